This is an optimization exercise on Yosys and OpenROAD, whose aim is small area and a short achievable clock period, not a production implementation. RTL that was checked went through simulation tests only; none was proved equivalent to the original. Order is by start time. A run may have started before the one above it ended, and the first run may already hold edits. Not every run is shown, and edits may drop behaviour that the tests do not exercise. The RTL of runs 2 and 3 was laid out without a check of its function. No activity file was given, so power comes from the tool's default toggle rates.

## flow/run.sh

```bash
#!/bin/bash
# synth_recipe.tcl (not shown) runs the flow's synth.tcl, then flattens the netlist and writes it again
# the make line also repeats each setting of config.mk as NAME=value (left out here)
make -C /OpenROAD-flow-scripts/flow DESIGN_CONFIG=/design/flow/config.mk WORK_HOME=/design/flow/orfs CLKGATE_MAP_FILE= SYNTH_SCRIPT=/design/flow/synth_recipe.tcl finish
```

## flow/config.mk

```make
export PLATFORM = sky130hd
export DESIGN_NAME = gpt_timer
export DESIGN_NICKNAME = gpt_timer
export VERILOG_FILES = /design/flow/design.v
export SDC_FILE = /design/flow/constraint.sdc
export NUM_CORES = 4
export LEC_CHECK = 0
export CAP_MARGIN = 20
export CORE_MARGIN = 2
export CORE_UTILIZATION = 40
export SLEW_MARGIN = 20
```

## flow/constraint.sdc

```tcl
create_clock -name core_clock -period 7.0 [get_ports {aclk_i}]
set_input_delay 1.4000 -clock core_clock [delete_from_list [all_inputs] [get_ports {aclk_i}]]
set_output_delay 1.4000 -clock core_clock [all_outputs]
set_load 0.01 [all_outputs]
```

## flow/design.v

```verilog
`timescale 1ns/1ps
module gpt_apb_regs #(
  parameter int CH_NUM = 4
) (
  input  logic                 aclk_i,
  input  logic                 reset_i,
  input  logic                 psel_i,
  input  logic                 penable_i,
  input  logic                 pwrite_i,
  input  logic [7:0]           paddr_i,
  input  logic [31:0]          pwdata_i,
  output logic [31:0]          prdata_o,
  output logic                 pready_o,
  output logic                 pslverr_o,
  input  logic [31:0]          cnt_i,
  input  logic                 uev_i,
  input  logic [CH_NUM-1:0]    match_i,
  output logic                 cen_o,
  output logic                 dir_o,
  output logic                 ug_o,
  output logic                 apre_o,
  output logic [15:0]          psc_o,
  output logic [31:0]          arr_o,
  output logic [3*CH_NUM-1:0]  mode_o,
  output logic [CH_NUM-1:0]    cc_en_o,
  output logic [CH_NUM-1:0]    cc_pol_o,
  output logic [32*CH_NUM-1:0] ccr_o,
  output logic [1:0]           mms_o,
  output logic                 irq_o
);
  localparam logic [7:0] ADDR_CR1   = 8'h00;
  localparam logic [7:0] ADDR_CR2   = 8'h04;
  localparam logic [7:0] ADDR_DIER  = 8'h0C;
  localparam logic [7:0] ADDR_SR    = 8'h10;
  localparam logic [7:0] ADDR_EGR   = 8'h14;
  localparam logic [7:0] ADDR_CCMR1 = 8'h18;
  localparam logic [7:0] ADDR_CCMR2 = 8'h1C;
  localparam logic [7:0] ADDR_CCER  = 8'h20;
  localparam logic [7:0] ADDR_CNT   = 8'h24;
  localparam logic [7:0] ADDR_PSC   = 8'h28;
  localparam logic [7:0] ADDR_ARR   = 8'h2C;
  localparam logic [7:0] ADDR_CCR1  = 8'h34;
  localparam int CR1_CEN          = 0;
  localparam int CR1_OPM          = 3;
  localparam int CR1_DIR          = 4;
  localparam int CR1_APRE         = 7;
  localparam int CR2_MMS_LSB      = 4;
  localparam int SR_UIF           = 0;
  localparam int SR_CC1IF         = 1;
  localparam int EGR_UG           = 0;
  localparam int CCMR_OC_EVEN_LSB = 4;
  localparam int CCMR_OC_ODD_LSB  = 12;
  localparam int CCER_STRIDE      = 4;
  localparam int CCER_POL_OFS     = 1;
  logic              cen_q;
  logic              opm_q;
  logic              dir_q;
  logic              apre_q;
  logic [1:0]        mms_q;
  logic [CH_NUM:0]   dier_q;
  logic [CH_NUM:0]   sr_q;
  logic [15:0]       psc_q;
  logic [31:0]       arr_q;
  logic [2:0]        mode_q [0:CH_NUM-1];
  logic [CH_NUM-1:0] cc_en_q;
  logic [CH_NUM-1:0] cc_pol_q;
  logic [31:0]       ccr_q [0:CH_NUM-1];
  logic              ug_q;
  logic              irq_q;
  logic              access;
  logic              wr_en;
  logic              addr_hit;
  logic [31:0]       rdata;
  logic [CH_NUM:0]   sr_keep;
  logic [CH_NUM:0]   sr_set;
  function automatic logic [7:0] ccmr_addr(int idx);
    ccmr_addr = (idx < 2) ? ADDR_CCMR1 : ADDR_CCMR2;
  endfunction
  function automatic int ccmr_lsb(int idx);
    ccmr_lsb = (idx % 2 == 0) ? CCMR_OC_EVEN_LSB : CCMR_OC_ODD_LSB;
  endfunction
  function automatic logic [7:0] ccr_addr(int idx);
    ccr_addr = ADDR_CCR1 + 8'(4 * idx);
  endfunction
  assign access = psel_i && penable_i;
  assign wr_en  = access && pwrite_i && addr_hit;
  always_comb begin
    addr_hit = 1'b1;
    rdata    = '0;
    case (paddr_i)
      ADDR_CR1: begin
        rdata[CR1_CEN]  = cen_q;
        rdata[CR1_OPM]  = opm_q;
        rdata[CR1_DIR]  = dir_q;
        rdata[CR1_APRE] = apre_q;
      end
      ADDR_CR2:  rdata[CR2_MMS_LSB +: 2] = mms_q;
      ADDR_DIER: rdata[CH_NUM:0] = dier_q;
      ADDR_SR:   rdata[CH_NUM:0] = sr_q;
      ADDR_EGR:  rdata = '0;
      ADDR_CCER: begin
        for (int i = 0; i < CH_NUM; i++) begin
          rdata[CCER_STRIDE * i]                = cc_en_q[i];
          rdata[CCER_STRIDE * i + CCER_POL_OFS] = cc_pol_q[i];
        end
      end
      ADDR_CNT:  rdata = cnt_i;
      ADDR_PSC:  rdata[15:0] = psc_q;
      ADDR_ARR:  rdata = arr_q;
      default: begin
        addr_hit = 1'b0;
        for (int i = 0; i < CH_NUM; i++) begin
          if (paddr_i == ccmr_addr(i)) begin
            addr_hit = 1'b1;
            rdata[ccmr_lsb(i) +: 3] = mode_q[i];
          end
          if (paddr_i == ccr_addr(i)) begin
            addr_hit = 1'b1;
            rdata    = ccr_q[i];
          end
        end
      end
    endcase
  end
  assign prdata_o  = rdata;
  assign pready_o  = 1'b1;
  assign pslverr_o = access && !addr_hit;
  assign sr_keep = (wr_en && paddr_i == ADDR_SR) ? pwdata_i[CH_NUM:0] : '1;
  always_comb begin
    sr_set                     = '0;
    sr_set[SR_UIF]             = uev_i;
    sr_set[SR_CC1IF +: CH_NUM] = match_i;
  end
  always_ff @(posedge aclk_i) begin
    if (reset_i) begin
      cen_q    <= 1'b0;
      opm_q    <= 1'b0;
      dir_q    <= 1'b0;
      apre_q   <= 1'b0;
      mms_q    <= 2'd0;
      dier_q   <= '0;
      sr_q     <= '0;
      psc_q    <= '0;
      arr_q    <= '1;
      cc_en_q  <= '0;
      cc_pol_q <= '0;
      ug_q     <= 1'b0;
      irq_q    <= 1'b0;
      for (int i = 0; i < CH_NUM; i++) begin
        mode_q[i] <= 3'd0;
        ccr_q[i]  <= '0;
      end
    end else begin
      ug_q  <= wr_en && (paddr_i == ADDR_EGR) && pwdata_i[EGR_UG];
      sr_q  <= (sr_q & sr_keep) | sr_set;
      irq_q <= |(sr_q & dier_q);
      if (uev_i && opm_q) begin
        cen_q <= 1'b0;
      end
      if (wr_en) begin
        case (paddr_i)
          ADDR_CR1: begin
            cen_q  <= pwdata_i[CR1_CEN];
            opm_q  <= pwdata_i[CR1_OPM];
            dir_q  <= pwdata_i[CR1_DIR];
            apre_q <= pwdata_i[CR1_APRE];
          end
          ADDR_CR2:  mms_q  <= pwdata_i[CR2_MMS_LSB +: 2];
          ADDR_DIER: dier_q <= pwdata_i[CH_NUM:0];
          ADDR_PSC:  psc_q  <= pwdata_i[15:0];
          ADDR_ARR:  arr_q  <= pwdata_i;
          ADDR_CCER: begin
            for (int i = 0; i < CH_NUM; i++) begin
              cc_en_q[i]  <= pwdata_i[CCER_STRIDE * i];
              cc_pol_q[i] <= pwdata_i[CCER_STRIDE * i + CCER_POL_OFS];
            end
          end
          default: begin
            for (int i = 0; i < CH_NUM; i++) begin
              if (paddr_i == ccmr_addr(i)) begin
                mode_q[i] <= pwdata_i[ccmr_lsb(i) +: 3];
              end
              if (paddr_i == ccr_addr(i)) begin
                ccr_q[i] <= pwdata_i;
              end
            end
          end
        endcase
      end
    end
  end
  assign cen_o  = cen_q;
  assign dir_o  = dir_q;
  assign ug_o   = ug_q;
  assign apre_o = apre_q;
  assign psc_o  = psc_q;
  assign arr_o  = arr_q;
  always_comb begin
    for (int i = 0; i < CH_NUM; i++) begin
      mode_o[3*i +: 3]   = mode_q[i];
      ccr_o[32*i +: 32]  = ccr_q[i];
    end
  end
  assign cc_en_o  = cc_en_q;
  assign cc_pol_o = cc_pol_q;
  assign mms_o    = mms_q;
  assign irq_o    = irq_q;
endmodule
`timescale 1ns/1ps
module gpt_time_base (
  input  logic        aclk_i,
  input  logic        reset_i,
  input  logic        cen_i,
  input  logic        dir_i,
  input  logic        ug_i,
  input  logic        apre_i,
  input  logic [15:0] psc_i,
  input  logic [31:0] arr_i,
  output logic [31:0] cnt_o,
  output logic        uev_o
);
  logic [15:0] psc_cnt;
  logic [15:0] psc_shadow;
  logic [31:0] arr_shadow;
  logic [31:0] arr_eff;
  logic [31:0] cnt_q;
  logic        tick;
  logic        wrap;
  assign arr_eff = apre_i ? arr_shadow : arr_i;
  assign tick  = cen_i && (psc_cnt == psc_shadow);
  assign wrap  = dir_i ? (cnt_q == '0) : (cnt_q >= arr_eff);
  assign uev_o = ug_i || (tick && wrap);
  assign cnt_o = cnt_q;
  always_ff @(posedge aclk_i) begin
    if (reset_i) begin
      psc_cnt    <= '0;
      psc_shadow <= '0;
      arr_shadow <= '1;
    end else begin
      if (ug_i || tick) begin
        psc_cnt <= '0;
      end else if (cen_i) begin
        psc_cnt <= psc_cnt + 1'b1;
      end
      if (uev_o) begin
        psc_shadow <= psc_i;
      end
      if (uev_o || !apre_i) begin
        arr_shadow <= arr_i;
      end
    end
  end
  always_ff @(posedge aclk_i) begin
    if (reset_i) begin
      cnt_q <= '0;
    end else if (ug_i) begin
      cnt_q <= dir_i ? arr_i : '0;
    end else if (tick) begin
      if (dir_i) begin
        cnt_q <= wrap ? arr_i : cnt_q - 1'b1;
      end else begin
        cnt_q <= wrap ? '0 : cnt_q + 1'b1;
      end
    end
  end
endmodule
`timescale 1ns/1ps
module gpt_oc_channel (
  input  logic        aclk_i,
  input  logic        reset_i,
  input  logic [2:0]  mode_i,
  input  logic        cc_en_i,
  input  logic        cc_pol_i,
  input  logic [31:0] ccr_i,
  input  logic [31:0] cnt_i,
  input  logic        dir_i,
  output logic        match_o,
  output logic        oc_ref_o,
  output logic        ch_o
);
  localparam logic [2:0] OC_FROZEN     = 3'd0;
  localparam logic [2:0] OC_ACTIVE     = 3'd1;
  localparam logic [2:0] OC_INACTIVE   = 3'd2;
  localparam logic [2:0] OC_TOGGLE     = 3'd3;
  localparam logic [2:0] OC_FORCE_LOW  = 3'd4;
  localparam logic [2:0] OC_FORCE_HIGH = 3'd5;
  localparam logic [2:0] OC_PWM1       = 3'd6;
  localparam logic [2:0] OC_PWM2       = 3'd7;
  logic eq;
  logic eq_q;
  logic pwm_on;
  logic oc_ref_q;
  assign eq      = (cnt_i == ccr_i);
  assign match_o = eq && !eq_q;
  assign pwm_on = dir_i ? (cnt_i <= ccr_i) : (cnt_i < ccr_i);
  always_ff @(posedge aclk_i) begin
    if (reset_i) begin
      eq_q     <= 1'b1;
      oc_ref_q <= 1'b0;
    end else begin
      eq_q <= eq;
      case (mode_i)
        OC_ACTIVE:     oc_ref_q <= oc_ref_q | eq;
        OC_INACTIVE:   oc_ref_q <= oc_ref_q & !eq;
        OC_TOGGLE:     oc_ref_q <= oc_ref_q ^ match_o;
        OC_FORCE_LOW:  oc_ref_q <= 1'b0;
        OC_FORCE_HIGH: oc_ref_q <= 1'b1;
        OC_PWM1:       oc_ref_q <= pwm_on;
        OC_PWM2:       oc_ref_q <= !pwm_on;
        default:       oc_ref_q <= oc_ref_q;
      endcase
    end
  end
  assign oc_ref_o = oc_ref_q;
  assign ch_o     = cc_en_i && (oc_ref_q ^ cc_pol_i);
endmodule
`timescale 1ns/1ps
module gpt_timer #(
  parameter int CH_NUM = 4
) (
  input  logic              aclk_i,
  input  logic              reset_i,
  input  logic              psel_i,
  input  logic              penable_i,
  input  logic              pwrite_i,
  input  logic [7:0]        paddr_i,
  input  logic [31:0]       pwdata_i,
  output logic [31:0]       prdata_o,
  output logic              pready_o,
  output logic              pslverr_o,
  output logic [CH_NUM-1:0] ch_o,
  output logic              irq_o,
  output logic              trg_o
);
  localparam logic [1:0] MMS_UPDATE = 2'd0;
  localparam logic [1:0] MMS_ENABLE = 2'd1;
  localparam logic [1:0] MMS_OC1REF = 2'd2;
  logic                 cen;
  logic                 dir;
  logic                 ug;
  logic                 apre;
  logic [15:0]          psc;
  logic [31:0]          arr;
  logic [3*CH_NUM-1:0]  mode;
  logic [CH_NUM-1:0]    cc_en;
  logic [CH_NUM-1:0]    cc_pol;
  logic [32*CH_NUM-1:0] ccr;
  logic [1:0]           mms;
  logic [31:0]          cnt;
  logic                 uev;
  logic [CH_NUM-1:0]    match;
  logic [CH_NUM-1:0]    oc_ref;
  logic                 trg_q;
  gpt_apb_regs #(
    .CH_NUM (CH_NUM)
  ) regs_i (
    .aclk_i    (aclk_i),
    .reset_i   (reset_i),
    .psel_i    (psel_i),
    .penable_i (penable_i),
    .pwrite_i  (pwrite_i),
    .paddr_i   (paddr_i),
    .pwdata_i  (pwdata_i),
    .prdata_o  (prdata_o),
    .pready_o  (pready_o),
    .pslverr_o (pslverr_o),
    .cnt_i     (cnt),
    .uev_i     (uev),
    .match_i   (match),
    .cen_o     (cen),
    .dir_o     (dir),
    .ug_o      (ug),
    .apre_o    (apre),
    .psc_o     (psc),
    .arr_o     (arr),
    .mode_o    (mode),
    .cc_en_o   (cc_en),
    .cc_pol_o  (cc_pol),
    .ccr_o     (ccr),
    .mms_o     (mms),
    .irq_o     (irq_o)
  );
  gpt_time_base time_base_i (
    .aclk_i  (aclk_i),
    .reset_i (reset_i),
    .cen_i   (cen),
    .dir_i   (dir),
    .ug_i    (ug),
    .apre_i  (apre),
    .psc_i   (psc),
    .arr_i   (arr),
    .cnt_o   (cnt),
    .uev_o   (uev)
  );
  for (genvar i = 0; i < CH_NUM; i++) begin : g_ch
    gpt_oc_channel channel_i (
      .aclk_i   (aclk_i),
      .reset_i  (reset_i),
      .mode_i   (mode[3*i +: 3]),
      .cc_en_i  (cc_en[i]),
      .cc_pol_i (cc_pol[i]),
      .ccr_i    (ccr[32*i +: 32]),
      .cnt_i    (cnt),
      .dir_i    (dir),
      .match_o  (match[i]),
      .oc_ref_o (oc_ref[i]),
      .ch_o     (ch_o[i])
    );
  end
  always_ff @(posedge aclk_i) begin
    if (reset_i) begin
      trg_q <= 1'b0;
    end else begin
      case (mms)
        MMS_UPDATE: trg_q <= uev;
        MMS_ENABLE: trg_q <= cen;
        MMS_OC1REF: trg_q <= oc_ref[0];
        default:    trg_q <= 1'b0;
      endcase
    end
  end
  assign trg_o = trg_q;
endmodule
```

==> results of run 1 <==
## power by group
| group | total, W | switching, W | internal (W) | leakage [nW] |
|---|---|---|---|---|
| logic | 0.000205 | 0.000138 | 0.0000678 | 5.37 |
| clock network | 0.00195 | 0.000828 | 0.00112 | 0.562 |
| registers | 0.00182 | 0.00000290 | 0.00182 | 2.57 |
| total | 0.00397 | 0.000969 | 0.00301 | 8.51 |
## per-layer routing
metal / up-vias / routed length (um)
met5: - / 13
met2: 857 / 33700
met1: 9328 / 32400
met3: 200 / 6380
li1: 8820 / -
met4: 2 / 3180
## stage by stage
step / power, W / setup slack [ns] / cell area [um2] / hold WS [ns]
global route: 0.00407 / 0.687 / 22100 / 0.469
CTS: 0.00399 / 0.911 / 22000 / 0.457
finish: 0.00397 / 0.827 / 22100 / 0.455
global placement: 0.00206 / 0.966 / 20900 / 0.443
floorplan: 0.00197 / 2.35 / 19600 / 0.436
detailed placement: 0.00206 / 0.944 / 20900 / 0.449
## final timing paths
check             depth (start not counted)  slack [ns]                                 endpoint
setup / recovery                          8        0.83                             prdata_o[12]
hold / removal                            2        0.46         regs_i.ccr_q[3][14]$_SDFFE_PP0P_
setup reg to reg                          9        1.94  time_base_i.arr_shadow[28]$_SDFFE_PP1P_
hold reg to reg                           2        0.46         regs_i.ccr_q[3][14]$_SDFFE_PP0P_
## state kept, by name, summed over array words and instances (netlist names), 2 cells and up
name	flops
regs_i.ccr_q	128
regs_i.arr_q	32
time_base_i.arr_shadow	32
time_base_i.cnt_q	32
regs_i.psc_q	16
time_base_i.psc_cnt	16
time_base_i.psc_shadow	16
regs_i.mode_q	12
regs_i.dier_q	5
regs_i.sr_q	5
g_ch.channel_i.eq_q	4
g_ch.channel_i.oc_ref_q	4
regs_i.cc_en_q	4
regs_i.cc_pol_q	4
regs_i.mms_q	2
## cell type report
cell class / instances / area, um2 / area share
tap: 622 / 778 / 0.0353
multi-input combinational: 1865 / 12000 / 0.546
clock buffer: 46 / 1000 / 0.0453
sequential: 319 / 6390 / 0.290
timing repair buffer: 120 / 1100 / 0.0501
clock inverter: 14 / 163 / 0.00738
inverter: 154 / 578 / 0.0262
## cells in the mapped netlist, types with 49 or more instances
| cell type | number |
|---|---|
| nor2_1 | 146 |
| ha_1 | 164 |
| o21ai_0 | 96 |
| clkbuf_1 | 135 |
| a21oi_1 | 267 |
| o22ai_1 | 51 |
| nand4_1 | 49 |
| inv_1 | 153 |
| dfxtp_1 | 319 |
| nand2_1 | 459 |
| mux2i_1 | 166 |
| a21o_1 | 51 |
## worst max-delay path: stages
cell,delay (ns)
clkdlybuf4s50_1,0.48
nor2_1,0.42
nand3b_1,0.44
nor2_1,0.75
buf_4,0.32
a221oi_1,0.11
a21oi_1,0.26
clkdlybuf4s50_1,0.59
## kinds of logic (layout without fill, tap and decap cells)
family	after synthesis	in the layout	synth area share
AO/OA/AOI/OAI	625	625	0.198
other	1	1	0.000191
XOR/XNOR	72	72	0.0322
flip-flops	319	319	0.326
adder cells (fa/ha/maj)	164	164	0.105
buffers and inverters	317	334	0.0636
multiplexers	167	167	0.0854
AND/OR/NAND/NOR	836	836	0.190
==> flow_metrics.py, run 1 <==
metrics = {
    "setup_path": {
        "criticalPathCategory": "in2out",
        "cp-end-kind": "output pin",
        "arrival_ns": 4.77,
        "r2r_start": "time_base_i.cnt_q[12]$_SDFFE_PP0P_",
        "critPathMaxFanout": 9,
        "crit_required_ns": 5.60,
        "startpoint_type": "input pin",
        "critical_path.startpoint": "paddr_i[1]",
    },
    "pwr": {
        "power_density_mw_per_mm2": 180,
        "ir_drop_mv": 0.154,
        "p_leak_nw": 8.51,
    },
    "cts": {
        "cts_setup_buffers": 0,
        "cts_root_buf": "clkbuf_16",
        "path_clk_slew_ns": 0.06,
        "cts_buffers": 36,
        "htree_levels": 2,
        "postCtsResizedCells": 0,
        "clkLatencyLatePin_ns": 0.57,
        "cts_hold_buf": 0,
        "clockBufferDepth": 3,
        "cts_tree": "built",
        "cts_sinks": 319,
    },
    "timing": {
        "final_max_slew_viol_count": 0,
        "hold_violations": 0,
        "max_freq_ghz": 0.162,
        "clock_skew_ns": 0.0154,
        "rsz0062_at_grt": "false",
        "setup_viol": 0,
        "worstMarginPinSlew_ns": 1.09,
        "timing.final.crit_share": 0.882,
        "period_needed_ns": 6.17,
        "final.setup.tns_ns": 0,
        "max_slew_margin": 0.272,
    },
    "synth": {
        "synth-edff-count": 0,
        "synth_top_area_cell": "dfxtp_1",
        "synth_warnings": 6,
        "synth_nets": 2710,
        "yosys_most_used_dff": "dfxtp_1",
        "postSynthAreaPerCell_um2": 7.83,
        "synth_area_mm2": 0.0196,
        "synth_cell_types": 74,
        "netlist.area_leader.share": 0.326,
        "yosys-top-cells-area": "dfxtp_1 (33%), ha_1 (10%), nand2_1 (8.8%), mux2i_1 (8.5%), a21oi_1 (6.8%)",
        "async_reset_ff_frac": 0,
        "synth-seq-cells": 319,
        "synthCells": 2501,
        "yosysSeqAreaShare": 0.326,
    },
    "route": {
        "wire_per_inst_um": 24.1,
        "drc": 0,
        "drtIter0Drc": 2192,
        "ant_nets": 0,
        "routed_wl_um": 75700,
        "drt-pass1-iter-count": 8,
        "vias_per_cell": 6.12,
        "vias": 19200,
    },
    "grt": {
        "grt_util_met2": 0.461,
        "grt-ovfl-total": 0,
        "grt_pass1_vias": 18200,
        "gr-max-usage-layer": "met2",
        "grtUsageMet1": 0.400,
        "grtUsageTotal": 0.295,
        "antenna_found_initial": 2,
        "grtUsageMet3": 0.0507,
        "grt_max_degree": 89,
        "grt_pass1_wl_um": 114000,
    },
    "worst_hold_path": {
        "holdCritPathClass": "reg2reg",
        "hold_path_startpoint": "regs_i.ccr_q[3][14]$_SDFFE_PP0P_",
    },
    "cells_and_area": {
        "diodes": 0,
        "fin_util": 0.453,
        "fin_nets": 2705,
        "stdcell_count": 3140,
        "nFillCells": 4740,
        "layout-drive-gt1-share": 0.0544,
        "final_common_cell": "nand2_1",
        "area_delta_synth_final_pct": 12.6,
        "final_cell_mix": "nand2_1 (459), dfxtp_1 (318), a21oi_1 (267), mux2i_1 (166), ha_1 (164)",
    },
    "outcome": {
        "status": "timing/DRC/antenna clean",
    },
    "die": {
        "initial_utilization": 0.403,
        "dieArea_mm2": 0.0508,
        "die_width_um": 225,
        "core-area_mm2": 0.0486,
        "ios": 85,
        "die_h_um": 225,
        "row_count": 81,
    },
    "place": {
        "hpwl_um": 53300,
        "io_buffers": 83,
        "gp_congestion": 0.951,
        "placed_cells": 3080,
    },
    "flow_run": {
        "max-cap-violations": 0,
    },
}
==> run 2, diff against run 1 <==
==> flow/design.v (replaced) <==
`timescale 1ns/1ps
module gpt_time_base (
  input  logic        aclk_i,
  input  logic        reset_i,
  input  logic        cen_i,
  input  logic        dir_i,
  input  logic        ug_i,
  input  logic [15:0] psc_i,
  input  logic [31:0] arr_i,
  input  logic [31:0] arr_d_i,
  input  logic        apre_d_i,
  output logic [31:0] cnt_o,
  output logic [31:0] cnt_d_o,
  output logic        uev_o
);
  logic [15:0] psc_rem;
  logic [15:0] psc_sh;
  logic [31:0] eff_q;
  logic [31:0] cnt_q;
  logic [15:0] psc_sh_d;
  logic [15:0] psc_rem_d;
  logic [31:0] eff_d;
  logic        tick;
  logic        wrap;
  logic        wrap_up;
  logic [31:0] e0, l0;
  logic [15:0] e1, l1;
  logic [7:0]  e2, l2;
  logic [3:0]  e3, l3;
  logic [1:0]  e4, l4;
  assign e0 = ~(cnt_q ^ eff_q);
  assign l0 = ~cnt_q & eff_q;
  for (genvar i = 0; i < 16; i++) begin : g_l1
    assign e1[i] = e0[2*i+1] & e0[2*i];
    assign l1[i] = l0[2*i+1] | (e0[2*i+1] & l0[2*i]);
  end
  for (genvar i = 0; i < 8; i++) begin : g_l2
    assign e2[i] = e1[2*i+1] & e1[2*i];
    assign l2[i] = l1[2*i+1] | (e1[2*i+1] & l1[2*i]);
  end
  for (genvar i = 0; i < 4; i++) begin : g_l3
    assign e3[i] = e2[2*i+1] & e2[2*i];
    assign l3[i] = l2[2*i+1] | (e2[2*i+1] & l2[2*i]);
  end
  for (genvar i = 0; i < 2; i++) begin : g_l4
    assign e4[i] = e3[2*i+1] & e3[2*i];
    assign l4[i] = l3[2*i+1] | (e3[2*i+1] & l3[2*i]);
  end
  assign wrap_up = !(l4[1] | (e4[1] & l4[0]));
  logic [31:0] pf [0:5];
  logic [31:0] tgl;
  assign pf[0] = cnt_q ^ {32{dir_i}};
  for (genvar k = 0; k < 5; k++) begin : g_pf
    for (genvar i = 0; i < 32; i++) begin : g_bit
      if (((i >> k) & 1) == 1) begin : g_and
        assign pf[k+1][i] = pf[k][i] & pf[k][((i >> k) << k) - 1];
      end else begin : g_pass
        assign pf[k+1][i] = pf[k][i];
      end
    end
  end
  assign tgl = {pf[5][30:0], 1'b1};
  assign tick  = cen_i && (psc_rem == 16'd0);
  assign wrap  = dir_i ? (cnt_q == 32'd0) : wrap_up;
  assign uev_o = ug_i || (tick && wrap);
  assign psc_sh_d  = reset_i ? 16'd0 : (uev_o ? psc_i : psc_sh);
  assign psc_rem_d = reset_i ? 16'd0 :
                     (ug_i || tick) ? psc_sh_d :
                     cen_i ? psc_rem - 16'd1 : psc_rem;
  assign cnt_d_o = reset_i ? 32'd0 :
                   uev_o ? (arr_i & {32{dir_i}}) :
                   tick ? (cnt_q ^ tgl) : cnt_q;
  assign eff_d = apre_d_i ? (uev_o ? arr_i : eff_q) : arr_d_i;
  always_ff @(posedge aclk_i) begin
    psc_sh  <= psc_sh_d;
    psc_rem <= psc_rem_d;
    cnt_q   <= cnt_d_o;
    eff_q   <= eff_d;
  end
  assign cnt_o = cnt_q;
endmodule
`timescale 1ns/1ps
module gpt_oc_channel (
  input  logic [2:0]  mode_i,
  input  logic [31:0] ccr_i,
  input  logic [31:0] cnt_i,
  input  logic        dir_i,
  input  logic        eq_q_i,
  input  logic        oc_ref_i,
  output logic        eq_o,
  output logic        match_o,
  output logic        oc_ref_d_o
);
  logic [31:0] e0, l0;
  logic [15:0] e1, l1;
  logic [7:0]  e2, l2;
  logic [3:0]  e3, l3;
  logic [1:0]  e4, l4;
  logic        lt;
  logic        pwm_on;
  assign e0 = ~(cnt_i ^ ccr_i);
  assign l0 = ~cnt_i & ccr_i;
  for (genvar i = 0; i < 16; i++) begin : g_l1
    assign e1[i] = e0[2*i+1] & e0[2*i];
    assign l1[i] = l0[2*i+1] | (e0[2*i+1] & l0[2*i]);
  end
  for (genvar i = 0; i < 8; i++) begin : g_l2
    assign e2[i] = e1[2*i+1] & e1[2*i];
    assign l2[i] = l1[2*i+1] | (e1[2*i+1] & l1[2*i]);
  end
  for (genvar i = 0; i < 4; i++) begin : g_l3
    assign e3[i] = e2[2*i+1] & e2[2*i];
    assign l3[i] = l2[2*i+1] | (e2[2*i+1] & l2[2*i]);
  end
  for (genvar i = 0; i < 2; i++) begin : g_l4
    assign e4[i] = e3[2*i+1] & e3[2*i];
    assign l4[i] = l3[2*i+1] | (e3[2*i+1] & l3[2*i]);
  end
  assign eq_o = e4[1] & e4[0];
  assign lt   = l4[1] | (e4[1] & l4[0]);
  assign match_o = eq_o & !eq_q_i;
  assign pwm_on  = lt | (dir_i & eq_o);
  always_comb begin
    case (mode_i)
      3'd1:    oc_ref_d_o = oc_ref_i | eq_o;
      3'd2:    oc_ref_d_o = oc_ref_i & !eq_o;
      3'd3:    oc_ref_d_o = oc_ref_i ^ match_o;
      3'd4:    oc_ref_d_o = 1'b0;
      3'd5:    oc_ref_d_o = 1'b1;
      3'd6:    oc_ref_d_o = pwm_on;
      3'd7:    oc_ref_d_o = !pwm_on;
      default: oc_ref_d_o = oc_ref_i;
    endcase
  end
endmodule
`timescale 1ns/1ps
module gpt_timer #(
  parameter int CH_NUM = 4
) (
  input  logic              aclk_i,
  input  logic              reset_i,
  input  logic              psel_i,
  input  logic              penable_i,
  input  logic              pwrite_i,
  input  logic [7:0]        paddr_i,
  input  logic [31:0]       pwdata_i,
  output logic [31:0]       prdata_o,
  output logic              pready_o,
  output logic              pslverr_o,
  output logic [CH_NUM-1:0] ch_o,
  output logic              irq_o,
  output logic              trg_o
);
  logic        cen_q, opm_q, dir_q, apre_q;
  logic [1:0]  mms_q;
  logic [4:0]  dier_q;
  logic [4:0]  sr_q;
  logic [15:0] psc_q;
  logic [31:0] arr_q;
  logic [2:0]  mode_q [0:3];
  logic [3:0]  cc_en_q, cc_pol_q;
  logic [31:0] ccr_q [0:3];
  logic        ug_q, irq_q, trg_q;
  logic [3:0]  eq_q, oc_ref_q, ch_q;
  logic [31:0] prdata_q;
  logic        pslverr_q;
  logic        cen_d, opm_d, dir_d, apre_d;
  logic [1:0]  mms_d;
  logic [4:0]  dier_d;
  logic [4:0]  sr_d;
  logic [15:0] psc_d;
  logic [31:0] arr_d;
  logic [2:0]  mode_d [0:3];
  logic [3:0]  cc_en_d, cc_pol_d;
  logic [31:0] ccr_d [0:3];
  logic [3:0]  eq_d, oc_ref_d;
  logic [31:0] cnt, cnt_d;
  logic        uev;
  logic [3:0]  eq, match;
  logic a_cr1, a_cr2, a_dier, a_sr, a_egr, a_ccmr1, a_ccmr2, a_ccer;
  logic a_cnt, a_psc, a_arr;
  logic [3:0] a_ccr;
  logic hit;
  logic wr;
  assign a_cr1   = paddr_i == 8'h00;
  assign a_cr2   = paddr_i == 8'h04;
  assign a_dier  = paddr_i == 8'h0C;
  assign a_sr    = paddr_i == 8'h10;
  assign a_egr   = paddr_i == 8'h14;
  assign a_ccmr1 = paddr_i == 8'h18;
  assign a_ccmr2 = paddr_i == 8'h1C;
  assign a_ccer  = paddr_i == 8'h20;
  assign a_cnt   = paddr_i == 8'h24;
  assign a_psc   = paddr_i == 8'h28;
  assign a_arr   = paddr_i == 8'h2C;
  assign a_ccr[0] = paddr_i == 8'h34;
  assign a_ccr[1] = paddr_i == 8'h38;
  assign a_ccr[2] = paddr_i == 8'h3C;
  assign a_ccr[3] = paddr_i == 8'h40;
  assign hit = a_cr1 | a_cr2 | a_dier | a_sr | a_egr | a_ccmr1 | a_ccmr2 |
               a_ccer | a_cnt | a_psc | a_arr | (|a_ccr);
  assign wr = psel_i & penable_i & pwrite_i;
  logic [4:0] sr_keep;
  logic [4:0] sr_set;
  assign sr_keep = (wr & a_sr) ? pwdata_i[4:0] : 5'h1F;
  assign sr_set  = {match, uev};
  always_comb begin
    if (reset_i) begin
      cen_d    = 1'b0;
      opm_d    = 1'b0;
      dir_d    = 1'b0;
      apre_d   = 1'b0;
      mms_d    = 2'd0;
      dier_d   = 5'd0;
      sr_d     = 5'd0;
      psc_d    = 16'd0;
      arr_d    = 32'hFFFF_FFFF;
      cc_en_d  = 4'd0;
      cc_pol_d = 4'd0;
      for (int i = 0; i < 4; i++) begin
        mode_d[i] = 3'd0;
        ccr_d[i]  = 32'd0;
      end
    end else begin
      cen_d    = cen_q & !(uev & opm_q);
      opm_d    = opm_q;
      dir_d    = dir_q;
      apre_d   = apre_q;
      if (wr & a_cr1) begin
        cen_d  = pwdata_i[0];
        opm_d  = pwdata_i[3];
        dir_d  = pwdata_i[4];
        apre_d = pwdata_i[7];
      end
      mms_d    = (wr & a_cr2)  ? pwdata_i[5:4]  : mms_q;
      dier_d   = (wr & a_dier) ? pwdata_i[4:0]  : dier_q;
      sr_d     = (sr_q & sr_keep) | sr_set;
      psc_d    = (wr & a_psc)  ? pwdata_i[15:0] : psc_q;
      arr_d    = (wr & a_arr)  ? pwdata_i       : arr_q;
      mode_d[0] = (wr & a_ccmr1) ? pwdata_i[6:4]   : mode_q[0];
      mode_d[1] = (wr & a_ccmr1) ? pwdata_i[14:12] : mode_q[1];
      mode_d[2] = (wr & a_ccmr2) ? pwdata_i[6:4]   : mode_q[2];
      mode_d[3] = (wr & a_ccmr2) ? pwdata_i[14:12] : mode_q[3];
      for (int i = 0; i < 4; i++) begin
        cc_en_d[i]  = (wr & a_ccer) ? pwdata_i[4*i]     : cc_en_q[i];
        cc_pol_d[i] = (wr & a_ccer) ? pwdata_i[4*i + 1] : cc_pol_q[i];
        ccr_d[i]    = (wr & a_ccr[i]) ? pwdata_i : ccr_q[i];
      end
    end
  end
  gpt_time_base time_base_i (
    .aclk_i   (aclk_i),
    .reset_i  (reset_i),
    .cen_i    (cen_q),
    .dir_i    (dir_q),
    .ug_i     (ug_q),
    .psc_i    (psc_q),
    .arr_i    (arr_q),
    .arr_d_i  (arr_d),
    .apre_d_i (apre_d),
    .cnt_o    (cnt),
    .cnt_d_o  (cnt_d),
    .uev_o    (uev)
  );
  for (genvar i = 0; i < 4; i++) begin : g_ch
    logic oc_next;
    gpt_oc_channel channel_i (
      .mode_i     (mode_q[i]),
      .ccr_i      (ccr_q[i]),
      .cnt_i      (cnt),
      .dir_i      (dir_q),
      .eq_q_i     (eq_q[i]),
      .oc_ref_i   (oc_ref_q[i]),
      .eq_o       (eq[i]),
      .match_o    (match[i]),
      .oc_ref_d_o (oc_next)
    );
    assign oc_ref_d[i] = !reset_i & oc_next;
    assign eq_d[i]     = reset_i | eq[i];
  end
  logic [31:0] rd_d;
  always_comb begin
    rd_d = 32'd0;
    if (a_cr1) begin
      rd_d[0] = cen_d;
      rd_d[3] = opm_d;
      rd_d[4] = dir_d;
      rd_d[7] = apre_d;
    end
    if (a_cr2)   rd_d[5:4] = rd_d[5:4] | mms_d;
    if (a_dier)  rd_d[4:0] = rd_d[4:0] | dier_d;
    if (a_sr)    rd_d[4:0] = rd_d[4:0] | sr_d;
    if (a_ccmr1) begin
      rd_d[6:4]   = rd_d[6:4]   | mode_d[0];
      rd_d[14:12] = rd_d[14:12] | mode_d[1];
    end
    if (a_ccmr2) begin
      rd_d[6:4]   = rd_d[6:4]   | mode_d[2];
      rd_d[14:12] = rd_d[14:12] | mode_d[3];
    end
    if (a_ccer) begin
      for (int i = 0; i < 4; i++) begin
        rd_d[4*i]     = rd_d[4*i]     | cc_en_d[i];
        rd_d[4*i + 1] = rd_d[4*i + 1] | cc_pol_d[i];
      end
    end
    if (a_cnt)   rd_d       = rd_d | cnt_d;
    if (a_psc)   rd_d[15:0] = rd_d[15:0] | psc_d;
    if (a_arr)   rd_d       = rd_d | arr_d;
    for (int i = 0; i < 4; i++) begin
      if (a_ccr[i]) rd_d = rd_d | ccr_d[i];
    end
  end
  always_ff @(posedge aclk_i) begin
    cen_q    <= cen_d;
    opm_q    <= opm_d;
    dir_q    <= dir_d;
    apre_q   <= apre_d;
    mms_q    <= mms_d;
    dier_q   <= dier_d;
    sr_q     <= sr_d;
    psc_q    <= psc_d;
    arr_q    <= arr_d;
    cc_en_q  <= cc_en_d;
    cc_pol_q <= cc_pol_d;
    for (int i = 0; i < 4; i++) begin
      mode_q[i] <= mode_d[i];
      ccr_q[i]  <= ccr_d[i];
    end
    eq_q     <= eq_d;
    oc_ref_q <= oc_ref_d;
    ch_q     <= cc_en_d & (oc_ref_d ^ cc_pol_d);
    prdata_q  <= rd_d;
    pslverr_q <= !hit;
    if (reset_i) begin
      ug_q  <= 1'b0;
      irq_q <= 1'b0;
      trg_q <= 1'b0;
    end else begin
      ug_q  <= wr & a_egr & pwdata_i[0];
      irq_q <= |(sr_q & dier_q);
      case (mms_q)
        2'd0:    trg_q <= uev;
        2'd1:    trg_q <= cen_q;
        2'd2:    trg_q <= oc_ref_q[0];
        default: trg_q <= 1'b0;
      endcase
    end
  end
  assign prdata_o  = prdata_q;
  assign pready_o  = 1'b1;
  assign pslverr_o = pslverr_q;
  assign ch_o      = ch_q;
  assign irq_o     = irq_q;
  assign trg_o     = trg_q;
endmodule
==> run 2 against run 1 <==
  * Still clean
  * Synthesized cell count decreased by 4.7%
  * Hold slack improved by 0.028 ns
  * Sequential power increased by 13%
  * Die area increased by 0.86%
  * Routed wire length increased by 7.7%
  * Critical endpoint is now prdata_q[25]$_DFF_P_
  * Highest routed layer is now met4
==> flow_metrics.py, run 2 <==
metrics = {
    "cells_and_area": {
        "layout-drive-gt1-share": 0.0737,
        "fin_area_mm2": 0.0227,
        "fin_nets": 2612,
        "largest_reg_flops": 128,
        "area_delta_synth_final_pct": 14.9,
        "final_common_cell": "nand2_1",
        "fin_util": 0.465,
        "final_cell_mix": "nand2_1 (443), dfxtp_1 (323), a21oi_1 (218), ha_1 (160), nor2_1 (143)",
        "top_register": "ccr_q",
    },
    "synth": {
        "synthMuxAreaShare": 0.0578,
        "yosys.area_share.simple": 0.229,
        "synth_cell_types": 78,
        "synth_top_area_cell": "dfxtp_1",
        "netlist.area_leader.share": 0.328,
        "async_reset_ff_frac": 0,
        "synth_nets": 2589,
        "yosys_most_used_dff": "dfxtp_1",
        "synth_adder_area_share": 0.101,
        "synth-seq-cells": 356,
        "synth_area_mm2": 0.0198,
        "synth-edff-count": 32,
        "postSynthAreaPerCell_um2": 8.29,
        "synthTopCellsByCount": "nand2_1 (443), dfxtp_1 (324), a21oi_1 (219), ha_1 (160), nor2_1 (152)",
        "synth_warnings": 12,
        "synth-xor-area-share": 0.0253,
        "synth_compound_area_frac": 0.170,
        "synthCells": 2384,
        "yosys-top-cells-area": "dfxtp_1 (33%), ha_1 (10%), nand2_1 (8.4%), a21oi_1 (5.5%), edfxtp_1 (4.9%)",
        "synth.most_common_cell": "nand2_1",
        "synth_comb_area_leader": "simple AND/OR/NAND/NOR gates",
        "yosysSeqAreaShare": 0.377,
    },
    "grt": {
        "grt-ovfl-total": 0,
        "grt_max_degree": 109,
        "grt_pass1_wl_um": 119000,
        "grtUsageTotal": 0.315,
        "antenna_found_initial": 0,
        "grt_pass1_vias": 18200,
    },
    "cts": {
        "htree_levels": 2,
        "cts_tree": "built",
        "cts_sinks": 356,
        "path_clk_slew_ns": 0.06,
        "clkLatencyLatePin_ns": 0.60,
        "cts_hold_buf": 0,
        "cts_buffers": 42,
        "clockBufferDepth": 3,
        "postCtsResizedCells": 0,
        "cts_setup_buffers": 0,
        "cts_root_buf": "clkbuf_16",
    },
    "die": {
        "ios": 85,
        "dieArea_mm2": 0.0512,
        "die_h_um": 226,
        "core-area_mm2": 0.0488,
        "die_width_um": 226,
        "initial_utilization": 0.405,
        "row_count": 81,
    },
    "timing": {
        "max_slew_margin": 0.265,
        "final_max_slew_viol_count": 0,
        "timing.final.crit_share": 0.654,
        "final.setup.tns_ns": 0,
        "setup_viol": 0,
        "timing.final.ws_setup_ns": 2.42,
        "hold_violations": 0,
        "rsz0062_at_grt": "false",
        "max_freq_ghz": 0.219,
        "clock_skew_ns": 0.0170,
        "worstMarginPinSlew_ns": 1.10,
        "period_needed_ns": 4.58,
    },
    "setup_path": {
        "critPathMaxFanout": 24,
        "path_cells": "clkdlybuf4s50_1, nor4bb_1, nand2_1, nor2_4, nand2_1, a21oi_1, a221oi_1, o211ai_1, a21o_1",
        "crit_required_ns": 7.53,
        "cpPeakStageDelay_ns": 0.82,
        "crit_top_cell": "nand2_1",
        "cp-end-kind": "register",
        "slowest_stage": "nor2_4",
        "arrival_ns": 5.10,
        "r2r_cells": 10,
        "criticalPathCategory": "in2reg",
        "startpoint_type": "input pin",
    },
    "worst_hold_path": {
        "holdCritPathClass": "reg2reg",
        "holdPathStages": 2,
    },
    "place": {
        "hpwl_um": 59600,
        "dp_slack_ns": 1.96,
        "placed_area_mm2": 0.0212,
        "io_buffers": 83,
        "gp_congestion": 0.953,
    },
    "outcome": {
        "status": "timing/DRC/antenna clean",
    },
    "pwr": {
        "power_density_mw_per_mm2": 202,
        "power_w": 0.00459,
        "p_leak_nw": 8.39,
        "ir_drop_mv": 0.154,
    },
    "route": {
        "routed_wl_um": 81500,
        "wire_per_inst_um": 26.3,
        "drc": 0,
        "drt-pass1-iter-count": 8,
        "ant_nets": 0,
        "vias_per_cell": 6.12,
        "drtIter0Drc": 1929,
        "vias": 19000,
    },
    "flow_run": {
        "max-cap-violations": 0,
    },
}
[run 2: changes by cell type in the layout (fill, tap and decap cells not counted), moves of 31 or more]
cell,delta
mux2_2,+31
o21ai_0,-34
a21oi_1,-49
edfxtp_1,+32
xor2_1,-31
mux2i_1,-89
nor3_1,+32
nand3_1,+86
inv_1,-107
[run 2: area by class of cell]
class	instances	area [um2]
Multi-Input combinational cell	1832	11600
Fill cell	4855	26100
Sequential cell	356	7450
Antenna cell	1	2.50
Inverter	47	176
Timing Repair Buffer	128	1180
Tap cell	664	831
Clock buffer	56	1200
Clock inverter	22	255
[run 2: logic make-up (layout without fill, tap and decap cells)]
group | count (synthesis) | after routing
XOR/XNOR | 57 | 57
flip-flops | 356 | 356
AO/OA/AOI/OAI | 530 | 530
adder cells (fa/ha/maj) | 160 | 160
multiplexers | 110 | 110
other | 1 | 2
AND/OR/NAND/NOR | 974 | 974
buffers and inverters | 196 | 253
[run 2: power by group]
group	switching [W]	internal, W
Combinational	0.000131	0.0000490
Sequential	0.00000433	0.00206
Clock	0.000977	0.00137
Total	0.00111	0.00348
[run 2: metrics by stage]
step | std cells | hold slack [ns]
floorplan | 2384 | 0.448
global placement | 3027 | 0.461
detailed placement | 3027 | 0.471
CTS | 3105 | 0.479
global route | 3105 | 0.508
finish | 3106 | 0.483
[run 2: per-layer routing]
| metal | up-vias | track usage | routed length (um) |
|---|---|---|---|
| met1 | 9200 | 0.388 | 32700 |
| met2 | 907 | 0.530 | 38400 |
| li1 | 8692 | - | - |
| met5 | - | 0 | 0 |
| met4 | 0 | 0.181 | 4990 |
| met3 | 214 | 0.0397 | 5500 |
[run 2: path summary, 6_finish.rpt]
kind | startpoint | endpoint | slack [ns]
max | paddr_i[4] | prdata_q[25]$_DFF_P_ | 2.42
min | ccr_q[1][5]$_DFF_P_ | ccr_q[1][5]$_DFF_P_ | 0.48
max reg2reg | time_base_i.cnt_q[25]$_DFF_P_ | time_base_i.eff_q[18]$_DFFE_PP_ | 2.55
min reg2reg | ccr_q[1][5]$_DFF_P_ | ccr_q[1][5]$_DFF_P_ | 0.48
[run 2: critical path, delay by kind of cell]
kind | cells | cell delay, ns
AND/OR/NAND/NOR | 4 | 2.34
buffers and inverters | 1 | 0.72
AO/OA/AOI/OAI | 4 | 0.63
==> run 3, diff against run 2 <==
--- a/flow/design.v
+++ b/flow/design.v
@@ -9,5 +9,5 @@
   input  logic [31:0] arr_i,
   input  logic [31:0] arr_d_i,
-  input  logic        apre_d_i,
+  input  logic        eff_load_i,
   output logic [31:0] cnt_o,
   output logic [31:0] cnt_d_o,
@@ -71,5 +71,5 @@
                    uev_o ? (arr_i & {32{dir_i}}) :
                    tick ? (cnt_q ^ tgl) : cnt_q;
-  assign eff_d = apre_d_i ? (uev_o ? arr_i : eff_q) : arr_d_i;
+  assign eff_d = eff_load_i ? arr_d_i : (uev_o ? arr_i : eff_q);
   always_ff @(posedge aclk_i) begin
     psc_sh  <= psc_sh_d;
@@ -200,8 +200,18 @@
   assign hit = a_cr1 | a_cr2 | a_dier | a_sr | a_egr | a_ccmr1 | a_ccmr2 |
                a_ccer | a_cnt | a_psc | a_arr | (|a_ccr);
-  assign wr = psel_i & penable_i & pwrite_i;
+  logic w_cr1, w_cr2, w_dier, w_sr, w_egr, w_ccmr1, w_ccmr2, w_ccer;
+  logic w_psc, w_arr;
+  logic [3:0] w_ccr;
+  logic [13:0] wsel_q, wsel_d;
+  logic setup_wr;
+  assign setup_wr = psel_i & !penable_i & pwrite_i;
+  assign wsel_d = {14{setup_wr}} & {a_ccr, a_arr, a_psc, a_ccer, a_ccmr2,
+                                    a_ccmr1, a_egr, a_sr, a_dier, a_cr2, a_cr1};
+  assign wr = psel_i & penable_i;
+  assign {w_ccr, w_arr, w_psc, w_ccer, w_ccmr2, w_ccmr1, w_egr, w_sr, w_dier,
+          w_cr2, w_cr1} = wsel_q & {14{wr}};
   logic [4:0] sr_keep;
   logic [4:0] sr_set;
-  assign sr_keep = (wr & a_sr) ? pwdata_i[4:0] : 5'h1F;
+  assign sr_keep = w_sr ? pwdata_i[4:0] : 5'h1F;
   assign sr_set  = {match, uev};
   always_comb begin
@@ -227,5 +237,5 @@
       dir_d    = dir_q;
       apre_d   = apre_q;
-      if (wr & a_cr1) begin
+      if (w_cr1) begin
         cen_d  = pwdata_i[0];
         opm_d  = pwdata_i[3];
@@ -233,17 +243,17 @@
         apre_d = pwdata_i[7];
       end
-      mms_d    = (wr & a_cr2)  ? pwdata_i[5:4]  : mms_q;
-      dier_d   = (wr & a_dier) ? pwdata_i[4:0]  : dier_q;
+      mms_d    = w_cr2  ? pwdata_i[5:4]  : mms_q;
+      dier_d   = w_dier ? pwdata_i[4:0]  : dier_q;
       sr_d     = (sr_q & sr_keep) | sr_set;
-      psc_d    = (wr & a_psc)  ? pwdata_i[15:0] : psc_q;
-      arr_d    = (wr & a_arr)  ? pwdata_i       : arr_q;
-      mode_d[0] = (wr & a_ccmr1) ? pwdata_i[6:4]   : mode_q[0];
-      mode_d[1] = (wr & a_ccmr1) ? pwdata_i[14:12] : mode_q[1];
-      mode_d[2] = (wr & a_ccmr2) ? pwdata_i[6:4]   : mode_q[2];
-      mode_d[3] = (wr & a_ccmr2) ? pwdata_i[14:12] : mode_q[3];
+      psc_d    = w_psc  ? pwdata_i[15:0] : psc_q;
+      arr_d    = w_arr  ? pwdata_i       : arr_q;
+      mode_d[0] = w_ccmr1 ? pwdata_i[6:4]   : mode_q[0];
+      mode_d[1] = w_ccmr1 ? pwdata_i[14:12] : mode_q[1];
+      mode_d[2] = w_ccmr2 ? pwdata_i[6:4]   : mode_q[2];
+      mode_d[3] = w_ccmr2 ? pwdata_i[14:12] : mode_q[3];
       for (int i = 0; i < 4; i++) begin
-        cc_en_d[i]  = (wr & a_ccer) ? pwdata_i[4*i]     : cc_en_q[i];
-        cc_pol_d[i] = (wr & a_ccer) ? pwdata_i[4*i + 1] : cc_pol_q[i];
-        ccr_d[i]    = (wr & a_ccr[i]) ? pwdata_i : ccr_q[i];
+        cc_en_d[i]  = w_ccer ? pwdata_i[4*i]     : cc_en_q[i];
+        cc_pol_d[i] = w_ccer ? pwdata_i[4*i + 1] : cc_pol_q[i];
+        ccr_d[i]    = w_ccr[i] ? pwdata_i : ccr_q[i];
       end
     end
@@ -258,5 +268,5 @@
     .arr_i    (arr_q),
     .arr_d_i  (arr_d),
-    .apre_d_i (apre_d),
+    .eff_load_i (reset_i | !apre_q | (w_cr1 & !pwdata_i[7])),
     .cnt_o    (cnt),
     .cnt_d_o  (cnt_d),
@@ -332,4 +342,5 @@
     ch_q     <= cc_en_d & (oc_ref_d ^ cc_pol_d);
     prdata_q  <= rd_d;
+    wsel_q    <= wsel_d;
     pslverr_q <= !hit;
     if (reset_i) begin
@@ -338,5 +349,5 @@
       trg_q <= 1'b0;
     end else begin
-      ug_q  <= wr & a_egr & pwdata_i[0];
+      ug_q  <= w_egr & pwdata_i[0];
       irq_q <= |(sr_q & dier_q);
       case (mms_q)
--- a/flow/config.mk
+++ b/flow/config.mk
@@ -9,3 +9,4 @@
 export CORE_MARGIN = 2
 export CORE_UTILIZATION = 40
+export SETUP_SLACK_MARGIN = 3.8
 export SLEW_MARGIN = 20
==> run 3 against run 2 <==
  * Fmax grew 44%
  * Synthesized cell count shrank 1.4%
  * Largest power group unchanged
  * Combinational power decreased by 28%
  * Via count increased by 0.39%
  * Cell area grew 4.9%
  * Setup slack gained 1.4 ns
  * Hold slack got worse by 0.024 ns
  * Critical path depth unchanged
  * Highest routed layer unchanged
==> flow_metrics.py, run 3 <==
metrics = {
    "timing": {
        "max_freq_ghz": 0.314,
        "final.setup.tns_ns": 0,
        "period_needed_ns": 3.18,
        "worstMarginPinSlew_ns": 1.01,
        "max_slew_margin": 0.324,
        "timing.final.crit_share": 0.455,
        "hold_violations": 0,
        "rsz0062_at_grt": "false",
        "final_max_slew_viol_count": 0,
        "clock_skew_ns": 0.0360,
        "setup_viol": 0,
    },
    "synth": {
        "synth_cell_types": 80,
        "synth_comb_area_leader": "simple AND/OR/NAND/NOR gates",
        "netlist.area_leader.share": 0.343,
        "yosys.area_share.simple": 0.225,
        "synth-edff-count": 32,
        "synth_compound_area_frac": 0.166,
        "synthTopCellsByCount": "nand2_1 (449), dfxtp_1 (338), a21oi_1 (218), nor2_1 (175), ha_1 (160)",
        "synth_warnings": 12,
        "synth-xor-area-share": 0.0258,
        "synth-seq-cells": 370,
        "yosys-top-cells-area": "dfxtp_1 (34%), ha_1 (10%), nand2_1 (8.5%), a21oi_1 (5.5%), edfxtp_1 (4.9%)",
        "synthMuxAreaShare": 0.0501,
        "synth.most_common_cell": "nand2_1",
        "postSynthAreaPerCell_um2": 8.39,
        "synth_area_mm2": 0.0197,
        "synth_nets": 2556,
        "async_reset_ff_frac": 0,
        "synth_top_area_cell": "dfxtp_1",
        "synthCells": 2351,
        "yosysSeqAreaShare": 0.392,
        "yosys_most_used_dff": "dfxtp_1",
        "synth_adder_area_share": 0.101,
    },
    "grt": {
        "grt_pass1_vias": 18400,
        "antenna_found_initial": 1,
        "grt_max_degree": 107,
        "grt-ovfl-total": 0,
        "grt_pass1_wl_um": 119000,
        "grtUsageTotal": 0.314,
    },
    "place": {
        "placed_area_mm2": 0.0211,
        "hpwl_um": 55400,
        "gp_congestion": 0.959,
        "io_buffers": 83,
    },
    "setup_path": {
        "critical_path.startpoint": "paddr_i[6]",
        "startpoint_type": "input pin",
        "cp-end-kind": "register",
        "critPathMaxFanout": 32,
        "r2r_cells": 10,
        "arrival_ns": 3.69,
        "r2r_slack_ns": 3.82,
        "criticalPathCategory": "in2reg",
        "r2r_start": "time_base_i.cnt_q[10]$_DFF_P_",
        "crit_required_ns": 7.50,
        "r2r-end": "prdata_q[0]$_DFF_P_",
        "endpoint": "prdata_q[13]$_DFF_P_",
    },
    "route": {
        "vias_per_cell": 6.08,
        "drt-pass1-iter-count": 7,
        "drc": 0,
        "vias": 19100,
        "drtIter0Drc": 2418,
        "routed_wl_um": 81800,
        "wire_per_inst_um": 26.1,
        "ant_nets": 0,
    },
    "pwr": {
        "power_w": 0.00456,
        "p_leak_nw": 8.94,
        "power_density_mw_per_mm2": 191,
        "ir_drop_mv": 0.164,
    },
    "cts": {
        "cts_hold_buf": 0,
        "htree_levels": 2,
        "clkLatencyLatePin_ns": 0.61,
        "cts_buffers": 41,
        "cts_sinks": 370,
        "cts_tree": "built",
        "path_clk_slew_ns": 0.06,
        "cts_root_buf": "clkbuf_16",
        "clockBufferDepth": 3,
    },
    "cells_and_area": {
        "largest_reg_flops": 128,
        "top_register": "ccr_q",
        "fin_nets": 2644,
        "final_cell_mix": "nand2_1 (448), dfxtp_1 (320), a21oi_1 (216), nor2_1 (164), ha_1 (160)",
        "layout-drive-gt1-share": 0.133,
        "fin_area_mm2": 0.0238,
        "final_common_cell": "nand2_1",
        "area_delta_synth_final_pct": 20.7,
    },
    "die": {
        "die_h_um": 226,
        "ios": 85,
        "initial_utilization": 0.404,
        "row_count": 81,
        "core-area_mm2": 0.0488,
        "die_width_um": 226,
        "dieArea_mm2": 0.0511,
    },
    "flow_run": {
        "max-cap-violations": 0,
    },
    "outcome": {
        "status": "timing/DRC/antenna clean",
    },
    "worst_hold_path": {
        "holdCritPathClass": "reg2reg",
    },
}
run 3: cells by family after synthesis:
family	count (synthesis)
muxes	95
adders and majority gates	160
buffers and inverters	191
and+or+nand+nor	960
xor gates and xnor gates	58
other	1
DFF	370
AOI/OAI and AO/OA	516
run 3: what timing repair did:
action | in CTS | in global routing
gates cloned | 5 | 3
pin swaps | 20 | 9
setup endpoints to repair | 302 | 97
setup buffers | 45 | 27
gates resized for setup | 98 | 62
run 3: area by class of cell:
type | instances | area, um2
Fill cell | 4764 | 25000
Multi-Input combinational cell | 1793 | 11700
Sequential cell | 370 | 7760
Timing Repair Buffer | 185 | 1870
Clock buffer | 58 | 1190
Tap cell | 664 | 831
Clock inverter | 18 | 219
Inverter | 48 | 210
Antenna cell | 1 | 2.50
run 3: stage by stage:
| stage | cells | hold WS, ns | util | setup WS (ns) |
|---|---|---|---|---|
| after detailed placement | 2980 | 0.451 | 0.431 | 1.84 |
| after global routing | 3136 | 0.485 | 0.488 | 3.77 |
| after global placement | 2980 | 0.440 | 0.431 | 1.94 |
| after CTS | 3106 | 0.459 | 0.478 | 3.77 |
| after floorplan | 2351 | 0.430 | - | 3.80 |
| final | 3137 | 0.459 | 0.488 | 3.82 |
run 3: how the worst min path moves through the flow:
stage / startpoint / endpoint / slack (ns) / depth (start not counted)
finish: time_base_i.psc_sh[1]$_DFF_P_ / time_base_i.psc_sh[1]$_DFF_P_ / 0.46 / 2
floorplan: wsel_q[4]$_DFF_P_ / ug_q$_SDFF_PP0_ / 0.43 / 2
detailed placement: time_base_i.psc_sh[1]$_DFF_P_ / time_base_i.psc_sh[1]$_DFF_P_ / 0.45 / 2
CTS: time_base_i.psc_sh[1]$_DFF_P_ / time_base_i.psc_sh[1]$_DFF_P_ / 0.46 / 2
global placement: time_base_i.psc_sh[1]$_DFF_P_ / time_base_i.psc_sh[1]$_DFF_P_ / 0.44 / 2
global route: time_base_i.psc_sh[1]$_DFF_P_ / time_base_i.psc_sh[1]$_DFF_P_ / 0.49 / 2
run 3: layer usage:
metal / global-route usage / part of all wire
met5: 0 / 0
met2: 0.500 / 0.45
met3: 0.0500 / 0.095
met4: 0.185 / 0.064
met1: 0.403 / 0.39
run 3: where the power goes:
part | switching (W) | internal (W)
clock | 0.000985 | 0.00131
sequential | 0.000000797 | 0.00213
combinational | 0.0000911 | 0.0000393
total | 0.00108 | 0.00348
run 3: critical path, stage by stage:
cell and delay, ns:
clkdlybuf4s50_1 0.52, nor2_1 0.13, nand3_2 0.22, nor2_4 0.06, buf_6 0.23, a22o_1 0.29
a221oi_1 0.34, nand4_1 0.17, a211o_1 0.30
==> run 4, diff against run 3 <==
--- a/flow/design.v
+++ b/flow/design.v
@@ -12,4 +12,5 @@
   output logic [31:0] cnt_o,
   output logic [31:0] cnt_d_o,
+  output logic [31:0] cnt_nr_o,
   output logic        uev_o
 );
@@ -68,7 +69,7 @@
                      (ug_i || tick) ? psc_sh_d :
                      cen_i ? psc_rem - 16'd1 : psc_rem;
-  assign cnt_d_o = reset_i ? 32'd0 :
-                   uev_o ? (arr_i & {32{dir_i}}) :
-                   tick ? (cnt_q ^ tgl) : cnt_q;
+  assign cnt_nr_o = uev_o ? (arr_i & {32{dir_i}}) :
+                    tick ? (cnt_q ^ tgl) : cnt_q;
+  assign cnt_d_o  = reset_i ? 32'd0 : cnt_nr_o;
   assign eff_d = eff_load_i ? arr_d_i : (uev_o ? arr_i : eff_q);
   always_ff @(posedge aclk_i) begin
@@ -175,5 +176,5 @@
   logic [31:0] ccr_d [0:3];
   logic [3:0]  eq_d, oc_ref_d;
-  logic [31:0] cnt, cnt_d;
+  logic [31:0] cnt, cnt_d, cnt_nr;
   logic        uev;
   logic [3:0]  eq, match;
@@ -271,4 +272,5 @@
     .cnt_o    (cnt),
     .cnt_d_o  (cnt_d),
+    .cnt_nr_o (cnt_nr),
     .uev_o    (uev)
   );
@@ -293,31 +295,31 @@
     rd_d = 32'd0;
     if (a_cr1) begin
-      rd_d[0] = cen_d;
-      rd_d[3] = opm_d;
-      rd_d[4] = dir_d;
-      rd_d[7] = apre_d;
+      rd_d[0] = cen_q & !(uev & opm_q);
+      rd_d[3] = opm_q;
+      rd_d[4] = dir_q;
+      rd_d[7] = apre_q;
     end
-    if (a_cr2)   rd_d[5:4] = rd_d[5:4] | mms_d;
-    if (a_dier)  rd_d[4:0] = rd_d[4:0] | dier_d;
-    if (a_sr)    rd_d[4:0] = rd_d[4:0] | sr_d;
+    if (a_cr2)   rd_d[5:4] = rd_d[5:4] | mms_q;
+    if (a_dier)  rd_d[4:0] = rd_d[4:0] | dier_q;
+    if (a_sr)    rd_d[4:0] = rd_d[4:0] | sr_q | sr_set;
     if (a_ccmr1) begin
-      rd_d[6:4]   = rd_d[6:4]   | mode_d[0];
-      rd_d[14:12] = rd_d[14:12] | mode_d[1];
+      rd_d[6:4]   = rd_d[6:4]   | mode_q[0];
+      rd_d[14:12] = rd_d[14:12] | mode_q[1];
     end
     if (a_ccmr2) begin
-      rd_d[6:4]   = rd_d[6:4]   | mode_d[2];
-      rd_d[14:12] = rd_d[14:12] | mode_d[3];
+      rd_d[6:4]   = rd_d[6:4]   | mode_q[2];
+      rd_d[14:12] = rd_d[14:12] | mode_q[3];
     end
     if (a_ccer) begin
       for (int i = 0; i < 4; i++) begin
-        rd_d[4*i]     = rd_d[4*i]     | cc_en_d[i];
-        rd_d[4*i + 1] = rd_d[4*i + 1] | cc_pol_d[i];
+        rd_d[4*i]     = rd_d[4*i]     | cc_en_q[i];
+        rd_d[4*i + 1] = rd_d[4*i + 1] | cc_pol_q[i];
       end
     end
-    if (a_cnt)   rd_d       = rd_d | cnt_d;
-    if (a_psc)   rd_d[15:0] = rd_d[15:0] | psc_d;
-    if (a_arr)   rd_d       = rd_d | arr_d;
+    if (a_cnt)   rd_d       = rd_d | cnt_nr;
+    if (a_psc)   rd_d[15:0] = rd_d[15:0] | psc_q;
+    if (a_arr)   rd_d       = rd_d | arr_q;
     for (int i = 0; i < 4; i++) begin
-      if (a_ccr[i]) rd_d = rd_d | ccr_d[i];
+      if (a_ccr[i]) rd_d = rd_d | ccr_q[i];
     end
   end
--- a/flow/config.mk
+++ b/flow/config.mk
@@ -9,4 +9,4 @@
 export CORE_MARGIN = 2
 export CORE_UTILIZATION = 40
-export SETUP_SLACK_MARGIN = 3.8
+export SETUP_SLACK_MARGIN = 4.1
 export SLEW_MARGIN = 20
==> run 4 against run 3 <==
  * Sequential cell count is the same
  * Clock power down 3%
  * Count of clock-buffer cells in the layout grew 3
  * Synthesized area is 1.8% lower
  * Sequential share of layout area shrank 0.67 points
  * Combinational power grew 34%
  * Fmax is 10% higher
  * Clock skew is 0.021 ns lower
  * Cell area rose by 3.1%
  * Power decreased by 0.91%
  * Sequential power hardly changed
  * Non-clock buffer count increased by 16
==> flow_metrics.py, run 4 <==
metrics = {
    "route": {
        "drtIter0Drc": 2286,
        "vias_per_cell": 6.13,
        "routed_wl_um": 76000,
        "ant_nets": 0,
        "drt-pass1-iter-count": 6,
        "drc": 0,
        "wire_per_inst_um": 25.0,
        "vias": 18600,
    },
    "pwr": {
        "seqPwrFrac": 0.471,
        "p_int_w": 0.00346,
        "p_leak_nw": 9.14,
        "p_sw_frac": 0.234,
        "pwr-share-comb": 0.038,
        "ir_drop_mv": 0.157,
        "power_density_mw_per_mm2": 184,
        "p_sw_w": 0.00106,
        "clockPowerShare": 0.490,
        "power_w": 0.00452,
    },
    "timing": {
        "worstMarginPinSlew_ns": 0.942,
        "max_slew_margin": 0.372,
        "max_freq_ghz": 0.346,
        "setup_viol": 0,
        "final.setup.tns_ns": 0,
        "final_max_slew_viol_count": 0,
        "hold_violations": 0,
        "timing.final.crit_share": 0.413,
        "timing.final.ws_setup_ns": 4.11,
        "clock_skew_ns": 0.0152,
        "rsz0062_at_grt": "true",
        "period_needed_ns": 2.89,
    },
    "synth": {
        "synth_nets": 2488,
        "synth.most_common_cell": "nand2_1",
        "yosys_most_used_dff": "dfxtp_1",
        "yosysSeqAreaShare": 0.399,
        "synth_warnings": 12,
        "synthTopCellsByCount": "nand2_1 (480), dfxtp_1 (338), a21oi_1 (248), ha_1 (160), nor2_1 (119)",
        "yosys-top-cells-area": "dfxtp_1 (35%), ha_1 (10%), nand2_1 (9.3%), a21oi_1 (6.4%), edfxtp_1 (5.0%)",
        "postSynthAreaPerCell_um2": 8.48,
        "async_reset_ff_frac": 0,
        "synthCells": 2283,
        "synth_top_area_cell": "dfxtp_1",
        "netlist.area_leader.share": 0.349,
        "synth-seq-cells": 370,
        "synth-edff-count": 32,
        "synth_area_mm2": 0.0194,
        "synth_cell_types": 87,
    },
    "place": {
        "placed_cells": 2869,
        "hpwl_um": 48400,
        "dp_slack_ns": 2.27,
        "gp_congestion": 0.948,
        "io_buffers": 83,
    },
    "setup_path": {
        "arrival_ns": 3.40,
        "cp-end-kind": "register",
        "startpoint_type": "input pin",
        "crit_required_ns": 7.51,
        "crit_family": "simple AND/OR/NAND/NOR gates",
        "critPathMaxFanout": 7,
        "slowest_stage": "nor2_2",
        "critical_path_buf_inv_count": 1,
        "path_cells": "clkdlybuf4s50_1, nor2_4, nand3b_1, nor2_2, a22o_1, a221oi_1, and3_1, o21ai_1",
        "criticalPathCategory": "in2reg",
        "r2r_slack_ns": 4.11,
        "cpPeakStageDelay_ns": 0.46,
    },
    "worst_hold_path": {
        "holdCritPathClass": "reg2reg",
    },
    "grt": {
        "grt-ovfl-total": 0,
        "grtUsageTotal": 0.292,
        "grt_pass1_vias": 17800,
        "grt_max_degree": 109,
        "grt_pass1_wl_um": 111000,
        "antenna_found_initial": 0,
    },
    "cells_and_area": {
        "layout-drive-gt1-share": 0.188,
        "final_common_cell": "nand2_1",
        "fin_util": 0.514,
        "top_register": "ccr_q",
        "stdcell_count": 3039,
        "fin_nets": 2597,
        "diodes": 0,
        "largest_reg_flops": 128,
        "area_delta_synth_final_pct": 26.7,
        "nFillCells": 4332,
        "final_cell_mix": "nand2_1 (476), dfxtp_1 (302), a21oi_1 (240), ha_1 (122), nor2_1 (106)",
    },
    "outcome": {
        "status": "timing/DRC/antenna clean",
    },
    "cts": {
        "cts_tree": "built",
        "htree_levels": 2,
        "cts_buffers": 41,
        "clkLatencyLatePin_ns": 0.59,
        "cts_root_buf": "clkbuf_16",
        "path_clk_slew_ns": 0.06,
        "clockBufferDepth": 3,
        "cts_sinks": 370,
    },
    "die": {
        "core-area_mm2": 0.0477,
        "die_width_um": 224,
        "row_count": 80,
        "dieArea_mm2": 0.0502,
        "initial_utilization": 0.406,
        "die_h_um": 224,
        "ios": 85,
    },
    "flow_run": {
        "max-cap-violations": 0,
    },
}
## run 4: changes by cell type in the layout (fill, tap and decap cells not counted), sizes merged, moves of 20 or more
cell and delta:
a21oi +30, a222oi +35, a22oi -24, clkdlybuf4s50 -20, mux2i -27, nand2 +32, nand3 +27, nand4 -21
nor2 -57
## run 4: final timing paths
path / depth (start not counted) / end / start
min reg2reg: 2 / ccr_q[1][11]$_SDFFE_PP0P_ / ccr_q[1][11]$_SDFFE_PP0P_
max: 8 / prdata_q[13]$_DFF_P_ / paddr_i[1]
min: 2 / ccr_q[1][11]$_SDFFE_PP0P_ / ccr_q[1][11]$_SDFFE_PP0P_
max reg2reg: 10 / ch_q[3]$_DFF_P_ / time_base_i.cnt_q[6]$_SDFF_PP0_
## run 4: worst min-delay path, stage by stage (launching register included)
cell	delay, ns
dfxtp_1	0.33
nand2_1	0.06
a21oi_1	0.05
## run 4: area by class of cell
class,count,area (um2),share of cell area
clock buffer,61,1200,0.0491
clock inverter,14,149,0.00606
inverter,52,262,0.0107
multi-input combinational,1726,12200,0.496
sequential,370,7840,0.319
tap,615,769,0.0313
timing repair buffer,201,2160,0.0879
## run 4: power groups by stage
stage | logic, W | clock network (W) | registers [W]
2_1_floorplan | 0.0000660 | 0 | 0.00218
3_3_place_gp | 0.000135 | 0 | 0.00219
3_5_place_dp | 0.000135 | 0 | 0.00219
4_1_cts | 0.000159 | 0.00224 | 0.00213
5_1_grt | 0.000180 | 0.00232 | 0.00213
6_report | 0.000174 | 0.00222 | 0.00213
## run 4: kinds of logic (layout without fill, tap and decap cells)
logic type / Yosys count / in the layout / share of synthesized area
DFF: 370 / 370 / 0.399
AOI/OAI and AO/OA: 500 / 501 / 0.165
adders and majority gates: 160 / 160 / 0.103
buffers and inverters: 189 / 328 / 0.0390
other: 1 / 1 / 0.000194
and+or+nand+nor: 938 / 939 / 0.230
muxes: 72 / 72 / 0.0394
xor gates and xnor gates: 53 / 53 / 0.0240
## run 4: metrics by stage
| stage | area (um2) | hold slack, ns |
|---|---|---|
| global placement | 20700 | 0.466 |
| finish | 24500 | 0.483 |
| global route | 24500 | 0.492 |
| detailed placement | 20700 | 0.472 |
| floorplan | 19400 | 0.444 |
| CTS | 23400 | 0.479 |
## run 4: metal layers
metal | wire, um | global-route usage | up-vias
met5 | 0 | 0 | -
met2 | 33800 | 0.461 | 1008
met3 | 7730 | 0.0661 | 222
met1 | 30900 | 0.384 | 8961
li1 | - | - | 8425
met4 | 3460 | 0.127 | 0
## run 4: timing repair
action / 4_1_cts / 5_1_grt
setup endpoints to repair: 203 / 143
resized for setup: 234 / 138
cloned: 10 / 1
pin swaps: 32 / 52
hold buffers: 0 / 0
setup buffers: 47 / 37
endpoints found under the hold margin: 0 / 0
==> run 5, diff against run 4 <==
--- a/flow/design.v
+++ b/flow/design.v
@@ -216,46 +216,36 @@
   assign sr_keep = w_sr ? pwdata_i[4:0] : 5'h1F;
   assign sr_set  = {match, uev};
+  logic [31:0] wd0, wd1;
+  logic e_cr1, e_cr2, e_dier, e_ccmr1, e_ccmr2, e_ccer, e_psc, e_arr;
+  logic [3:0] e_ccr;
+  assign wd0 = pwdata_i & {32{!reset_i}};
+  assign wd1 = pwdata_i | {32{reset_i}};
+  assign e_cr1   = w_cr1   | reset_i;
+  assign e_cr2   = w_cr2   | reset_i;
+  assign e_dier  = w_dier  | reset_i;
+  assign e_ccmr1 = w_ccmr1 | reset_i;
+  assign e_ccmr2 = w_ccmr2 | reset_i;
+  assign e_ccer  = w_ccer  | reset_i;
+  assign e_psc   = w_psc   | reset_i;
+  assign e_arr   = w_arr   | reset_i;
+  assign e_ccr   = w_ccr   | {4{reset_i}};
   always_comb begin
-    if (reset_i) begin
-      cen_d    = 1'b0;
-      opm_d    = 1'b0;
-      dir_d    = 1'b0;
-      apre_d   = 1'b0;
-      mms_d    = 2'd0;
-      dier_d   = 5'd0;
-      sr_d     = 5'd0;
-      psc_d    = 16'd0;
-      arr_d    = 32'hFFFF_FFFF;
-      cc_en_d  = 4'd0;
-      cc_pol_d = 4'd0;
-      for (int i = 0; i < 4; i++) begin
-        mode_d[i] = 3'd0;
-        ccr_d[i]  = 32'd0;
-      end
-    end else begin
-      cen_d    = cen_q & !(uev & opm_q);
-      opm_d    = opm_q;
-      dir_d    = dir_q;
-      apre_d   = apre_q;
-      if (w_cr1) begin
-        cen_d  = pwdata_i[0];
-        opm_d  = pwdata_i[3];
-        dir_d  = pwdata_i[4];
-        apre_d = pwdata_i[7];
-      end
-      mms_d    = w_cr2  ? pwdata_i[5:4]  : mms_q;
-      dier_d   = w_dier ? pwdata_i[4:0]  : dier_q;
-      sr_d     = (sr_q & sr_keep) | sr_set;
-      psc_d    = w_psc  ? pwdata_i[15:0] : psc_q;
-      arr_d    = w_arr  ? pwdata_i       : arr_q;
-      mode_d[0] = w_ccmr1 ? pwdata_i[6:4]   : mode_q[0];
-      mode_d[1] = w_ccmr1 ? pwdata_i[14:12] : mode_q[1];
-      mode_d[2] = w_ccmr2 ? pwdata_i[6:4]   : mode_q[2];
-      mode_d[3] = w_ccmr2 ? pwdata_i[14:12] : mode_q[3];
-      for (int i = 0; i < 4; i++) begin
-        cc_en_d[i]  = w_ccer ? pwdata_i[4*i]     : cc_en_q[i];
-        cc_pol_d[i] = w_ccer ? pwdata_i[4*i + 1] : cc_pol_q[i];
-        ccr_d[i]    = w_ccr[i] ? pwdata_i : ccr_q[i];
-      end
+    cen_d  = reset_i ? 1'b0 : w_cr1 ? pwdata_i[0] : (cen_q & !(uev & opm_q));
+    opm_d  = e_cr1 ? wd0[3] : opm_q;
+    dir_d  = e_cr1 ? wd0[4] : dir_q;
+    apre_d = e_cr1 ? wd0[7] : apre_q;
+    mms_d  = e_cr2  ? wd0[5:4]  : mms_q;
+    dier_d = e_dier ? wd0[4:0]  : dier_q;
+    sr_d   = reset_i ? 5'd0 : (sr_q & sr_keep) | sr_set;
+    psc_d  = e_psc  ? wd0[15:0] : psc_q;
+    arr_d  = e_arr  ? wd1       : arr_q;
+    mode_d[0] = e_ccmr1 ? wd0[6:4]   : mode_q[0];
+    mode_d[1] = e_ccmr1 ? wd0[14:12] : mode_q[1];
+    mode_d[2] = e_ccmr2 ? wd0[6:4]   : mode_q[2];
+    mode_d[3] = e_ccmr2 ? wd0[14:12] : mode_q[3];
+    for (int i = 0; i < 4; i++) begin
+      cc_en_d[i]  = e_ccer ? wd0[4*i]     : cc_en_q[i];
+      cc_pol_d[i] = e_ccer ? wd0[4*i + 1] : cc_pol_q[i];
+      ccr_d[i]    = e_ccr[i] ? wd0 : ccr_q[i];
     end
   end
--- a/flow/config.mk
+++ b/flow/config.mk
@@ -8,5 +8,8 @@
 export CAP_MARGIN = 20
 export CORE_MARGIN = 2
-export CORE_UTILIZATION = 40
+export CORE_UTILIZATION = 60
+export CTS_BUF_LIST = sky130_fd_sc_hd__clkbuf_8
+export CTS_CLUSTER_DIAMETER = 50
+export CTS_CLUSTER_SIZE = 20
 export SETUP_SLACK_MARGIN = 4.1
 export SLEW_MARGIN = 20
==> run 5 against run 4 <==
  * Fmax shrank 6.6%
  * Cell area decreased by 6.6%
  * Routed wire length is 16% lower
  * Clock power down 29%
  * Critical path depth grew 3
  * Utilization increased by 23 points
  * Largest power group is now sequential cells
  * Setup slack worse by 0.20 ns
  * Combinational power rose to 2.5 times the previous value
  * Synthesized cell count decreased by 23%
  * Sequential power rose by 15%
  * Still clean on timing, DRC and antenna
==> flow_metrics.py, run 5 <==
metrics = {
    "route": {
        "drt-pass1-iter-count": 9,
        "drc": 0,
        "drtIter0Drc": 2199,
        "routed_wl_um": 64200,
        "ant_nets": 0,
        "wire_per_inst_um": 27.6,
        "vias_per_cell": 6.88,
        "vias": 16000,
    },
    "grt": {
        "grt_pass1_wl_um": 91300,
        "grt_max_degree": 80,
        "grt-ovfl-total": 0,
        "grtUsageTotal": 0.371,
        "antenna_found_initial": 2,
        "grt_pass1_vias": 14700,
    },
    "worst_hold_path": {
        "holdCritPathClass": "reg2reg",
        "hold_path_startpoint": "wsel_q[4]$_DFF_P_",
        "holdPathStages": 1,
        "holdPathEnd": "ug_q$_SDFF_PP0_",
    },
    "synth": {
        "synth_area_mm2": 0.0189,
        "synth_warnings": 12,
        "synth-seq-cells": 370,
        "postSynthAreaPerCell_um2": 10.8,
        "yosysSeqAreaShare": 0.498,
        "yosys-top-cells-area": "edfxtp_1 (32%), dfxtp_1 (18%), ha_1 (11%), mux2i_1 (3.7%), nand2_1 (3.2%)",
        "yosys_most_used_dff": "edfxtp_1",
        "async_reset_ff_frac": 0,
        "netlist.area_leader.share": 0.315,
        "synth_nets": 1958,
        "synth.most_common_cell": "edfxtp_1",
        "synth_cell_types": 75,
        "synth_top_area_cell": "edfxtp_1",
        "synthCells": 1753,
        "synthTopCellsByCount": "edfxtp_1 (198), dfxtp_1 (172), nand2_1 (163), ha_1 (160), nor2_1 (94)",
        "synth-edff-count": 198,
    },
    "setup_path": {
        "r2r-end": "prdata_q[18]$_DFF_P_",
        "critPathMaxFanout": 25,
        "arrival_ns": 3.54,
        "r2r_start": "dir_q$_DFFE_PP_",
        "startpoint_type": "register",
        "r2r_cells": 11,
        "r2r_slack_ns": 3.90,
        "crit_required_ns": 7.44,
        "cp-end-kind": "register",
        "criticalPathCategory": "reg2reg",
    },
    "timing": {
        "final_max_slew_viol_count": 0,
        "worstMarginPinSlew_ns": 0.956,
        "final.setup.tns_ns": 0,
        "max_slew_margin": 0.354,
        "period_needed_ns": 3.10,
        "hold_violations": 0,
        "clock_skew_ns": 0.0636,
        "hold-worst-slack_ns": 0.490,
        "rsz0062_at_grt": "true",
        "max_freq_ghz": 0.323,
        "timing.final.crit_share": 0.442,
        "setup_viol": 0,
    },
    "cells_and_area": {
        "area_delta_synth_final_pct": 21.6,
        "diodes": 0,
        "layout-drive-gt1-share": 0.219,
        "top_register": "ccr_q",
        "fin_area_mm2": 0.0229,
        "largest_reg_flops": 128,
        "nFillCells": 2176,
        "final_common_cell": "edfxtp_1",
        "fin_nets": 2110,
        "final_cell_mix": "edfxtp_1 (198), nand2_1 (161), ha_1 (153), dfxtp_1 (144), nor2_1 (78)",
    },
    "cts": {
        "cts_buffers": 37,
        "cts_tree": "built",
        "path_clk_slew_ns": 0.11,
        "clkLatencyLatePin_ns": 0.61,
        "clockBufferDepth": 3,
        "cts_sinks": 370,
        "cts_hold_buf": 0,
        "htree_levels": 2,
        "cts_root_buf": "clkbuf_8",
    },
    "pwr": {
        "seqPwrFrac": 0.549,
        "p_leak_nw": 8.39,
        "ir_drop_mv": 0.217,
        "p_sw_w": 0.00122,
        "p_sw_frac": 0.273,
        "p_int_w": 0.00324,
        "power_density_mw_per_mm2": 195,
        "clockPowerShare": 0.353,
        "pwr-share-comb": 0.098,
    },
    "place": {
        "io_buffers": 83,
        "placed_area_mm2": 0.0200,
        "hpwl_um": 39500,
        "gp_congestion": 0.952,
    },
    "die": {
        "core-area_mm2": 0.0307,
        "die_h_um": 181,
        "die_width_um": 181,
        "initial_utilization": 0.613,
        "row_count": 64,
        "dieArea_mm2": 0.0329,
        "ios": 85,
    },
    "flow_run": {
        "max-cap-violations": 0,
    },
    "outcome": {
        "status": "timing/DRC/antenna clean",
    },
}
## run 5: cell types whose count changed after synthesis, moves of 42 or more
cell,change
nand2_1,-317
dfxtp_1,-166
a21oi_1,-168
clkbuf_1,-54
nand3_1,-42
edfxtp_1,+166
## run 5: final cells by class
| type | count | area, um2 | area share |
|---|---|---|---|
| Multi-Input combinational cell | 1265 | 10100 | 0.442 |
| Sequential cell | 370 | 9450 | 0.412 |
| Timing Repair Buffer | 179 | 1780 | 0.0778 |
| Tap cell | 396 | 495 | 0.0216 |
| Clock buffer | 37 | 509 | 0.0222 |
| Inverter | 52 | 219 | 0.00955 |
| Clock inverter | 28 | 329 | 0.0144 |
## run 5: how the worst max path moves through the flow
stage | to | cells past startpoint | slack, ns | start
after floorplan | ccr_q[0][0]$_DFFE_PP_ | 5 | 4.11 | reset_i
after global placement | time_base_i.eff_q[10]$_DFFE_PP_ | 5 | 2.47 | psel_i
after detailed placement | time_base_i.eff_q[17]$_DFFE_PP_ | 5 | 2.38 | psel_i
after CTS | prdata_q[20]$_DFF_P_ | 11 | 4.06 | time_base_i.cnt_q[16]$_SDFF_PP0_
after global routing | prdata_q[25]$_DFF_P_ | 11 | 3.86 | time_base_i.eff_q[30]$_DFFE_PP_
final | prdata_q[18]$_DFF_P_ | 11 | 3.90 | dir_q$_DFFE_PP_
## run 5: cell families (layout without fill, tap and decap cells)
| group | Yosys count | after routing | share of synthesized area |
|---|---|---|---|
| simple gates | 583 | 587 | 0.164 |
| flops | 370 | 370 | 0.498 |
| compound gates | 349 | 358 | 0.120 |
| fa+ha+maj | 160 | 160 | 0.106 |
| buf+inv | 131 | 296 | 0.0288 |
| mux | 104 | 104 | 0.0575 |
| xor+xnor | 55 | 55 | 0.0255 |
| other cells | 1 | 1 | 0.000199 |
## run 5: power groups by stage
stage	combinational, W	clock [W]	sequential [W]
after global routing	0.000468	0.00165	0.00245
after CTS	0.000407	0.00157	0.00244
after detailed placement	0.000376	0	0.00249
after floorplan	0.000241	0	0.00246
final	0.000436	0.00157	0.00245
after global placement	0.000362	0	0.00249
## run 5: critical path: stages, from the launching register on
cell	delay [ns]
edfxtp_1	0.42
buf_12	0.19
or4b_4	0.52
nand4b_1	0.25
nor2_1	0.14
and4_4	0.29
a311o_2	0.23
buf_6	0.13
buf_6	0.11
buf_12	0.18
o21ai_4	0.08
a221o_1	0.35
## run 5: timing repair
action	CTS	global route
gates cloned	12	4
endpoints found under the setup margin	413	219
pin swaps	38	65
setup buffers	53	26
gates resized for setup	176	167
## run 5: metal layers
layer	GRT usage	routed length, um	share of wire
met5	0	13	0.00020
met4	0.144	2960	0.046
met1	0.539	25600	0.40
met3	0.0687	7780	0.12
met2	0.553	27800	0.43
## run 5: through the flow
step | setup slack, ns | cells | utilization | total power [W]
after floorplan | 4.11 | 1753 | - | 0.00270
after global placement | 2.47 | 2167 | 0.650 | 0.00286
after detailed placement | 2.38 | 2167 | 0.650 | 0.00287
after CTS | 4.06 | 2297 | 0.713 | 0.00442
after global routing | 3.86 | 2327 | 0.745 | 0.00457
final | 3.90 | 2327 | 0.745 | 0.00446
==> run 6, diff against run 5 <==
--- a/flow/design.v
+++ b/flow/design.v
@@ -11,14 +11,13 @@
   input  logic        eff_load_i,
   output logic [31:0] cnt_o,
-  output logic [31:0] cnt_d_o,
-  output logic [31:0] cnt_nr_o,
   output logic        uev_o
 );
-  logic [15:0] psc_rem;
+  logic [15:0] psc_cnt;
   logic [15:0] psc_sh;
   logic [31:0] eff_q;
   logic [31:0] cnt_q;
   logic [15:0] psc_sh_d;
-  logic [15:0] psc_rem_d;
+  logic [15:0] psc_cnt_d;
+  logic [31:0] cnt_d;
   logic [31:0] eff_d;
   logic        tick;
@@ -62,19 +61,18 @@
   end
   assign tgl = {pf[5][30:0], 1'b1};
-  assign tick  = cen_i && (psc_rem == 16'd0);
+  assign tick  = cen_i && (psc_cnt == psc_sh);
   assign wrap  = dir_i ? (cnt_q == 32'd0) : wrap_up;
   assign uev_o = ug_i || (tick && wrap);
   assign psc_sh_d  = reset_i ? 16'd0 : (uev_o ? psc_i : psc_sh);
-  assign psc_rem_d = reset_i ? 16'd0 :
-                     (ug_i || tick) ? psc_sh_d :
-                     cen_i ? psc_rem - 16'd1 : psc_rem;
-  assign cnt_nr_o = uev_o ? (arr_i & {32{dir_i}}) :
-                    tick ? (cnt_q ^ tgl) : cnt_q;
-  assign cnt_d_o  = reset_i ? 32'd0 : cnt_nr_o;
+  assign psc_cnt_d = (reset_i || ug_i || tick) ? 16'd0 :
+                     cen_i ? psc_cnt + 16'd1 : psc_cnt;
+  assign cnt_d = reset_i ? 32'd0 :
+                 uev_o ? (arr_i & {32{dir_i}}) :
+                 tick ? (cnt_q ^ tgl) : cnt_q;
   assign eff_d = eff_load_i ? arr_d_i : (uev_o ? arr_i : eff_q);
   always_ff @(posedge aclk_i) begin
     psc_sh  <= psc_sh_d;
-    psc_rem <= psc_rem_d;
-    cnt_q   <= cnt_d_o;
+    psc_cnt <= psc_cnt_d;
+    cnt_q   <= cnt_d;
     eff_q   <= eff_d;
   end
@@ -176,5 +174,6 @@
   logic [31:0] ccr_d [0:3];
   logic [3:0]  eq_d, oc_ref_d;
-  logic [31:0] cnt, cnt_d, cnt_nr;
+  logic [31:0] cnt;
+  logic        rdcnt_q;
   logic        uev;
   logic [3:0]  eq, match;
@@ -261,6 +260,4 @@
     .eff_load_i (reset_i | !apre_q | (w_cr1 & !pwdata_i[7])),
     .cnt_o    (cnt),
-    .cnt_d_o  (cnt_d),
-    .cnt_nr_o (cnt_nr),
     .uev_o    (uev)
   );
@@ -307,5 +304,4 @@
       end
     end
-    if (a_cnt)   rd_d       = rd_d | cnt_nr;
     if (a_psc)   rd_d[15:0] = rd_d[15:0] | psc_q;
     if (a_arr)   rd_d       = rd_d | arr_q;
@@ -336,4 +332,5 @@
     wsel_q    <= wsel_d;
     pslverr_q <= !hit;
+    rdcnt_q   <= a_cnt;
     if (reset_i) begin
       ug_q  <= 1'b0;
@@ -351,5 +348,5 @@
     end
   end
-  assign prdata_o  = prdata_q;
+  assign prdata_o  = prdata_q | (cnt & {32{rdcnt_q}});
   assign pready_o  = 1'b1;
   assign pslverr_o = pslverr_q;
==> flow/flow/run.sh (new file) <==
#!/bin/bash
set -euo pipefail
bash standard.sh "BUFFER_PORTS_ARGS=-buffer_cell sky130_fd_sc_hd__buf_2" finish > standard_flow.log 2>&1
==> flow/standard.sh (new file) <==
#!/bin/bash
# synth_recipe.tcl (not shown) runs the flow's synth.tcl, then flattens the netlist and writes it again
# the make line also repeats each setting of config.mk as NAME=value (left out here)
make -C /OpenROAD-flow-scripts/flow DESIGN_CONFIG=/design/flow/config.mk WORK_HOME=/design/flow/orfs CLKGATE_MAP_FILE= SYNTH_SCRIPT=/design/flow/synth_recipe.tcl "${@:-finish}"
--- a/flow/config.mk
+++ b/flow/config.mk
@@ -8,8 +8,5 @@
 export CAP_MARGIN = 20
 export CORE_MARGIN = 2
-export CORE_UTILIZATION = 60
-export CTS_BUF_LIST = sky130_fd_sc_hd__clkbuf_8
-export CTS_CLUSTER_DIAMETER = 50
-export CTS_CLUSTER_SIZE = 20
+export CORE_UTILIZATION = 40
 export SETUP_SLACK_MARGIN = 4.1
 export SLEW_MARGIN = 20
removed: flow/run.sh
==> run 6 against run 5 <==
  * Still clean
  * Combinational power up 13%
  * First-iteration DRC count shrank 16%
  * Utilization fell by 27 points
  * Sequential cell count rose by 1
==> flow_metrics.py, run 6 <==
metrics = {
    "outcome": {
        "status": "timing/DRC/antenna clean",
    },
    "setup_path": {
        "slowest_stage": "dfxtp_4",
        "startpoint_type": "register",
        "crit_required_ns": 5.60,
        "cpPeakStageDelay_ns": 0.42,
        "critPathMaxFanout": 16,
        "cp-end-kind": "output pin",
        "path_cells": "buf_12, a21o_1, buf_2",
        "criticalPathCategory": "reg2out",
        "arrival_ns": 1.59,
    },
    "place": {
        "io_buffers": 83,
        "dp_slack_ns": 2.64,
        "hpwl_um": 44100,
        "placed_area_mm2": 0.0201,
        "gp_congestion": 0.923,
    },
    "synth": {
        "synth_warnings": 12,
        "netlist.area_leader.share": 0.314,
        "yosysSeqAreaShare": 0.497,
        "synth.most_common_cell": "edfxtp_1",
        "synth-seq-cells": 371,
        "synth_cell_types": 78,
        "synth_top_area_cell": "edfxtp_1",
        "synth_nets": 1998,
        "synthTopCellsByCount": "edfxtp_1 (198), nand2_1 (191), dfxtp_1 (173), ha_1 (160), nor2_1 (109)",
        "synth_area_mm2": 0.0189,
        "async_reset_ff_frac": 0,
        "synth-edff-count": 198,
        "postSynthAreaPerCell_um2": 10.6,
        "synthCells": 1793,
        "yosys_most_used_dff": "edfxtp_1",
        "yosys-top-cells-area": "edfxtp_1 (31%), dfxtp_1 (18%), ha_1 (11%), nand2_1 (3.8%), nand3_1 (2.2%)",
    },
    "timing": {
        "setup_viol": 0,
        "max_freq_ghz": 0.335,
        "clock_skew_ns": 0.0208,
        "period_needed_ns": 2.99,
        "timing.final.crit_share": 0.427,
        "max_slew_margin": 0.451,
        "worstMarginPinSlew_ns": 0.816,
        "hold_violations": 0,
        "timing.final.ws_setup_ns": 4.01,
        "final.setup.tns_ns": 0,
        "rsz0062_at_grt": "true",
        "final_max_slew_viol_count": 0,
    },
    "cts": {
        "cts_sinks": 371,
        "cts_buffers": 41,
        "cts_hold_buf": 0,
        "clockBufferDepth": 3,
        "cts_tree": "built",
        "path_clk_slew_ns": 0.06,
        "htree_levels": 2,
        "clkLatencyLatePin_ns": 0.59,
        "cts_root_buf": "clkbuf_16",
    },
    "route": {
        "drc": 0,
        "drtIter0Drc": 1848,
        "ant_nets": 0,
        "routed_wl_um": 64900,
        "vias": 15500,
        "drt-pass1-iter-count": 18,
        "vias_per_cell": 6.09,
        "wire_per_inst_um": 25.6,
    },
    "cells_and_area": {
        "layout-drive-gt1-share": 0.191,
        "fin_area_mm2": 0.0223,
        "fin_nets": 2103,
        "fin_util": 0.478,
        "diodes": 0,
        "final_cell_mix": "edfxtp_1 (198), nand2_1 (184), ha_1 (160), dfxtp_1 (142), nor2_1 (100)",
        "area_delta_synth_final_pct": 17.8,
        "top_register": "ccr_q",
        "final_common_cell": "edfxtp_1",
        "largest_reg_flops": 128,
    },
    "die": {
        "ios": 85,
        "die_width_um": 222,
        "core-area_mm2": 0.0467,
        "initial_utilization": 0.406,
        "row_count": 79,
        "die_h_um": 222,
        "dieArea_mm2": 0.0491,
    },
    "pwr": {
        "clockPowerShare": 0.435,
        "p_int_w": 0.00393,
        "p_sw_w": 0.00132,
        "power_w": 0.00526,
        "pwr-share-comb": 0.093,
        "p_sw_frac": 0.252,
        "power_density_mw_per_mm2": 236,
        "p_leak_nw": 8.82,
        "seqPwrFrac": 0.471,
        "ir_drop_mv": 0.150,
    },
    "grt": {
        "grt_pass1_wl_um": 94700,
        "grtUsageTotal": 0.256,
        "grt_max_degree": 54,
        "grt_pass1_vias": 14600,
        "grt-ovfl-total": 0,
        "antenna_found_initial": 1,
    },
    "flow_run": {
        "max-cap-violations": 0,
    },
    "worst_hold_path": {
        "holdCritPathClass": "reg2reg",
    },
}
[run 6: changes by cell type after synthesis, sizes merged, moves of 28 or more]
cell,delta
nand3b,-37
a21o,+35
a22oi,+28
nand3,+29
nor2b,-30
nand2,+30
mux2i,-35
o21ai,-29
[run 6: cell type report]
| cell class | count | area, um2 |
|---|---|---|
| fill | 4289 | 24400 |
| clock inverter | 16 | 226 |
| timing repair buffer | 141 | 1050 |
| multi-input combinational | 1295 | 9400 |
| inverter | 48 | 211 |
| sequential | 371 | 9480 |
| clock buffer | 60 | 1180 |
| tap | 607 | 759 |
[run 6: per-layer routing]
metal  vias up  GRT usage  share of wire
li1       7014          -              -
met1      7558      0.357           0.43
met2       752      0.405           0.45
met3       125     0.0400          0.081
met4         2     0.0939          0.034
met5         -          0        0.00011
[run 6: timing repair]
action | CTS | global route
setup buffers | 7 | 29
endpoints found under the setup margin | 342 | 137
gates resized for setup | 86 | 48
gates cloned | 7 | 0
pin swaps | 10 | 28
[run 6: worst max-delay path: cells and delay by family (launching register included)]
family / cells / cell delay [ns]
DFF: 1 / 0.42
AOI/OAI and AO/OA: 1 / 0.22
buffers and inverters: 2 / 0.34
[run 6: path summary, 6_finish.rpt]
| path | startpoint | end | slack (ns) | cells past startpoint |
|---|---|---|---|---|
| min reg2reg | wsel_q[4]$_DFF_P_ | ug_q$_SDFF_PP0_ | 0.49 | 1 |
| min | wsel_q[4]$_DFF_P_ | ug_q$_SDFF_PP0_ | 0.49 | 1 |
| max reg2reg | time_base_i.cnt_q[6]$_SDFFE_PP0P_ | time_base_i.cnt_q[30]$_SDFFE_PP0P_ | 4.08 | 8 |
| max | rdcnt_q$_DFF_P_ | prdata_o[14] | 4.01 | 3 |
[run 6: cells by family after synthesis]
group                      after synthesis  synth area share
buffers and inverters                  131            0.0284
muxes                                   70            0.0393
DFF                                    371             0.497
other                                    1          0.000198
adders and majority gates              160             0.106
and+or+nand+nor                        623             0.163
xor gates and xnor gates                50            0.0235
AOI/OAI and AO/OA                      387             0.143
[run 6: power by group through the flow]
stage          Sequential (W)  Combinational [W]  Clock (W)
6_report              0.00248           0.000491    0.00229
3_5_place_dp          0.00252           0.000445          0
2_1_floorplan         0.00248           0.000303          0
5_1_grt               0.00249           0.000535    0.00240
3_3_place_gp          0.00252           0.000433          0
4_1_cts               0.00248           0.000461    0.00232
[run 6: through the flow]
stage | hold slack (ns) | cells
3_3_place_gp | 0.482 | 2417
4_1_cts | 0.489 | 2509
2_1_floorplan | 0.429 | 1793
6_report | 0.495 | 2538
3_5_place_dp | 0.465 | 2419
5_1_grt | 0.501 | 2538

## static timing again, ports no longer ideal
The results above use ideal ports. As a check the final layouts listed here were re-extracted and re-timed, cells and wires unchanged. Step 1: set_driving_cell puts a clkbuf_16 on aclk_i and a buf_2 on each other input, an assumption about the parent block. Step 2 also shifts input and output timing later by t, the mid clock arrival at the registers, as if the neighbouring blocks saw the same clock. a / b / c = ideal / step 1 / step 2; a / b = the first two.
run | t, ns | slack for setup (ns) | slew at the worst register clock pin (ns)
run 1 | 0.627 | 0.827 / 0.793 / 0.793 | 0.07 / 0.07
run 2 | 0.647 | 2.425 / 2.460 / 1.813 | 0.06 / 0.06
run 3 | 0.653 | 3.816 / 3.821 / 3.195 | 0.07 / 0.07
run 4 | 0.639 | 4.107 / 4.092 / 3.495 | 0.07 / 0.07
run 5 | 0.630 | 3.903 / 3.903 / 3.398 | 0.12 / 0.12
run 6 | 0.633 | 4.013 / 3.957 / 3.514 | 0.06 / 0.06
After both steps setup and hold are still met in every run listed. The setup slack of run 3, which loses most, moves by +0.005 ns with the drivers and by -0.621 ns with both steps.
